What follows belongs to an exercise in optimizing a design on an open flow for small area; a production flow would make more cautious choices. RTL that was checked went through simulation tests only; none was proved equivalent to the original. Runs are listed by start time; runs that overlapped did not see each other's results, and the first one shown may already differ from the original design. Some runs may be left out. An edit can pass the tests and still lose a function that they never use. No functional check of the RTL was part of run 1. Power figures rest on the tool's default switching activity, not on a simulated workload.

==> flow/design.v <==
`default_nettype none
`default_nettype wire
`default_nettype none
package writeBackPkg;
	typedef enum logic [0:0] {
		dirRead  = 1'b0,
		dirWrite = 1'b1
	} reqDirE;
	typedef enum logic [0:0] {
		targetMemory = 1'b0,
		targetIo     = 1'b1
	} reqTargetE;
	typedef enum logic [0:0] {
		kindData  = 1'b0,
		kindInstr = 1'b1
	} reqKindE;
	typedef struct packed {
		reqDirE    dir;
		reqTargetE target;
		reqKindE   kind;
		logic [6:0] zero;
	} reqTagT;
	typedef enum logic [0:0] {
		stIdle   = 1'b0,
		stActive = 1'b1
	} storeStateE;
endpackage
`default_nettype wire
`timescale 1ns/1ps
`default_nettype none
module writeBackStage (
	input  wire logic                      dCacheCoreBus,
	input  wire logic                      arstN,
	input  wire logic                      canWriteBack,
	input  wire logic                      kill,
	input  wire logic [4-1:0]   srcReg1,
	input  wire logic                      srcReg1Valid,
	input  wire logic [4-1:0]   srcReg2,
	input  wire logic                      srcReg2Valid,
	input  wire logic [4-1:0]   destReg,
	input  wire logic [4-1:0]   destRegSpecial,
	input  wire logic                      destRegSpecialValid,
	input  wire logic                      isMemDest,
	input  wire logic [64-1:0]  memAddrDest,
	input  wire logic [64-1:0]  aluResult,
	input  wire logic [64-1:0]  aluResultSpecial,
	input  wire logic                      setInUse,
	input  wire logic [4-1:0]   setInUseReg,
	input  wire logic [4-1:0]   readAddr,
	input  wire logic                      reqAck,
	output logic      [64-1:0]  readData,
	output logic      [16-1:0]   inUseMap,
	output logic                           reqCyc,
	output logic      [64-1:0]  reqAddr,
	output logic      [64-1:0]  reqData,
	output writeBackPkg::reqTagT           reqTag,
	output logic                           stallOnMemWr,
	output logic                           writeBackSuccessful,
	output logic                           memFault
);
	localparam int NR = 16;
	localparam int DW = 64;
	logic       active;
	logic [3:0] count;
	logic       storeDone;
	logic       storeFault;
	logic       storeEnd;
	logic       isStore;
	logic       retire;
	logic       storeStart;
	assign isStore    = isMemDest && !kill;
	assign storeDone  = active && reqAck;
	assign storeFault = active && !reqAck && (count == 4'd15);
	assign storeEnd   = storeDone || storeFault;
	assign retire     = canWriteBack && (!isStore || storeEnd);
	assign storeStart = canWriteBack && isStore && !active;
	assign writeBackSuccessful = retire;
	assign stallOnMemWr        = canWriteBack && isStore && !storeEnd;
	assign reqCyc              = active;
	always_ff @(posedge dCacheCoreBus or negedge arstN) begin
		if (!arstN) begin
			active   <= 1'b0;
			memFault <= 1'b0;
		end else begin
			active   <= active ? !storeEnd : storeStart;
			memFault <= storeFault;
		end
	end
	always_ff @(posedge dCacheCoreBus) begin
		if (!active) begin
			count <= '0;
		end else if (count != 4'd15) begin
			count <= count + 1'b1;
		end
	end
	always_ff @(posedge dCacheCoreBus) begin
		if (storeStart) begin
			reqAddr <= memAddrDest;
			reqData <= aluResult;
		end
	end
	assign reqTag = 10'b10_0000_0000;
	logic          regWrEn;
	logic          specWrEn;
	logic          phase;
	logic [NR-1:0] wA;
	logic [NR-1:0] wS;
	logic [NR-1:0] selS;
	logic [NR-1:0] hold;
	logic [NR-1:0] written;
	logic [NR-1:0] rdSel;
	logic [DW-1:0] aluPh;
	logic [DW-1:0] specPh;
	logic [DW-1:0] regFile [NR];
	logic [DW-1:0] regNext [NR];
	logic [NR-1:0] rdBits [DW];
	assign regWrEn  = canWriteBack && !kill && !isMemDest;
	assign specWrEn = retire && !kill && destRegSpecialValid;
	always_comb begin
		for (int i = 0; i < NR; i++) begin
			wA[i]    = regWrEn && (destReg == i);
			wS[i]    = specWrEn && (destRegSpecial == i);
			selS[i]  = wS[i] && !wA[i];
			hold[i]  = !(wA[i] || wS[i]);
			rdSel[i] = written[i] && (readAddr == i);
		end
	end
	always_ff @(posedge dCacheCoreBus or negedge arstN) begin
		if (!arstN) begin
			written <= '0;
			phase   <= 1'b0;
		end else begin
			written <= written | wA | wS;
			phase   <= !phase;
		end
	end
	assign aluPh  = aluResult ^ {DW{phase}};
	assign specPh = aluResultSpecial ^ {DW{phase}};
	for (genvar i = 0; i < NR; i++) begin : gReg
		for (genvar b = 0; b < DW; b++) begin : gBit
			wbWriteBit uWr (
				.a(aluPh[b]), .aSel(wA[i]),
				.s(specPh[b]), .sSel(selS[i]),
				.q(regFile[i][b]), .qSel(hold[i]),
				.dN(regNext[i][b])
			);
			assign rdBits[b][i] = regFile[i][b];
		end
		always_ff @(posedge dCacheCoreBus) begin
			regFile[i] <= regNext[i];
		end
	end
	logic rdPhase;
	assign rdPhase = phase && (|rdSel);
	for (genvar b = 0; b < DW; b++) begin : gRd
		wbReadBit uRd (
			.sel(rdSel),
			.q(rdBits[b]),
			.phase(rdPhase),
			.d(readData[b])
		);
	end
	logic [NR-1:0] inUse;
	logic [NR-1:0] clearMask;
	logic [NR-1:0] setMask;
	always_comb begin
		for (int i = 0; i < NR; i++) begin
			setMask[i]   = setInUse && (setInUseReg == i);
			clearMask[i] = retire && ((destReg == i)
			             || (srcReg1Valid && (srcReg1 == i))
			             || (srcReg2Valid && (srcReg2 == i))
			             || (destRegSpecialValid && (destRegSpecial == i)));
		end
	end
	always_ff @(posedge dCacheCoreBus or negedge arstN) begin
		if (!arstN) begin
			inUse <= '0;
		end else begin
			inUse <= (inUse & ~clearMask) | setMask;
		end
	end
	assign inUseMap = inUse;
endmodule
`default_nettype wire
`default_nettype none
module wbWriteBit (
	input  wire logic a,
	input  wire logic aSel,
	input  wire logic s,
	input  wire logic sSel,
	input  wire logic q,
	input  wire logic qSel,
	output logic      dN
);
	assign dN = !((a & aSel) | (s & sSel) | (q & qSel));
endmodule
module wbAndOr3N (
	input  wire logic [2:0] sel,
	input  wire logic [2:0] q,
	output logic            yN
);
	assign yN = !(|(sel & q));
endmodule
module wbAndOr1N (
	input  wire logic sel,
	input  wire logic q,
	output logic      yN
);
	assign yN = !(sel & q);
endmodule
module wbReadJoin (
	input  wire logic [5:0] yN,
	input  wire logic       phase,
	output logic            d
);
	assign d = !(&yN) ^ phase;
endmodule
module wbReadBit (
	input  wire logic [16-1:0] sel,
	input  wire logic [16-1:0] q,
	input  wire logic                    phase,
	output logic                         d
);
	logic [5:0] yN;
	for (genvar k = 0; k < 5; k++) begin : gPart
		wbAndOr3N uPart (.sel(sel[3*k +: 3]), .q(q[3*k +: 3]), .yN(yN[k]));
	end
	wbAndOr1N uLast (.sel(sel[15]), .q(q[15]), .yN(yN[5]));
	wbReadJoin uJoin (.yN(yN), .phase(phase), .d(d));
endmodule
`default_nettype wire
==> flow/flow/run.sh <==
#!/bin/bash
set -euo pipefail
bash standard.sh \
  "BUFFER_PORTS_ARGS=-buffer_cell sky130_fd_sc_hd__buf_1" \
  "CTS_ARGS=-sink_clustering_enable -repair_clock_nets -dont_use_dummy_load -buf_list {sky130_fd_sc_hd__clkbuf_4 sky130_fd_sc_hd__clkbuf_8}" \
  finish > flow_make.log 2>&1
==> flow/standard.sh <==
#!/bin/bash
# synth_recipe.tcl (not shown) runs the flow's synth.tcl, then flattens the netlist and writes it again
# the make line also repeats each setting of config.mk as NAME=value (left out here)
make -C /OpenROAD-flow-scripts/flow DESIGN_CONFIG=/design/flow/config.mk WORK_HOME=/design/flow/orfs CLKGATE_MAP_FILE= SYNTH_SCRIPT=/design/flow/synth_recipe.tcl "${@:-finish}"
==> flow/config.mk <==
export PLATFORM = sky130hd
export DESIGN_NAME = writeBackStage
export DESIGN_NICKNAME = writeBackStage
export VERILOG_FILES = /design/flow/design.v
export SDC_FILE = /design/flow/constraint.sdc
export NUM_CORES = 4
export LEC_CHECK = 0
export CAP_MARGIN = 20
export CORE_MARGIN = 2
export CORE_UTILIZATION = 30
export CTS_BUF_LIST = sky130_fd_sc_hd__clkbuf_4 sky130_fd_sc_hd__clkbuf_8
export PLACE_DENSITY = 0.4
export SLEW_MARGIN = 20
export SYNTH_HIERARCHICAL = 1
export SYNTH_MINIMUM_KEEP_SIZE = 0
==> flow/constraint.sdc <==
create_clock -name core_clock -period 8.0 [get_ports {dCacheCoreBus}]
set_input_delay 1.6000 -clock core_clock [delete_from_list [all_inputs] [get_ports {dCacheCoreBus}]]
set_output_delay 1.6000 -clock core_clock [all_outputs]
set_load 0.01 [all_outputs]
==> results.sh, run 1 <==
export IMPL_outcome="no timing/DRC/antenna violations"
export IMPL_synth_seq_cells=1191
export IMPL_synth_warnings=12
export IMPL_critical_path_arrival_ps=4610
export IMPL_syn_area_per_cell_sq_um=13.3
export IMPL_p_switching_uw=4230
export IMPL_vias=43300
export IMPL_fraction_of_final_layout_cells_with_drive_strength_greater_than_1_pct=14.6
export IMPL_initial_antenna_violation_count=5
export IMPL_power_leakage_uw=0.0178
export IMPL_yosysSeqAreaShare_pct=57.9
export IMPL_first_iter_violations=11100
export IMPL_detail_route_first_pass_iterations=14
export IMPL_swShare_pct=28.0
export IMPL_number_of_enable_flip_flop_cells_after_synthesis=128
export IMPL_mappedNetlistArea_sq_um=43700
export IMPL_clk_path_buf_depth=3
export IMPL_p_comb_share_pct=15.2
export IMPL_hold_path_class="flop to flop"
export IMPL_cp_startpoint="readAddr[2]"
export IMPL_fin_crit_ps=6210
export IMPL_grt_start_max_net_pins=99
export IMPL_hpwlAfterDp_um=120000
export IMPL_drv_max_cap_violation_count=0
export IMPL_placed_cells=5800
export IMPL_crit_path_end_kind="output pin"
export IMPL_dominantRegCellSynth="sky130_fd_sc_hd__dfxtp_1"
export IMPL_final_setup_violations=0
export IMPL_cts_root_buffer="sky130_fd_sc_hd__clkbuf_8"
export IMPL_synthesis_instances=3296
export IMPL_routed_wirelength_um=225000
export IMPL_number_of_buffer_cells_added_on_primary_ports=437
export IMPL_global_route_wire_length_before_repair_um=315000
export IMPL_routed_via_density=7.20
export IMPL_clkSinkCount=1191
export IMPL_area_delta_synth_final_pct=20.7
export IMPL_final_min_period_over_clock_period_pct=77.7
export IMPL_setup_worst_path_class="input port to output pin"
export IMPL_max_slew_worst_pin_slew_ps=1210
export IMPL_r2r_depth=5
export IMPL_power_per_cell_area_nw_per_um2=286
export IMPL_finalMaxSlewViolations=0
export IMPL_die_w_um=386
export IMPL_slew_headroom_pct=19.6
export IMPL_holdBufCountCts=0
export IMPL_worstSetupStartpointType="input port"
export IMPL_globalplace_congestion=0.783
export IMPL_seq_power_share_pct=53.8
export IMPL_fp_coreArea_sq_um=145000
export IMPL_min_delay_path_depth=1
export IMPL_vias_in_the_first_global_route=42500
export IMPL_inserted_clock_buffers=211
export IMPL_setup_tns_final_ps=0
export IMPL_cts_tree="done"
export IMPL_internal_cell_power_uw=10900
export IMPL_final_instance_count_excl_fill=6013
export IMPL_largest_fanout_on_the_critical_path=44
export IMPL_async_reset_ff_share_pct=2.94
export IMPL_route_detailed_drc=0
export IMPL_die_area_sq_um=149000
export IMPL_r2r_start="phase"
export IMPL_worst_skew_pair_late_latency_ps=920
export IMPL_floorplan_initialDensity_pct=30.1
export IMPL_finalHoldViolCount=0
export IMPL_cts_repair_resize_count=0
export IMPL_rows=140
export IMPL_max_freq_ghz=0.161
export IMPL_cts_htree_levels=4
export IMPL_grt_util_all_layers_pct=28.8
export IMPL_holdCritStartpoint="regFile[1][51]"
export IMPL_detail_route_antenna_nets=0
export IMPL_clockPowerShare_pct=31.0
export IMPL_rsz0062_at_grt="false"
export IMPL_floorplan_io_pins=448
export IMPL_vdd_ir_drop_max_mv=0.123
export IMPL_fillers=14400
export IMPL_final_net_count=4323
export IMPL_whs_ps=458
export IMPL_cts_clk_pin_slew_worst_paths_ps=50
export IMPL_crit_required_ps=6400
export IMPL_wire_per_inst_um=37.4
export IMPL_globalRoute_totalOverflow=0
export IMPL_die_h_um=386
export IMPL_fin_skew_ps=83.8
export IMPL_post_synth_num_cell_types=53
export IMPL_postCtsSetupBuffers=0
## cell type report
type	instances	area (sq um)	area share, %
Tap cell	1917	2400	4.55
Timing Repair Buffer	623	3080	5.83
Multi-Input combinational cell	2063	19000	36.1
Sequential cell	1191	25300	48.0
Inverter	6	22.5	0.0427
Clock buffer	211	2900	5.50
Antenna cell	2	5.00	0.00949
## metrics by stage
stage               power, uW  setup slack, ps  util, %  area, sq um
finish                  15100             1790     36.3        52800
global route            15800             1730     36.3        52800
CTS                     15200             1860     36.3        52700
detailed placement      10500             1860     34.3        49800
global placement        10500             1900     34.2        49700
floorplan                9650             1440        -        43800
## placed cells by master (no fill, tap or decap), types with 65 or more instances in the layout
master                     count
sky130_fd_sc_hd__a222oi_1   1344
sky130_fd_sc_hd__dfxtp_1    1028
sky130_fd_sc_hd__buf_1       436
sky130_fd_sc_hd__clkbuf_8    211
sky130_fd_sc_hd__buf_4       183
sky130_fd_sc_hd__nand2_1     147
sky130_fd_sc_hd__edfxtp_1    128
sky130_fd_sc_hd__xor2_1       79
sky130_fd_sc_hd__nand4_1      65
sky130_fd_sc_hd__xnor2_1      65
## modules after synthesis, one instance, submodules excluded, excerpt
module / copies in the design / cells / flip-flops and latches
wbWriteBit: 1024 / 1 / 0
wbAndOr1N: 64 / 1 / 0
wbAndOr3N: 320 / 1 / 0
writeBackStage: 1 / 1632 / 1191
wbReadJoin: 64 / 4 / 0
## worst paths after layout
check,endpoint,slack [ps]
max in group asynchronous,phase,6440
min reg2reg,regFile[1][51],460
max reg2reg,regFile[8][35],3830
min in group asynchronous,written[4],840
max,readData[20],1790
min,regFile[1][51],460
## flip-flops by register name, indices dropped and copies added (netlist names)
register	flops
memFault	1
inUse	16
regFile	1024
written	16
reqAddr	64
phase	1
active	1
reqData	64
count	4
## cells by family (layout without fill, tap and decap cells)
family          after synthesis  after routing  synth area share, %
compound gates             1435           1435                 32.4
mux                           8              8                0.240
other cells                   2             12               0.0172
simple gates                416            416                 4.90
fa+ha+maj                     1              1               0.0286
xor+xnor                    193            193                 3.87
buf+inv                      50            840                0.607
flops                      1191           1191                 57.9
## power groups by stage
stage          Sequential [uW]  Combinational (uW)  Clock, uW
6_report                  8130                2300       4680
5_1_grt                   8260                2510       5040
4_1_cts                   8090                2310       4800
3_5_place_dp              8200                2300          0
3_3_place_gp              8230                2250          0
2_1_floorplan             8020                1630          0
## cells in the mapped netlist, drive strengths merged (15+ instances only)
cell type  count  area [sq um]
dfrtp         35           876
nor2          96           521
a211o         21           190
and3          23           144
nand4         65           407
a222oi      1344         13500
buf           33           201
nor2b         15          93.8
dfxtp       1028         20600
edfxtp       128          3840
xnor2         65           569
a21oi         16          80.1
nor3          24           120
xor2         128          1120
nand2        147           552
## critical path, stage by stage
cell and delay, ps:
sky130_fd_sc_hd__buf_1 400, sky130_fd_sc_hd__nor2b_1 320, sky130_fd_sc_hd__and3_4 840, sky130_fd_sc_hd__buf_4 560, sky130_fd_sc_hd__a222oi_1 170, sky130_fd_sc_hd__nand4_1 250, sky130_fd_sc_hd__nor2_2 50, sky130_fd_sc_hd__xnor2_1 160
sky130_fd_sc_hd__buf_1 230
## layer usage
metal | vias to the layer above | track usage [%] | part of all wire [%]
met4 | 0 | 10.3 | 3.0
met3 | 494 | 5.89 | 11
met1 | 22200 | 39.0 | 41
met2 | 3178 | 45.2 | 45
li1 | 17400 | - | -
met5 | - | 0 | 0
==> inputs of run 2 (changes only) <==
--- a/flow/design.v
+++ b/flow/design.v
@@ -210,8 +210,20 @@
 endmodule
+module wbReadOr3 (
+	input  wire logic [2:0] yN,
+	output logic            t
+);
+	assign t = !(&yN);
+endmodule
+module wbReadNone (
+	input  wire logic [1:0] t,
+	output logic            n
+);
+	assign n = !(|t);
+endmodule
 module wbReadJoin (
-	input  wire logic [5:0] yN,
-	input  wire logic       phase,
-	output logic            d
-);
-	assign d = !(&yN) ^ phase;
+	input  wire logic n,
+	input  wire logic phase,
+	output logic      d
+);
+	assign d = !(n ^ phase);
 endmodule
@@ -228,4 +240,9 @@
 	wbAndOr1N uLast (.sel(sel[15]), .q(q[15]), .yN(yN[5]));
-	wbReadJoin uJoin (.yN(yN), .phase(phase), .d(d));
-endmodule
-`default_nettype wire
+	logic [1:0] t;
+	wbReadOr3 uOrLo (.yN(yN[2:0]), .t(t[0]));
+	wbReadOr3 uOrHi (.yN(yN[5:3]), .t(t[1]));
+	logic       n;
+	wbReadNone uNone (.t(t), .n(n));
+	wbReadJoin uJoin (.n(n), .phase(phase), .d(d));
+endmodule
+`default_nettype wire
--- a/flow/config.mk
+++ b/flow/config.mk
@@ -8,2 +8,4 @@
 export CAP_MARGIN = 20
+export CELL_PAD_IN_SITES_DETAIL_PLACEMENT = 1
+export CELL_PAD_IN_SITES_GLOBAL_PLACEMENT = 2
 export CORE_MARGIN = 2
==> results.sh, run 2 <==
export IMPL_outcome="no timing/DRC/antenna violations"
export IMPL_number_of_enable_flip_flop_cells_after_synthesis=128
export IMPL_holdBufCountCts=0
export IMPL_crit_required_ps=6400
export IMPL_synth_warnings=12
export IMPL_async_reset_ff_share_pct=2.94
export IMPL_critical_path_arrival_ps=4630
export IMPL_setup_worst_path_class="input port to output pin"
export IMPL_synth_seq_cells=1191
export IMPL_finalHoldViolCount=0
export IMPL_initial_antenna_violation_count=2
export IMPL_clockPowerShare_pct=31.1
export IMPL_fin_crit_ps=6230
export IMPL_globalRoute_totalOverflow=0
export IMPL_post_synth_num_cell_types=52
export IMPL_placed_cells=5732
export IMPL_detail_route_antenna_nets=0
export IMPL_grt_start_max_net_pins=99
export IMPL_holdCritStartpoint="regFile[1][12]"
export IMPL_worstSetupStartpointType="input port"
export IMPL_max_freq_ghz=0.161
export IMPL_power_per_cell_area_nw_per_um2=287
export IMPL_postCtsSetupBuffers=0
export IMPL_netlist_top_cells_count="1344 x sky130_fd_sc_hd__a222oi_1, 1028 x sky130_fd_sc_hd__dfxtp_1, 141 x sky130_fd_sc_hd__nand3_1"
export IMPL_final_min_period_over_clock_period_pct=77.8
export IMPL_detail_route_first_pass_iterations=13
export IMPL_globalplace_congestion=0.793
export IMPL_vdd_ir_drop_max_mv=0.112
export IMPL_final_cell_mix="1344 x sky130_fd_sc_hd__a222oi_1, 1028 x sky130_fd_sc_hd__dfxtp_1, 436 x sky130_fd_sc_hd__buf_1"
export IMPL_clk_path_buf_depth=3
export IMPL_fraction_of_final_layout_cells_with_drive_strength_greater_than_1_pct=13.7
export IMPL_largest_registers="regFile (1024), reqAddr (64), reqData (64)"
export IMPL_final_net_count=4275
export IMPL_die_h_um=385
export IMPL_inserted_clock_buffers=214
export IMPL_layout_cell_area_non_filler_sq_um=53000
export IMPL_hpwlAfterDp_um=133000
export IMPL_routed_wirelength_um=245000
export IMPL_number_of_buffer_cells_added_on_primary_ports=437
export IMPL_syn_area_per_cell_sq_um=13.2
export IMPL_rsz0062_at_grt="false"
export IMPL_synth_largest_area_cell="sky130_fd_sc_hd__dfxtp_1"
export IMPL_area_delta_synth_final_pct=21.6
export IMPL_synth_top_cell_area_share_pct=47.3
export IMPL_fin_skew_ps=70.8
export IMPL_largest_fanout_on_the_critical_path=42
export IMPL_slew_headroom_pct=21.2
export IMPL_synthesis_instances=3296
export IMPL_cts_tree="done"
export IMPL_vias=44200
export IMPL_mappedNetlistArea_sq_um=43500
export IMPL_cts_root_buffer="sky130_fd_sc_hd__clkbuf_8"
export IMPL_largest_reg_flops=1024
export IMPL_hold_path_class="flop to flop"
export IMPL_setup_tns_final_ps=0
export IMPL_vias_in_the_first_global_route=46200
export IMPL_cts_htree_levels=4
export IMPL_yosys_cell_count_top_type="sky130_fd_sc_hd__a222oi_1"
export IMPL_post_detailed_placement_cell_area_sq_um=49200
export IMPL_routed_via_density=7.43
export IMPL_rows=139
export IMPL_cp_startpoint="readAddr[2]"
export IMPL_seq_power_share_pct=53.7
export IMPL_r2r_start="count[0]"
export IMPL_cts_repair_resize_count=0
export IMPL_swShare_pct=28.3
export IMPL_dominantRegCellSynth="sky130_fd_sc_hd__dfxtp_1"
export IMPL_final_setup_violations=0
export IMPL_fp_coreArea_sq_um=144000
export IMPL_die_w_um=385
export IMPL_first_iter_violations=10700
export IMPL_top_register="regFile"
export IMPL_max_slew_worst_pin_slew_ps=1180
export IMPL_p_comb_share_pct=15.2
export IMPL_worst_skew_pair_late_latency_ps=940
export IMPL_power_leakage_uw=0.0177
export IMPL_floorplan_io_pins=448
export IMPL_final_instance_count_excl_fill=5953
export IMPL_finalMaxSlewViolations=0
export IMPL_internal_cell_power_uw=10900
export IMPL_yosys_top_cells_area="sky130_fd_sc_hd__dfxtp_1 47%, sky130_fd_sc_hd__a222oi_1 31%, sky130_fd_sc_hd__edfxtp_1 8.8%"
export IMPL_yosysSeqAreaShare_pct=58.1
export IMPL_route_detailed_drc=0
export IMPL_drv_max_cap_violation_count=0
export IMPL_wire_per_inst_um=41.2
export IMPL_layout_cells_most_common="sky130_fd_sc_hd__a222oi_1"
export IMPL_grt_util_all_layers_pct=31.8
export IMPL_crit_path_end_kind="output pin"
export IMPL_p_switching_uw=4300
export IMPL_die_area_sq_um=148000
export IMPL_global_route_wire_length_before_repair_um=343000
export IMPL_cts_clk_pin_slew_worst_paths_ps=50
export IMPL_clkSinkCount=1191
export IMPL_floorplan_initialDensity_pct=30.3
-- run 2: cell types whose count changed in the layout (fill, tap and decap cells not counted), moves of 3 or more --
| cell | delta |
|---|---|
| sky130_fd_sc_hd__nor2_2 | -64 |
| sky130_fd_sc_hd__nand4_1 | -64 |
| sky130_fd_sc_hd__nor2_1 | +64 |
| sky130_fd_sc_hd__buf_4 | -68 |
| sky130_fd_sc_hd__nand2_1 | -64 |
| sky130_fd_sc_hd__clkbuf_8 | +3 |
| sky130_fd_sc_hd__buf_12 | +9 |
| sky130_fd_sc_hd__buf_16 | +5 |
| sky130_fd_sc_hd__nand3_1 | +128 |
| sky130_fd_sc_hd__buf_6 | +3 |
| sky130_fd_sc_hd__xor2_1 | -68 |
| sky130_fd_sc_hd__xor2_2 | +70 |
-- run 2: area by class of cell --
type	count	area, sq um
fillers	15200	90900
inverters	6	22.5
flip-flops and latches	1191	25300
diodes	4	10.0
clock buffers	214	2950
repair buffers	572	2920
multi-input cells	2063	19400
well taps	1903	2380
-- run 2: modules after synthesis (local to each module, per instance), a selection --
module / cells / copies in the design
wbAndOr1N: 1 / 64
wbReadOr3: 1 / 128
writeBackStage: 1632 / 1
wbReadJoin: 1 / 64
wbAndOr3N: 1 / 320
wbWriteBit: 1 / 1024
wbReadNone: 1 / 64
-- run 2: kinds of logic (layout without fill, tap and decap cells) --
family,after synthesis,after routing,synth area share (%)
buffers and inverters,50,792,0.609
muxes,8,8,0.241
adders and majority gates,1,1,0.0287
other,2,14,0.0172
DFF,1191,1191,58.1
AOI/OAI and AO/OA,1435,1435,32.6
xor gates and xnor gates,193,193,3.88
and+or+nand+nor,416,416,4.55
-- run 2: power groups by stage --
| stage | sequential [uW] | clock, uW | combinational [uW] |
|---|---|---|---|
| 2_1_floorplan | 8020 | 0 | 1600 |
| 3_3_place_gp | 8130 | 0 | 2180 |
| 3_5_place_dp | 8220 | 0 | 2300 |
| 4_1_cts | 8110 | 4840 | 2300 |
| 5_1_grt | 8280 | 5090 | 2500 |
| 6_report | 8160 | 4720 | 2310 |
-- run 2: worst paths after layout --
kind,to,slack (ps),cells after the start
max,readData[58],1770,8
min,regFile[1][12],460,1
max reg2reg,regFile[15][31],4170,8
min reg2reg,regFile[1][12],460,1
max in group asynchronous,phase,6480,1
min in group asynchronous,written[13],830,1
-- run 2: through the flow --
stage / setup WS (ps) / total power [uW] / hold WS, ps / util, %
floorplan: 1440 / 9620 / 438 / -
global placement: 1950 / 10300 / 445 / 34.0
detailed placement: 1880 / 10500 / 453 / 34.2
CTS: 1850 / 15300 / 461 / 36.3
global route: 1630 / 15900 / 469 / 36.8
finish: 1770 / 15200 / 458 / 36.8
-- run 2: layer usage --
layer | routed length, um | global-route usage [%]
met2 | 110000 | 49.5
met1 | 98400 | 42.2
met4 | 9500 | 14.1
met5 | 13 | 0
met3 | 26900 | 6.93
-- run 2: critical path, stage by stage --
cell and delay [ps]:
sky130_fd_sc_hd__buf_1 430, sky130_fd_sc_hd__nor2b_1 370, sky130_fd_sc_hd__and3_4 980, sky130_fd_sc_hd__a222oi_1 300
sky130_fd_sc_hd__nand3_1 170, sky130_fd_sc_hd__nor2_1 70, sky130_fd_sc_hd__xnor2_1 460, sky130_fd_sc_hd__buf_1 220
==> inputs of run 3 (changes only) <==
==> flow/flow/run.sh (replaced) <==
#!/bin/bash
set -euo pipefail
bash standard.sh \
  "BUFFER_PORTS_ARGS=-buffer_cell sky130_fd_sc_hd__buf_1" \
  "CTS_ARGS=-sink_clustering_enable -repair_clock_nets -dont_use_dummy_load -sink_clustering_size 14 -sink_clustering_max_diameter 50 -buf_list {sky130_fd_sc_hd__clkbuf_4 sky130_fd_sc_hd__clkbuf_8}" \
  finish > flow_make.log 2>&1
--- a/flow/config.mk
+++ b/flow/config.mk
@@ -7,3 +7,3 @@
 export LEC_CHECK = 0
-export CAP_MARGIN = 20
+export CAP_MARGIN = 5
 export CELL_PAD_IN_SITES_DETAIL_PLACEMENT = 1
@@ -14,3 +14,3 @@
 export PLACE_DENSITY = 0.4
-export SLEW_MARGIN = 20
+export SLEW_MARGIN = 5
 export SYNTH_HIERARCHICAL = 1
==> results.sh, run 3 <==
export IMPL_synth_seq_cells=1191
export IMPL_postCtsSetupBuffers=0
export IMPL_fin_skew_ps=81.7
export IMPL_hold_path_class="flop to flop"
export IMPL_worstSetupStartpointType="input port"
export IMPL_outcome="no timing/DRC/antenna violations"
export IMPL_share_of_the_core_filled_with_cells_pct=35.7
export IMPL_cts_htree_levels=4
export IMPL_yosys_top_cells_area="sky130_fd_sc_hd__dfxtp_1 47%, sky130_fd_sc_hd__a222oi_1 31%, sky130_fd_sc_hd__edfxtp_1 8.8%"
export IMPL_synthesis_instances=3296
export IMPL_netlist_top_cells_count="1344 x sky130_fd_sc_hd__a222oi_1, 1028 x sky130_fd_sc_hd__dfxtp_1, 141 x sky130_fd_sc_hd__nand3_1"
export IMPL_layout_cells_most_common="sky130_fd_sc_hd__a222oi_1"
export IMPL_fin_crit_ps=6220
export IMPL_vias_in_the_first_global_route=45400
export IMPL_placed_cells=5725
export IMPL_mappedNetlistArea_sq_um=43500
export IMPL_post_detailed_placement_cell_area_sq_um=48900
export IMPL_internal_cell_power_uw=10200
export IMPL_route_detailed_drc=0
export IMPL_setup_tns_final_ps=0
export IMPL_die_area_sq_um=148000
export IMPL_clk_path_buf_depth=3
export IMPL_global_route_wire_length_before_repair_um=341000
export IMPL_max_freq_ghz=0.161
export IMPL_hpwlAfterDp_um=132000
export IMPL_number_of_enable_flip_flop_cells_after_synthesis=128
export IMPL_finalHoldViolCount=0
export IMPL_routed_wirelength_um=245000
export IMPL_seq_power_share_pct=56.6
export IMPL_drv_max_cap_violation_count=0
export IMPL_layout_cell_area_non_filler_sq_um=51300
export IMPL_crit_path_end_kind="output pin"
export IMPL_floorplan_initialDensity_pct=30.3
export IMPL_inserted_clock_buffers=154
export IMPL_p_comb_share_pct=16.0
export IMPL_post_synth_num_cell_types=52
export IMPL_largest_registers="regFile (1024), reqAddr (64), reqData (64)"
export IMPL_yosys_cell_count_top_type="sky130_fd_sc_hd__a222oi_1"
export IMPL_power_leakage_uw=0.0171
export IMPL_crit_required_ps=6400
export IMPL_holdBufCountCts=0
export IMPL_power_per_cell_area_nw_per_um2=280
export IMPL_cts_tree="done"
export IMPL_final_setup_violations=0
export IMPL_final_min_period_over_clock_period_pct=77.7
export IMPL_vias=44300
export IMPL_clkSinkCount=1191
export IMPL_routed_via_density=7.53
export IMPL_cts_clk_pin_slew_worst_paths_ps=60
export IMPL_largest_reg_flops=1024
export IMPL_syn_area_per_cell_sq_um=13.2
export IMPL_largest_fanout_on_the_critical_path=42
export IMPL_grt_util_all_layers_pct=31.7
export IMPL_grt_start_max_net_pins=99
export IMPL_swShare_pct=28.8
export IMPL_max_slew_worst_pin_slew_ps=1340
export IMPL_globalplace_congestion=0.793
export IMPL_slew_headroom_pct=10.4
export IMPL_floorplan_io_pins=448
export IMPL_critical_path_arrival_ps=4620
export IMPL_final_instance_count_excl_fill=5886
export IMPL_synth_largest_area_cell="sky130_fd_sc_hd__dfxtp_1"
export IMPL_fraction_of_final_layout_cells_with_drive_strength_greater_than_1_pct=10.2
export IMPL_cts_repair_resize_count=0
export IMPL_die_w_um=385
export IMPL_globalRoute_totalOverflow=0
export IMPL_area_delta_synth_final_pct=17.9
export IMPL_synth_top_cell_area_share_pct=47.3
export IMPL_cts_root_buffer="sky130_fd_sc_hd__clkbuf_8"
export IMPL_first_iter_violations=11400
export IMPL_async_reset_ff_share_pct=2.94
export IMPL_number_of_buffer_cells_added_on_primary_ports=437
export IMPL_yosysSeqAreaShare_pct=58.1
export IMPL_rows=139
export IMPL_crit_path_top_delay_cell="sky130_fd_sc_hd__and3_4"
export IMPL_initial_antenna_violation_count=2
export IMPL_p_switching_uw=4140
export IMPL_cpPeakStageDelay_ps=970
export IMPL_rsz0062_at_grt="false"
export IMPL_worst_skew_pair_late_latency_ps=930
export IMPL_vdd_ir_drop_max_mv=0.113
export IMPL_final_net_count=4211
export IMPL_crit_path_frequent_cell="sky130_fd_sc_hd__buf_1"
export IMPL_setup_worst_path_class="input port to output pin"
export IMPL_detail_route_antenna_nets=0
export IMPL_die_h_um=385
export IMPL_dominantRegCellSynth="sky130_fd_sc_hd__dfxtp_1"
export IMPL_top_register="regFile"
export IMPL_finalMaxSlewViolations=0
export IMPL_fp_coreArea_sq_um=144000
export IMPL_wire_per_inst_um=41.7
export IMPL_crit_chain="buf_1 -> nor2b_1 -> and3_4 -> a222oi_1 -> nand3_1 -> nor2_1 -> xnor2_1 -> buf_1"
export IMPL_detail_route_first_pass_iterations=13
export IMPL_synth_warnings=12
export IMPL_final_cell_mix="1344 x sky130_fd_sc_hd__a222oi_1, 1028 x sky130_fd_sc_hd__dfxtp_1, 436 x sky130_fd_sc_hd__buf_1"
export IMPL_fillers=15300
export IMPL_clockPowerShare_pct=27.4
-- run 3: cell counts after synthesis --
Identical to the previous run, type by type.
-- run 3: power groups by stage --
stage	registers, uW	logic (uW)	clock network (uW)
after global placement	8130	2180	0
final	8150	2300	3940
after floorplan	8020	1600	0
after CTS	8100	2300	4030
after global routing	8270	2490	4260
after detailed placement	8220	2290	0
-- run 3: logic make-up (layout without fill, tap and decap cells) --
kind of cell	Yosys count	after routing	synth area share, %
compound gates	1435	1435	32.6
flops	1191	1191	58.1
simple gates	416	416	4.55
xor+xnor	193	193	3.88
buf+inv	50	728	0.609
mux	8	8	0.241
other cells	2	11	0.0172
fa+ha+maj	1	1	0.0287
-- run 3: per-module statistics from Yosys, one instance, submodules excluded, a selection --
module / cells inside / copies in the design
wbReadOr3: 1 / 128
wbReadNone: 1 / 64
writeBackStage: 1632 / 1
wbReadJoin: 1 / 64
wbAndOr3N: 1 / 320
wbAndOr1N: 1 / 64
wbWriteBit: 1 / 1024
-- run 3: layout make-up --
cell class / instances / area, sq um / area share [%]
Sequential cell: 1191 / 25300 / 49.3
Clock buffer: 154 / 2120 / 4.13
Multi-Input combinational cell: 2063 / 18700 / 36.5
Timing Repair Buffer: 568 / 2780 / 5.42
Antenna cell: 1 / 2.50 / 0.00487
Tap cell: 1903 / 2380 / 4.64
Inverter: 6 / 22.5 / 0.0439
-- run 3: final timing paths --
kind	from	endpoint	slack (ps)	depth (start not counted)
setup / recovery	readAddr[2]	readData[58]	1780	8
hold / removal	regFile[10][28]	regFile[10][28]	460	1
setup reg to reg	count[0]	regFile[1][49]	4100	7
hold reg to reg	regFile[10][28]	regFile[10][28]	460	1
max in group asynchronous	arstN	phase	6390	1
min in group asynchronous	arstN	written[4]	870	1
-- run 3: worst max-delay path: cells and delay by family --
family	cells	cell delay [ps]
simple gates	4	1570
buf+inv	2	650
xor+xnor	1	470
compound gates	1	310
-- run 3: metrics by stage --
stage	total power [uW]	hold WS [ps]	setup slack, ps
after floorplan	9620	438	1440
after global placement	10300	445	1950
after detailed placement	10500	453	1890
after CTS	14400	460	1880
after global routing	15000	469	1710
final	14400	460	1780
-- run 3: metal layers --
metal | share of wire [%] | global-route usage [%] | vias up | routed length [um]
met5 | 0.033 | 0.422 | - | 80
met4 | 3.9 | 13.4 | 3 | 9460
met3 | 11 | 7.47 | 594 | 27500
met2 | 44 | 48.9 | 3349 | 109000
met1 | 40 | 42.1 | 23200 | 99100
li1 | - | - | 17200 | -
==> inputs of run 4 (changes only) <==
==> flow/flow/run.sh (replaced) <==
#!/bin/bash
set -euo pipefail
bash standard.sh \
  "BUFFER_PORTS_ARGS=-buffer_cell sky130_fd_sc_hd__buf_1" \
  "CTS_ARGS=-sink_clustering_enable -repair_clock_nets -dont_use_dummy_load -sink_clustering_size 16 -sink_clustering_max_diameter 60 -buf_list {sky130_fd_sc_hd__clkbuf_4 sky130_fd_sc_hd__clkbuf_8}" \
  finish > flow_make.log 2>&1
==> results.sh, run 4 <==
export IMPL_outcome="no timing/DRC/antenna violations"
export IMPL_number_of_buffer_cells_added_on_primary_ports=437
export IMPL_fin_crit_ps=6240
export IMPL_layout_cell_area_non_filler_sq_um=51200
export IMPL_route_detailed_drc=0
export IMPL_final_min_period_over_clock_period_pct=78.0
export IMPL_synth_simple_gate_area_share_pct=4.55
export IMPL_cp_startpoint="readAddr[2]"
export IMPL_vias=44200
export IMPL_swShare_pct=28.9
export IMPL_setup_tns_final_ps=0
export IMPL_power_leakage_uw=0.0170
export IMPL_synth_largest_area_cell="sky130_fd_sc_hd__dfxtp_1"
export IMPL_fp_coreArea_sq_um=144000
export IMPL_fin_skew_ps=63.6
export IMPL_area_delta_synth_final_pct=17.5
export IMPL_detail_route_antenna_nets=0
export IMPL_wire_per_inst_um=41.7
export IMPL_largest_registers="regFile (1024), reqAddr (64), reqData (64)"
export IMPL_final_net_count=4196
export IMPL_synth_top_cell_area_share_pct=47.3
export IMPL_number_of_enable_flip_flop_cells_after_synthesis=128
export IMPL_routed_via_density=7.52
export IMPL_clk_path_buf_depth=3
export IMPL_die_h_um=385
export IMPL_yosys_mux_area_fraction_pct=0.241
export IMPL_vias_in_the_first_global_route=45200
export IMPL_slew_headroom_pct=7.51
export IMPL_synth_xor_xnor_area_share_pct=3.88
export IMPL_share_of_the_synthesized_area_in_compound_gates_ao_oa_aoi_oai_pct=32.6
export IMPL_regArea_sq_um=25300
export IMPL_r2r_depth=7
export IMPL_finalHoldViolCount=0
export IMPL_clockPowerShare_pct=26.4
export IMPL_top_register="regFile"
export IMPL_cts_clk_pin_slew_worst_paths_ps=70
export IMPL_netlist_top_cells_count="1344 x sky130_fd_sc_hd__a222oi_1, 1028 x sky130_fd_sc_hd__dfxtp_1, 141 x sky130_fd_sc_hd__nand3_1"
export IMPL_syn_area_per_cell_sq_um=13.2
export IMPL_routed_wirelength_um=245000
export IMPL_post_synth_num_cell_types=52
export IMPL_multi_input_comb_area_sq_um=18700
export IMPL_yosys_top_cells_area="sky130_fd_sc_hd__dfxtp_1 47%, sky130_fd_sc_hd__a222oi_1 31%, sky130_fd_sc_hd__edfxtp_1 8.8%"
export IMPL_holdBufCountCts=0
export IMPL_fillers=15300
export IMPL_p_comb_share_pct=16.2
export IMPL_cts_tree="done"
export IMPL_vdd_ir_drop_max_mv=0.0993
export IMPL_post_synth_fa_ha_maj_area_fraction_pct=0.0287
export IMPL_crit_required_ps=6400
export IMPL_die_area_sq_um=148000
export IMPL_cts_htree_levels=4
export IMPL_postCtsSetupBuffers=0
export IMPL_clkSinkCount=1191
export IMPL_first_iter_violations=11200
export IMPL_regToRegSetupSlack_ps=4130
export IMPL_global_route_wire_length_before_repair_um=341000
export IMPL_drv_max_cap_violation_count=0
export IMPL_inserted_clock_buffers=139
export IMPL_crit_path_end_kind="output pin"
export IMPL_initial_antenna_violation_count=1
export IMPL_hpwlAfterDp_um=132000
export IMPL_cts_repair_resize_count=0
export IMPL_die_w_um=385
export IMPL_max_slew_worst_pin_slew_ps=1380
export IMPL_detail_route_first_pass_iterations=14
export IMPL_yosysSeqAreaShare_pct=58.1
export IMPL_worst_skew_pair_late_latency_ps=900
export IMPL_p_switching_uw=4110
export IMPL_rr_endpoint="regFile[1][26]"
export IMPL_largest_reg_flops=1024
export IMPL_r2r_start="count[0]"
export IMPL_worstSetupStartpointType="input port"
export IMPL_synth_comb_area_leader="compound AO/OA/AOI/OAI gates"
export IMPL_synth_warnings=12
export IMPL_floorplan_io_pins=448
export IMPL_internal_cell_power_uw=10100
export IMPL_synthesis_instances=3296
export IMPL_synth_seq_cells=1191
export IMPL_seq_power_share_pct=57.4
export IMPL_globalRoute_totalOverflow=0
export IMPL_grt_start_max_net_pins=99
export IMPL_finalMaxSlewViolations=0
export IMPL_hold_path_class="flop to flop"
export IMPL_post_detailed_placement_cell_area_sq_um=48900
export IMPL_yosys_cell_count_top_type="sky130_fd_sc_hd__a222oi_1"
export IMPL_globalplace_congestion=0.793
export IMPL_final_setup_violations=0
export IMPL_crit_path_end="readData[58]"
export IMPL_power_per_cell_area_nw_per_um2=277
export IMPL_grt_util_all_layers_pct=31.6
export IMPL_final_cell_mix="1344 x sky130_fd_sc_hd__a222oi_1, 1028 x sky130_fd_sc_hd__dfxtp_1, 436 x sky130_fd_sc_hd__buf_1"
export IMPL_fraction_of_final_layout_cells_with_drive_strength_greater_than_1_pct=9.86
export IMPL_floorplan_initialDensity_pct=30.3
export IMPL_critical_path_arrival_ps=4640
export IMPL_mappedNetlistArea_sq_um=43500
export IMPL_largest_fanout_on_the_critical_path=42
export IMPL_async_reset_ff_share_pct=2.94
export IMPL_cts_root_buffer="sky130_fd_sc_hd__clkbuf_8"
export IMPL_setup_worst_path_class="input port to output pin"
export IMPL_rsz0062_at_grt="false"
export IMPL_rows=139
export IMPL_max_freq_ghz=0.160
export IMPL_layout_cells_most_common="sky130_fd_sc_hd__a222oi_1"
export IMPL_dominantRegCellSynth="sky130_fd_sc_hd__dfxtp_1"
==> run 4: cell counts after synthesis <==
Identical to the previous run, type by type.
==> run 4: Yosys stat by module, one instance, submodules excluded, excerpt <==
module,flip-flops and latches,cell area [sq um],cells inside,copies in the design
writeBackStage,1191,28400,1632,1
wbAndOr3N,0,10.0,1,320
wbWriteBit,0,10.0,1,1024
wbReadJoin,0,8.76,1,64
wbReadOr3,0,5.00,1,128
wbAndOr1N,0,3.75,1,64
wbReadNone,0,3.75,1,64
==> run 4: how the worst min path moves through the flow <==
stage | start | endpoint | cells after the start
after floorplan | regFile[0][0] | regFile[0][0] | 1
after global placement | regFile[0][46] | regFile[0][46] | 1
after detailed placement | regFile[15][53] | regFile[15][53] | 1
after CTS | regFile[4][20] | regFile[4][20] | 1
after global routing | regFile[3][57] | regFile[3][57] | 1
final | regFile[7][24] | regFile[7][24] | 1
==> run 4: area by class of cell <==
class                      instances  area share [%]
sequential                      1191            49.5
multi-input combinational       2063            36.6
timing repair buffer             568            5.45
tap                             1903            4.65
clock buffer                     139            3.74
inverter                           6          0.0440
antenna                            2         0.00978
==> run 4: per-stage QoR <==
step,instances,hold WS (ps),util (%),setup WS (ps),total power [uW]
final,5872,461,35.6,1760,14200
after global routing,5871,472,35.6,1700,14800
after CTS,5864,462,35.4,1870,14200
after detailed placement,5725,453,34.0,1890,10500
after global placement,5725,445,34.0,1950,10300
after floorplan,3304,438,-,1440,9620
==> run 4: critical path, stage by stage <==
cell,delay (ps)
sky130_fd_sc_hd__buf_1,430
sky130_fd_sc_hd__nor2b_1,350
sky130_fd_sc_hd__and3_4,990
sky130_fd_sc_hd__a222oi_1,300
sky130_fd_sc_hd__nand3_1,170
sky130_fd_sc_hd__nor2_1,70
sky130_fd_sc_hd__xnor2_1,480
sky130_fd_sc_hd__buf_1,220
==> run 4: cell families (layout without fill, tap and decap cells) <==
group	after synthesis	in the layout
buffers and inverters	50	713
AOI/OAI and AO/OA	1435	1435
DFF	1191	1191
adders and majority gates	1	1
muxes	8	8
xor gates and xnor gates	193	193
and+or+nand+nor	416	416
other	2	12
==> run 4: metal layers <==
layer / part of all wire [%] / vias up / routed length [um] / global-route usage (%)
li1: - / 17200 / - / -
met2: 45 / 3247 / 110000 / 49.1
met5: 0 / - / 0 / 0
met3: 11 / 579 / 26100 / 6.96
met1: 41 / 23200 / 99400 / 42.2
met4: 3.9 / 0 / 9640 / 13.3
==> run 4: power by group through the flow <==
stage	registers (uW)	logic, uW	clock network, uW
after global placement	8130	2180	0
after floorplan	8020	1600	0
after detailed placement	8220	2290	0
after CTS	8100	2300	3850
after global routing	8270	2490	4070
final	8140	2300	3750
==> inputs of run 5 (changes only) <==
--- a/flow/design.v
+++ b/flow/design.v
@@ -104,3 +104,2 @@
 	logic          specWrEn;
-	logic          phase;
 	logic [NR-1:0] wA;
@@ -110,5 +109,4 @@
 	logic [NR-1:0] written;
+	logic [NR-1:0] phase;
 	logic [NR-1:0] rdSel;
-	logic [DW-1:0] aluPh;
-	logic [DW-1:0] specPh;
 	logic [DW-1:0] regFile [NR];
@@ -130,10 +128,9 @@
 			written <= '0;
-			phase   <= 1'b0;
 		end else begin
 			written <= written | wA | wS;
-			phase   <= !phase;
-		end
-	end
-	assign aluPh  = aluResult ^ {DW{phase}};
-	assign specPh = aluResultSpecial ^ {DW{phase}};
+		end
+	end
+	always_ff @(posedge dCacheCoreBus) begin
+		phase <= ~(hold & phase);
+	end
 	for (genvar i = 0; i < NR; i++) begin : gReg
@@ -141,4 +138,4 @@
 			wbWriteBit uWr (
-				.a(aluPh[b]), .aSel(wA[i]),
-				.s(specPh[b]), .sSel(selS[i]),
+				.a(aluResult[b]), .aSel(wA[i]),
+				.s(aluResultSpecial[b]), .sSel(selS[i]),
 				.q(regFile[i][b]), .qSel(hold[i]),
@@ -153,3 +150,3 @@
 	logic rdPhase;
-	assign rdPhase = phase && (|rdSel);
+	assign rdPhase = |(rdSel & phase);
 	for (genvar b = 0; b < DW; b++) begin : gRd
==> results.sh, run 5 <==
export IMPL_syn_area_per_cell_sq_um=13.4
export IMPL_hpwlAfterDp_um=129000
export IMPL_final_net_count=4094
export IMPL_number_of_enable_flip_flop_cells_after_synthesis=128
export IMPL_synth_comb_area_leader="compound AO/OA/AOI/OAI gates"
export IMPL_crit_required_ps=6400
export IMPL_hold_path_class="flop to flop"
export IMPL_cts_root_buffer="sky130_fd_sc_hd__clkbuf_8"
export IMPL_finalHoldViolCount=0
export IMPL_cts_clk_pin_slew_worst_paths_ps=60
export IMPL_r2r_depth=8
export IMPL_synth_seq_cells=1206
export IMPL_yosys_mux_area_fraction_pct=0.0234
export IMPL_synth_simple_gate_area_share_pct=5.49
export IMPL_placed_cells=5622
export IMPL_post_detailed_placement_cell_area_sq_um=48300
export IMPL_cts_tree="done"
export IMPL_detail_route_antenna_nets=0
export IMPL_final_instance_count_excl_fill=5763
export IMPL_cts_repair_resize_count=0
export IMPL_synth_warnings=12
export IMPL_globalRoute_totalOverflow=0
export IMPL_finalMaxSlewViolations=0
export IMPL_setup_worst_path_class="input port to output pin"
export IMPL_global_route_wire_length_before_repair_um=341000
export IMPL_mappedNetlistArea_sq_um=42800
export IMPL_slew_headroom_pct=19.0
export IMPL_final_setup_violations=0
export IMPL_synthesis_instances=3189
export IMPL_fin_crit_ps=6170
export IMPL_rsz0062_at_grt="false"
export IMPL_yosys_top_cells_area="sky130_fd_sc_hd__dfxtp_1 49%, sky130_fd_sc_hd__a222oi_1 31%, sky130_fd_sc_hd__edfxtp_1 9.0%"
export IMPL_layout_cells_most_common="sky130_fd_sc_hd__a222oi_1"
export IMPL_die_w_um=382
export IMPL_route_detailed_drc=0
export IMPL_synth_xor_xnor_area_share_pct=1.33
export IMPL_yosys_cell_count_top_type="sky130_fd_sc_hd__a222oi_1"
export IMPL_power_per_cell_area_nw_per_um2=280
export IMPL_worstSetupStartpointType="input port"
export IMPL_synth_largest_area_cell="sky130_fd_sc_hd__dfxtp_1"
export IMPL_cts_htree_levels=4
export IMPL_dominantRegCellSynth="sky130_fd_sc_hd__dfxtp_1"
export IMPL_whs_ps=385
export IMPL_fillers=15100
export IMPL_power_leakage_uw=0.0168
export IMPL_first_iter_violations=11700
export IMPL_detail_route_first_pass_iterations=13
export IMPL_setup_tns_final_ps=0
export IMPL_routed_via_density=7.52
export IMPL_max_slew_worst_pin_slew_ps=1220
export IMPL_grt_util_all_layers_pct=32.1
export IMPL_post_synth_fa_ha_maj_area_fraction_pct=0.0292
export IMPL_floorplan_initialDensity_pct=30.2
export IMPL_largest_registers="regFile (1024), reqAddr (64), reqData (64)"
export IMPL_die_h_um=382
export IMPL_number_of_buffer_cells_added_on_primary_ports=437
export IMPL_final_cell_mix="1344 x sky130_fd_sc_hd__a222oi_1, 1044 x sky130_fd_sc_hd__dfxtp_1, 436 x sky130_fd_sc_hd__buf_1"
export IMPL_async_reset_ff_share_pct=2.82
export IMPL_fraction_of_final_layout_cells_with_drive_strength_greater_than_1_pct=8.90
export IMPL_post_synth_num_cell_types=47
export IMPL_largest_reg_flops=1024
export IMPL_routed_wirelength_um=245000
export IMPL_outcome="no timing/DRC/antenna violations"
export IMPL_vias_in_the_first_global_route=44800
export IMPL_rows=138
export IMPL_share_of_the_synthesized_area_in_compound_gates_ao_oa_aoi_oai_pct=32.8
export IMPL_vias=43300
export IMPL_largest_fanout_on_the_critical_path=36
export IMPL_max_freq_ghz=0.162
export IMPL_fp_coreArea_sq_um=142000
export IMPL_worst_skew_pair_late_latency_ps=900
export IMPL_clkSinkCount=1206
export IMPL_layout_cell_area_non_filler_sq_um=50200
export IMPL_critical_path_arrival_ps=4570
export IMPL_yosysSeqAreaShare_pct=59.8
export IMPL_inserted_clock_buffers=132
export IMPL_synth_top_cell_area_share_pct=48.9
export IMPL_vdd_ir_drop_max_mv=0.108
export IMPL_holdBufCountCts=0
export IMPL_clk_path_buf_depth=3
export IMPL_top_register="regFile"
export IMPL_initial_antenna_violation_count=15
export IMPL_grt_start_max_net_pins=102
export IMPL_globalplace_congestion=0.791
export IMPL_area_delta_synth_final_pct=17.3
export IMPL_netlist_top_cells_count="1344 x sky130_fd_sc_hd__a222oi_1, 1044 x sky130_fd_sc_hd__dfxtp_1, 137 x sky130_fd_sc_hd__nand3_1"
export IMPL_final_min_period_over_clock_period_pct=77.2
export IMPL_fin_skew_ps=62.3
export IMPL_wire_per_inst_um=42.5
export IMPL_postCtsSetupBuffers=0
export IMPL_min_delay_path_depth=1
export IMPL_die_area_sq_um=146000
export IMPL_crit_path_end_kind="output pin"
export IMPL_drv_max_cap_violation_count=0
export IMPL_floorplan_io_pins=448
run 5: through the flow:
stage                     worst slack (ps)  power [uW]  util (%)
after floorplan                       1650        9550         -
after global routing                  1720       14700      35.4
final                                 1830       14000      35.4
after detailed placement              1910       10500      34.1
after global placement                1960       10300      34.1
after CTS                             1910       14100      35.4
run 5: routing by layer:
metal / vias to the layer above / share of wire (%) / GRT usage [%]
met3: 626 / 10 / 6.80
met2: 3187 / 46 / 51.4
met1: 22600 / 39 / 41.3
met4: 10 / 4.3 / 14.8
li1: 16900 / - / -
met5: - / 0.028 / 0
run 5: area by class of cell:
class                           count  area [sq um]  share of cell area, %
Antenna cell                        8          20.0                 0.0399
Timing Repair Buffer              561          2790                   5.55
Inverter                            7          26.3                 0.0524
Clock buffer                      132          1820                   3.62
Tap cell                         1890          2360                   4.71
Sequential cell                  1206         25600                   51.0
Multi-Input combinational cell   1959         17600                   35.0
run 5: per-module statistics from Yosys (local to each module, per instance), a selection:
module,flops+latches,area (sq um),times used
wbAndOr3N,0,10.0,320
wbReadOr3,0,5.00,128
wbReadNone,0,3.75,64
wbWriteBit,0,10.0,1024
writeBackStage,1206,27600,1
wbAndOr1N,0,3.75,64
wbReadJoin,0,8.76,64
run 5: path summary, 6_finish.rpt:
path | start | end | slack [ps]
max | readAddr[0] | readData[42] | 1830
min | phase[11] | phase[11] | 390
max reg2reg | count[0] | regFile[12][56] | 4150
min reg2reg | phase[11] | phase[11] | 390
max in group asynchronous | arstN | written[1] | 6480
min in group asynchronous | arstN | written[13] | 870
run 5: logic make-up (layout without fill, tap and decap cells):
group | Yosys count | count (layout)
muxes | 1 | 1
adders and majority gates | 1 | 1
DFF | 1206 | 1206
other | 2 | 18
and+or+nand+nor | 466 | 466
xor gates and xnor gates | 65 | 65
AOI/OAI and AO/OA | 1416 | 1416
buffers and inverters | 32 | 700
run 5: report_power, final:
part           leakage, uW  total, uW  switching, uW  internal (uW)
Combinational      0.00525       2170           1060           1100
Sequential          0.0106       8240            765           7480
Clock             0.000949       3640           2170           1470
run 5: worst max-delay path, stage by stage:
cell and delay [ps]:
sky130_fd_sc_hd__buf_1 150, sky130_fd_sc_hd__nor2b_1 600, sky130_fd_sc_hd__and3_4 880, sky130_fd_sc_hd__buf_12 350, sky130_fd_sc_hd__a222oi_1 150, sky130_fd_sc_hd__nand3_1 190, sky130_fd_sc_hd__nor2_1 120, sky130_fd_sc_hd__xnor2_1 220
sky130_fd_sc_hd__buf_1 190
==> inputs of run 6 (changes only) <==
==> flow/flow/run.sh (replaced) <==
#!/bin/bash
set -euo pipefail
bash standard.sh \
  "BUFFER_PORTS_ARGS=-buffer_cell sky130_fd_sc_hd__buf_1" \
  "CTS_ARGS=-sink_clustering_enable -repair_clock_nets -dont_use_dummy_load -sink_clustering_size 18 -sink_clustering_max_diameter 70 -buf_list {sky130_fd_sc_hd__clkbuf_4 sky130_fd_sc_hd__clkbuf_8}" \
  finish > flow_make.log 2>&1
==> results.sh, run 6 <==
export IMPL_top_register="regFile"
export IMPL_internal_cell_power_uw=9770
export IMPL_rsz0062_at_grt="false"
export IMPL_routed_via_density=7.57
export IMPL_global_route_wire_length_before_repair_um=341000
export IMPL_finalHoldViolCount=0
export IMPL_p_switching_uw=3940
export IMPL_yosys_top_cells_area="sky130_fd_sc_hd__dfxtp_1 49%, sky130_fd_sc_hd__a222oi_1 31%, sky130_fd_sc_hd__edfxtp_1 9.0%"
export IMPL_clkSinkCount=1206
export IMPL_inserted_clock_buffers=108
export IMPL_worst_skew_pair_late_latency_ps=900
export IMPL_floorplan_initialDensity_pct=30.2
export IMPL_layout_cells_most_common="sky130_fd_sc_hd__a222oi_1"
export IMPL_number_of_buffer_cells_added_on_primary_ports=437
export IMPL_slew_headroom_pct=17.9
export IMPL_crit_chain="buf_1 -> nor2b_1 -> and3_4 -> buf_4 -> a222oi_1 -> nand3_1 -> nor2_1 -> xnor2_1 -> buf_1"
export IMPL_globalRoute_totalOverflow=0
export IMPL_synthesis_instances=3189
export IMPL_cp_top_family="simple AND/OR/NAND/NOR gates"
export IMPL_vias_in_the_first_global_route=44700
export IMPL_hold_path_class="flop to flop"
export IMPL_finalMaxSlewViolations=0
export IMPL_clk_path_buf_depth=3
export IMPL_synth_top_cell_area_share_pct=48.9
export IMPL_crit_path_frequent_cell="sky130_fd_sc_hd__buf_1"
export IMPL_initial_antenna_violation_count=15
export IMPL_power_leakage_uw=0.0166
export IMPL_wire_per_inst_um=42.7
export IMPL_final_min_period_over_clock_period_pct=77.2
export IMPL_synth_seq_cells=1206
export IMPL_power_per_cell_area_nw_per_um2=275
export IMPL_grt_start_max_net_pins=102
export IMPL_largest_fanout_on_the_critical_path=36
export IMPL_critical_path_arrival_ps=4580
export IMPL_fin_crit_ps=6180
export IMPL_async_reset_ff_share_pct=2.82
export IMPL_swShare_pct=28.7
export IMPL_max_slew_worst_pin_slew_ps=1230
export IMPL_die_area_sq_um=146000
export IMPL_dp_worst_setup_slack_ps=1910
export IMPL_final_net_count=4070
export IMPL_route_detailed_drc=0
export IMPL_setup_tns_final_ps=0
export IMPL_cpPeakStageDelay_ps=960
export IMPL_final_setup_violations=0
export IMPL_share_of_the_core_filled_with_cells_pct=35.2
export IMPL_mappedNetlistArea_sq_um=42800
export IMPL_clockPowerShare_pct=24.1
export IMPL_rows=138
export IMPL_hpwlAfterDp_um=129000
export IMPL_final_setup_worst_slack_ps=1820
export IMPL_final_cell_mix="1344 x sky130_fd_sc_hd__a222oi_1, 1044 x sky130_fd_sc_hd__dfxtp_1, 436 x sky130_fd_sc_hd__buf_1"
export IMPL_syn_area_per_cell_sq_um=13.4
export IMPL_cts_tree="done"
export IMPL_crit_path_top_delay_cell="sky130_fd_sc_hd__and3_4"
export IMPL_cts_root_buffer="sky130_fd_sc_hd__clkbuf_8"
export IMPL_area_delta_synth_final_pct=16.5
export IMPL_detail_route_antenna_nets=0
export IMPL_report_power_total_uw=13700
export IMPL_yosys_cell_count_top_type="sky130_fd_sc_hd__a222oi_1"
export IMPL_detail_route_first_pass_iterations=13
export IMPL_worstSetupStartpointType="input port"
export IMPL_largest_reg_flops=1024
export IMPL_p_comb_share_pct=15.8
export IMPL_crit_path_end_kind="output pin"
export IMPL_netlist_top_cells_count="1344 x sky130_fd_sc_hd__a222oi_1, 1044 x sky130_fd_sc_hd__dfxtp_1, 137 x sky130_fd_sc_hd__nand3_1"
export IMPL_outcome="no timing/DRC/antenna violations"
export IMPL_number_of_enable_flip_flop_cells_after_synthesis=128
export IMPL_synth_warnings=12
export IMPL_post_synth_num_cell_types=47
export IMPL_grt_util_all_layers_pct=32.0
export IMPL_holdBufCountCts=0
export IMPL_first_iter_violations=12000
export IMPL_globalplace_congestion=0.791
export IMPL_cts_htree_levels=3
export IMPL_drv_max_cap_violation_count=0
export IMPL_postCtsSetupBuffers=0
export IMPL_synth_largest_area_cell="sky130_fd_sc_hd__dfxtp_1"
export IMPL_routed_wirelength_um=245000
export IMPL_fp_coreArea_sq_um=142000
export IMPL_cts_clk_pin_slew_worst_paths_ps=60
export IMPL_cts_repair_resize_count=0
export IMPL_vdd_ir_drop_max_mv=0.134
export IMPL_crit_required_ps=6400
export IMPL_fin_skew_ps=119
export IMPL_floorplan_io_pins=448
export IMPL_yosysSeqAreaShare_pct=59.8
export IMPL_max_freq_ghz=0.162
export IMPL_die_w_um=382
export IMPL_fraction_of_final_layout_cells_with_drive_strength_greater_than_1_pct=8.33
export IMPL_setup_worst_path_class="input port to output pin"
export IMPL_dominantRegCellSynth="sky130_fd_sc_hd__dfxtp_1"
export IMPL_largest_registers="regFile (1024), reqAddr (64), reqData (64)"
export IMPL_cp_buffers_inverters=3
export IMPL_die_h_um=382
export IMPL_vias=43400
export IMPL_seq_power_share_pct=60.1
## run 6: cell counts after synthesis
Identical to the previous run, type by type.
## run 6: final timing paths
kind | start | to | slack, ps | depth (start not counted)
max reg2reg | count[0] | regFile[12][56] | 4190 | 8
max | readAddr[1] | readData[23] | 1820 | 9
min | phase[11] | phase[11] | 380 | 1
max in group asynchronous | arstN | written[1] | 6400 | 1
min in group asynchronous | arstN | inUse[9] | 960 | 1
min reg2reg | phase[11] | phase[11] | 380 | 1
## run 6: area by class of cell
class	count	area, sq um
Fill cell	15100	91800
Clock buffer	108	1490
Tap cell	1890	2360
Inverter	7	26.3
Sequential cell	1206	25600
Multi-Input combinational cell	1959	17600
Timing Repair Buffer	561	2790
Antenna cell	6	15.0
## run 6: per-module statistics from Yosys, one instance, submodules excluded, excerpt
module / times used / cells inside / cell area [sq um]
wbAndOr1N: 64 / 1 / 3.75
wbAndOr3N: 320 / 1 / 10.0
wbReadJoin: 64 / 1 / 8.76
wbReadNone: 64 / 1 / 3.75
wbReadOr3: 128 / 1 / 5.00
wbWriteBit: 1024 / 1 / 10.0
writeBackStage: 1 / 1525 / 27600
## run 6: per-stage QoR
stage / std cells / hold slack (ps) / cell area (sq um)
floorplan: 3197 / 359 / 42800
global placement: 5621 / 365 / 48300
detailed placement: 5622 / 372 / 48300
CTS: 5730 / 388 / 49800
global route: 5737 / 402 / 49800
finish: 5737 / 385 / 49800
## run 6: per-layer routing
metal	track usage [%]	up-vias	share of wire, %
met5	0	-	0.027
met4	14.8	10	4.7
met3	6.08	657	9.9
met2	51.6	3189	46
met1	41.2	22700	39
li1	-	16900	-
## run 6: cells by family after synthesis
group,synth area share [%]
buffers and inverters,0.442
and+or+nand+nor,5.49
xor gates and xnor gates,1.33
DFF,59.8
AOI/OAI and AO/OA,32.8
adders and majority gates,0.0292
other,0.0176
muxes,0.0234
## run 6: power groups by stage
stage / logic (uW) / registers, uW / clock network (uW)
after global routing: 2350 / 8370 / 3620
after CTS: 2170 / 8190 / 3400
final: 2170 / 8240 / 3310
after detailed placement: 2170 / 8320 / 0
after global placement: 2060 / 8230 / 0
after floorplan: 1440 / 8120 / 0
## run 6: worst register-to-register path, stage by stage (launching register included)
cell                       delay, ps
sky130_fd_sc_hd__dfxtp_1         350
sky130_fd_sc_hd__ha_1            290
sky130_fd_sc_hd__a31oi_1         290
sky130_fd_sc_hd__o21ai_4          70
sky130_fd_sc_hd__buf_4           290
sky130_fd_sc_hd__nand4_1         370
sky130_fd_sc_hd__nor2b_4         770
sky130_fd_sc_hd__buf_4           970
sky130_fd_sc_hd__a222oi_1        270
==> inputs of run 7 (changes only) <==
==> flow/flow/run.sh (replaced) <==
#!/bin/bash
set -euo pipefail
bash standard.sh \
  "BUFFER_PORTS_ARGS=-buffer_cell sky130_fd_sc_hd__buf_1" \
  "CTS_ARGS=-sink_clustering_enable -repair_clock_nets -dont_use_dummy_load -sink_clustering_size 10 -sink_clustering_max_diameter 50 -buf_list {sky130_fd_sc_hd__clkbuf_4}" \
  finish > flow_make.log 2>&1
--- a/flow/config.mk
+++ b/flow/config.mk
@@ -11,5 +11,5 @@
 export CORE_MARGIN = 2
-export CORE_UTILIZATION = 30
-export CTS_BUF_LIST = sky130_fd_sc_hd__clkbuf_4 sky130_fd_sc_hd__clkbuf_8
-export PLACE_DENSITY = 0.4
+export CORE_UTILIZATION = 45
+export CTS_BUF_LIST = sky130_fd_sc_hd__clkbuf_4
+export PLACE_DENSITY = 0.55
 export SLEW_MARGIN = 5
==> results.sh, run 7 <==
export IMPL_synth_seq_cells=1206
export IMPL_top_usage_layer="met2"
export IMPL_crit_path_end_kind="output pin"
export IMPL_power_leakage_uw=0.0163
export IMPL_cts_clk_pin_slew_worst_paths_ps=110
export IMPL_dominantRegCellSynth="sky130_fd_sc_hd__dfxtp_1"
export IMPL_fin_crit_ps=6140
export IMPL_die_w_um=312
export IMPL_drv_max_cap_violation_count=0
export IMPL_cts_repair_resize_count=0
export IMPL_rsz0062_at_grt="false"
export IMPL_setup_worst_path_class="input port to output pin"
export IMPL_routed_wirelength_um=208000
export IMPL_postCtsSetupBuffers=0
export IMPL_report_power_total_uw=13300
export IMPL_number_of_enable_flip_flop_cells_after_synthesis=128
export IMPL_fraction_of_final_layout_cells_with_drive_strength_greater_than_1_pct=8.81
export IMPL_vias=43600
export IMPL_async_reset_ff_share_pct=2.82
export IMPL_grt_util_all_layers_pct=40.7
export IMPL_slew_headroom_pct=10.6
export IMPL_yosysSeqAreaShare_pct=59.8
export IMPL_synth_warnings=12
export IMPL_route_detailed_drc=0
export IMPL_floorplan_initialDensity_pct=45.2
export IMPL_global_route_wire_length_before_repair_um=299000
export IMPL_setup_tns_final_ps=0
export IMPL_largest_fanout_on_the_critical_path=48
export IMPL_grt_util_met2_pct=63.3
export IMPL_netlist_top_cells_count="1344 x sky130_fd_sc_hd__a222oi_1, 1044 x sky130_fd_sc_hd__dfxtp_1, 137 x sky130_fd_sc_hd__nand3_1"
export IMPL_finalMaxSlewViolations=0
export IMPL_cts_root_buffer="sky130_fd_sc_hd__clkbuf_4"
export IMPL_layout_cells_most_common="sky130_fd_sc_hd__a222oi_1"
export IMPL_routed_via_density=8.49
export IMPL_share_of_the_core_filled_with_cells_pct=51.1
export IMPL_final_setup_violations=0
export IMPL_met1_usage_pct=51.1
export IMPL_max_freq_ghz=0.163
export IMPL_first_iter_violations=12700
export IMPL_holdBufCountCts=0
export IMPL_whs_ps=395
export IMPL_final_net_count=4090
export IMPL_vias_in_the_first_global_route=44700
export IMPL_fin_skew_ps=82.3
export IMPL_max_slew_worst_pin_slew_ps=1340
export IMPL_globalRoute_totalOverflow=0
export IMPL_detail_route_first_pass_iterations=15
export IMPL_die_area_sq_um=97600
export IMPL_cts_htree_levels=4
export IMPL_yosys_cell_count_top_type="sky130_fd_sc_hd__a222oi_1"
export IMPL_floorplan_io_pins=448
export IMPL_wire_per_inst_um=40.5
export IMPL_rows=113
export IMPL_clk_path_buf_depth=3
export IMPL_hold_path_class="flop to flop"
export IMPL_synthesis_instances=3189
export IMPL_critical_path_arrival_ps=4540
export IMPL_globalplace_congestion=0.859
export IMPL_power_per_cell_area_nw_per_um2=274
export IMPL_detail_route_antenna_nets=0
export IMPL_top_register="regFile"
export IMPL_inserted_clock_buffers=147
export IMPL_grt_start_max_net_pins=67
export IMPL_cts_tree="done"
export IMPL_worstSetupStartpointType="input port"
export IMPL_initial_antenna_violation_count=10
export IMPL_area_delta_synth_final_pct=13.1
export IMPL_mappedNetlistArea_sq_um=42800
export IMPL_largest_registers="regFile (1024), reqAddr (64), reqData (64)"
export IMPL_finalHoldViolCount=0
export IMPL_largest_reg_flops=1024
export IMPL_met3_usage_in_global_routing_pct=10.3
export IMPL_yosys_top_cells_area="sky130_fd_sc_hd__dfxtp_1 49%, sky130_fd_sc_hd__a222oi_1 31%, sky130_fd_sc_hd__edfxtp_1 9.0%"
export IMPL_number_of_buffer_cells_added_on_primary_ports=437
export IMPL_final_cell_mix="1344 x sky130_fd_sc_hd__a222oi_1, 1044 x sky130_fd_sc_hd__dfxtp_1, 436 x sky130_fd_sc_hd__buf_1"
export IMPL_final_min_period_over_clock_period_pct=76.8
export IMPL_post_synth_num_cell_types=47
export IMPL_synth_largest_area_cell="sky130_fd_sc_hd__dfxtp_1"
export IMPL_crit_required_ps=6400
export IMPL_fillers=9749
export IMPL_synth_top_cell_area_share_pct=48.9
export IMPL_fp_coreArea_sq_um=94600
export IMPL_clkSinkCount=1206
export IMPL_dp_worst_setup_slack_ps=1890
export IMPL_final_setup_worst_slack_ps=1860
export IMPL_hpwlAfterDp_um=110000
export IMPL_worst_skew_pair_late_latency_ps=1100
export IMPL_die_h_um=312
export IMPL_syn_area_per_cell_sq_um=13.4
export IMPL_vdd_ir_drop_max_mv=0.142
export IMPL_outcome="no timing/DRC/antenna violations"
-- run 7: per-module statistics from Yosys, one instance, submodules excluded, excerpt --
module | flip-flops and latches | cells inside
wbReadOr3 | 0 | 1
wbAndOr1N | 0 | 1
wbReadNone | 0 | 1
wbAndOr3N | 0 | 1
writeBackStage | 1206 | 1525
wbWriteBit | 0 | 1
wbReadJoin | 0 | 1
-- run 7: where the power goes --
part | leakage, uW | internal (uW) | switching, uW | total [uW]
Sequential | 0.0106 | 7470 | 774 | 8240
Combinational | 0.00509 | 1100 | 1040 | 2130
Clock | 0.000676 | 846 | 2030 | 2870
-- run 7: cells by family after synthesis --
family / share of synthesized area (%)
adders and majority gates: 0.0292
other: 0.0176
and+or+nand+nor: 5.49
AOI/OAI and AO/OA: 32.8
muxes: 0.0234
DFF: 59.8
xor gates and xnor gates: 1.33
buffers and inverters: 0.442
-- run 7: metal layers --
layer / share of wire, % / up-vias
met5: 0.016 / -
met4: 5.9 / 6
met3: 14 / 862
met2: 45 / 3898
met1: 35 / 21900
li1: - / 17000
-- run 7: path summary, 6_finish.rpt --
check | from | endpoint | cells past startpoint | slack [ps]
setup / recovery | readAddr[0] | readData[13] | 9 | 1860
hold / removal | phase[15] | phase[15] | 1 | 390
setup reg to reg | count[0] | regFile[12][11] | 8 | 4290
hold reg to reg | phase[15] | phase[15] | 1 | 390
max in group asynchronous | arstN | inUse[2] | 1 | 6690
min in group asynchronous | arstN | written[4] | 1 | 640
-- run 7: cell type report --
class / instances / area [sq um] / area share [%]
inverters: 7 / 26.3 / 0.0543
well taps: 1265 / 1580 / 3.27
flip-flops and latches: 1206 / 25600 / 52.9
diodes: 8 / 20.0 / 0.0414
multi-input cells: 1959 / 17600 / 36.3
clock buffers: 147 / 1100 / 2.28
repair buffers: 542 / 2490 / 5.15
-- run 7: per-stage QoR --
step	instance area (sq um)	cells
finish	48400	5134
floorplan	42800	3197
CTS	48400	5126
global route	48400	5133
detailed placement	47200	4979
global placement	47200	4979
-- run 7: critical path, stage by stage --
cell and delay, ps:
sky130_fd_sc_hd__buf_1 140, sky130_fd_sc_hd__nor2b_1 530, sky130_fd_sc_hd__and3_4 1020, sky130_fd_sc_hd__buf_4 470
sky130_fd_sc_hd__a222oi_1 140, sky130_fd_sc_hd__nand3_1 180, sky130_fd_sc_hd__nor2_1 80, sky130_fd_sc_hd__xnor2_1 170
sky130_fd_sc_hd__buf_1 180

-- static timing again, ports no longer ideal --
No port has a modelled driver above. Below, the same layouts with a new extraction and two added sets of constraints. Step 1 sets driving cells, clkbuf_16 on the clock port and buf_2 on the other inputs (assumed; they add their load-dependent delay and slew). Step 2 adds t to the input delays and takes it off the output delays; t is the mean of the earliest and latest rising clock arrival at the registers after step 1. Input paths then give back, and output paths get back, about the clock's delay inside the block. a / b / c = no drivers / after step 1 / after step 2; a / b = the first two.
| run | shift t [ns] | setup slack, ns | clock arrival spread, ns |
|---|---|---|---|
| run 1 | 0.942 | 1.787 / 1.716 / 1.716 | 0.101 / 0.100 |
| run 2 | 0.981 | 1.772 / 1.745 / 1.745 | 0.081 / 0.080 |
| run 3 | 0.958 | 1.784 / 1.752 / 1.752 | 0.096 / 0.096 |
| run 4 | 0.950 | 1.760 / 1.729 / 1.729 | 0.071 / 0.071 |
| run 5 | 0.948 | 1.827 / 1.805 / 1.805 | 0.062 / 0.062 |
| run 6 | 0.910 | 1.825 / 1.797 / 1.797 | 0.140 / 0.140 |
| run 7 | 1.151 | 1.857 / 1.830 / 1.830 | 0.118 / 0.117 |
After both steps setup and hold are still met in every run listed. For run 1, which loses most, drivers alone change the setup slack by -0.071 ns; drivers and shift together by -0.071 ns.
